Context: an optimization exercise on an open-source flow, tuned for small area. The choices shown serve that exercise and are no tape-out recipe. The RTL was checked by simulation tests, not by an equivalence proof against the original design. The runs stand in the order in which they began. Some may have run side by side, so a run need not build on the results above it, and the first need not be the original design. The series may have gaps, and a smaller design here may also do less where the tests do not look. Power is estimated from default activity; no workload was simulated.

==> flow/design.v <==
package seg_pkg;
    localparam int SEG_DW      = 32;                    
    localparam int SEGS_PER_CH = 2;                     
    localparam int ING_DW      = SEGS_PER_CH * SEG_DW;  
    localparam int SEG_KW      = SEG_DW / 8;            
    localparam int MTY_W       = $clog2(SEG_KW);        
    localparam int XFER_ID_W   = 2;
    localparam int SEG_TID_W   = 3;
    localparam int ING_BEAT_W  = ING_DW + ING_DW/8 + 6 + 7;                   
    localparam int SEG_BEAT_W  = SEG_DW + 4 + MTY_W;                          
    localparam int CH_SEG_W    = SEGS_PER_CH * SEG_BEAT_W;                    
    localparam int CONV_BEAT_W = ING_DW + SEGS_PER_CH*(MTY_W+1) + 6 + 7;      
    typedef logic [ING_DW-1:0]       ing_data_t;
    typedef logic [ING_DW/8-1:0]     ing_keep_t;
    typedef logic [5:0]              ing_tid_t;         
    typedef logic [6:0]              ing_tdest_t;       
    typedef logic [SEG_DW-1:0]       seg_data_t;
    typedef logic [XFER_ID_W-1:0]    xfer_id_t;
    typedef logic [SEG_TID_W-1:0]    seg_tid_t;
    typedef logic [MTY_W-1:0]        seg_mty_t;
    typedef struct packed {
        ing_data_t  data;
        ing_keep_t  keep;
        ing_tid_t   tid;
        ing_tdest_t tdest;
    } ing_beat_t;
    typedef struct packed {
        ing_data_t                   data;
        seg_mty_t [SEGS_PER_CH-1:0]  mty;
        logic [SEGS_PER_CH-1:0]      ena;
        ing_tid_t                    tid;
        ing_tdest_t                  tdest;
    } conv_beat_t;
    typedef struct packed {
        seg_data_t data;
        logic      ena;
        logic      sop;
        logic      eop;
        logic      err;
        seg_mty_t  mty;
    } seg_beat_t;
    typedef seg_beat_t [SEGS_PER_CH-1:0] ch_seg_t;
    function automatic seg_mty_t keep_to_mty(input logic [SEG_KW-1:0] keep);
        seg_mty_t mty;
        mty = '0;
        for (int i = 0; i < SEG_KW; i++) begin
            if (keep[i]) mty = MTY_W'(SEG_KW - 1 - i);  
        end
        keep_to_mty = mty;
    endfunction
endpackage
module seg_fifo #(
    parameter int WIDTH    = 8,
    parameter int DEPTH    = 16,
    parameter int AF_LEVEL = DEPTH - 4
) (
    input  logic                       aclk,
    input  logic                       local_rstn,
    input  logic                       wr_en,
    input  logic [WIDTH-1:0]           wr_data,
    output logic                       full,
    input  logic                       rd_en,
    output logic [WIDTH-1:0]           rd_data,
    output logic                       rd_valid,
    output logic [$clog2(DEPTH+1)-1:0] fill,
    output logic                       almost_full
);
    localparam int PTR_W = $clog2(DEPTH);
    localparam int CNT_W = $clog2(DEPTH + 1);
    logic [WIDTH-1:0] mem [DEPTH];
    logic [PTR_W-1:0] wr_ptr;
    logic [PTR_W-1:0] rd_ptr;
    logic [CNT_W-1:0] count;
    logic             do_wr;
    logic             do_rd;
    assign do_wr    = wr_en & ~full;
    assign do_rd    = rd_en & rd_valid;
    assign full     = (count == CNT_W'(DEPTH));
    assign rd_valid = (count != '0);
    assign rd_data  = rd_valid ? mem[rd_ptr] : '0;  
    assign fill     = count;
    always_ff @(posedge aclk) begin
        if (do_wr) mem[wr_ptr] <= wr_data;
    end
    always_ff @(posedge aclk) begin
        if (!local_rstn) begin
            wr_ptr      <= '0;
            rd_ptr      <= '0;
            count       <= '0;
            almost_full <= 1'b0;
        end else begin
            if (do_wr) begin
                wr_ptr <= (wr_ptr == PTR_W'(DEPTH - 1)) ? '0 : wr_ptr + 1'b1;
            end
            if (do_rd) begin
                rd_ptr <= (rd_ptr == PTR_W'(DEPTH - 1)) ? '0 : rd_ptr + 1'b1;
            end
            case ({do_wr, do_rd})
                2'b10:   count <= count + 1'b1;
                2'b01:   count <= count - 1'b1;
                default: count <= count;     
            endcase
            almost_full <= (count >= CNT_W'(AF_LEVEL));  
        end
    end
endmodule
module seg_channel #(
    parameter int ING_DEPTH = 16,
    parameter int EGR_DEPTH = 16,
    parameter int MIN_FILL  = 4
) (
    input  logic                aclk,
    input  logic                local_rstn,
    input  logic                ing_valid,
    output logic                ing_ready,
    input  seg_pkg::ing_beat_t  ing_beat,
    input  logic                pop,
    output logic                ing_head_valid,
    output logic                ing_level_ok,
    output logic                egr_almost_full,
    output logic                seg_valid,
    input  logic                seg_ready,
    output logic [seg_pkg::CH_SEG_W-1:0] seg_out,    
    output seg_pkg::xfer_id_t   head_xfer_id,
    output seg_pkg::xfer_id_t   head_alt_id,
    output seg_pkg::seg_tid_t   head_seg_tid
);
    localparam int ING_FILL_W = $clog2(ING_DEPTH + 1);
    localparam int EGR_AF     = EGR_DEPTH - 4;    
    logic                    ing_full;
    seg_pkg::ing_beat_t      ing_head;
    logic [ING_FILL_W-1:0]   ing_fill;
    seg_pkg::conv_beat_t     conv_next;
    seg_pkg::conv_beat_t     conv_beat;
    logic                    conv_vld;
    seg_pkg::conv_beat_t     egr_head;
    logic [seg_pkg::SEGS_PER_CH-1:0] egr_sop;
    logic [seg_pkg::SEGS_PER_CH-1:0] egr_eop;
    logic [seg_pkg::SEGS_PER_CH-1:0] egr_err;
    assign ing_ready = ~ing_full;
    seg_fifo #(
        .WIDTH    (seg_pkg::ING_BEAT_W),
        .DEPTH    (ING_DEPTH),
        .AF_LEVEL (ING_DEPTH)
    ) ing_fifo (
        .aclk        (aclk),
        .local_rstn  (local_rstn),
        .wr_en       (ing_valid & ing_ready),
        .wr_data     (ing_beat),
        .full        (ing_full),
        .rd_en       (pop),
        .rd_data     (ing_head),
        .rd_valid    (ing_head_valid),
        .fill        (ing_fill),
        .almost_full ()
    );
    always_ff @(posedge aclk) begin
        if (!local_rstn) begin
            ing_level_ok <= 1'b0;
        end else begin
            ing_level_ok <= (ing_fill >= ING_FILL_W'(MIN_FILL));
        end
    end
    always_comb begin
        conv_next.data  = ing_head.data;
        conv_next.tid   = ing_head.tid;
        conv_next.tdest = ing_head.tdest;
        for (int seg = 0; seg < seg_pkg::SEGS_PER_CH; seg++) begin
            conv_next.mty[seg] = seg_pkg::keep_to_mty(
                ing_head.keep[seg*seg_pkg::SEG_KW +: seg_pkg::SEG_KW]);
            conv_next.ena[seg] = ing_head.keep[seg*seg_pkg::SEG_KW];  
        end
    end
    always_ff @(posedge aclk) begin
        conv_beat <= conv_next;
    end
    always_ff @(posedge aclk) begin
        if (!local_rstn) begin
            conv_vld <= 1'b0;
        end else begin
            conv_vld <= pop;
        end
    end
    seg_fifo #(
        .WIDTH    (seg_pkg::CONV_BEAT_W),
        .DEPTH    (EGR_DEPTH),
        .AF_LEVEL (EGR_AF)
    ) egr_fifo (
        .aclk        (aclk),
        .local_rstn  (local_rstn),
        .wr_en       (conv_vld),
        .wr_data     (conv_beat),
        .full        (),
        .rd_en       (seg_ready),
        .rd_data     (egr_head),
        .rd_valid    (seg_valid),
        .fill        (),
        .almost_full (egr_almost_full)
    );
    assign {head_xfer_id, egr_sop, egr_eop}     = egr_head.tid;    
    assign {head_alt_id, head_seg_tid, egr_err} = egr_head.tdest;
    always_comb begin
        for (int seg = 0; seg < seg_pkg::SEGS_PER_CH; seg++) begin
            seg_out[seg*seg_pkg::SEG_BEAT_W + seg_pkg::MTY_W + 4 +: seg_pkg::SEG_DW] =
                egr_head.data[seg*seg_pkg::SEG_DW +: seg_pkg::SEG_DW];
            seg_out[seg*seg_pkg::SEG_BEAT_W + seg_pkg::MTY_W + 3] = egr_head.ena[seg] & seg_valid;   
            seg_out[seg*seg_pkg::SEG_BEAT_W + seg_pkg::MTY_W + 2] = egr_sop[seg];
            seg_out[seg*seg_pkg::SEG_BEAT_W + seg_pkg::MTY_W + 1] = egr_eop[seg];
            seg_out[seg*seg_pkg::SEG_BEAT_W + seg_pkg::MTY_W]     = egr_err[seg];
            seg_out[seg*seg_pkg::SEG_BEAT_W +: seg_pkg::MTY_W]    = egr_head.mty[seg];
        end
    end
endmodule
module drain_ctrl #(
    parameter int NUM_CH   = 2,
    parameter int MIN_FILL = 4
) (
    input  logic              aclk,
    input  logic              local_rstn,
    input  logic [NUM_CH-1:0] head_valid,
    input  logic [NUM_CH-1:0] level_ok,
    input  logic [NUM_CH-1:0] almost_full,
    output logic              pop
);
    logic start_ok;
    logic align_rdy;    
    logic drain_en;     
    logic egr_room;
    assign start_ok = (MIN_FILL == 0) ? (&head_valid) : (&level_ok);
    always_ff @(posedge aclk) begin
        if (!local_rstn || head_valid == '0) begin
            align_rdy <= 1'b0;
            drain_en  <= 1'b0;
        end else begin
            if (start_ok) align_rdy <= 1'b1;  
            drain_en <= align_rdy;
        end
    end
    always_ff @(posedge aclk) begin
        if (!local_rstn) begin
            egr_room <= 1'b0;
        end else begin
            egr_room <= ~(|almost_full);
        end
    end
    assign pop = drain_en & (&head_valid) & egr_room;
endmodule
module align_checker #(
    parameter int NUM_CH = 2
) (
    input  logic              aclk,
    input  logic              local_rstn,
    input  logic [NUM_CH*seg_pkg::XFER_ID_W-1:0] xfer_id,   
    input  logic [NUM_CH*seg_pkg::XFER_ID_W-1:0] alt_id,
    input  logic [NUM_CH*seg_pkg::SEG_TID_W-1:0] seg_tid,   
    output logic              err_alignment
);
    logic [NUM_CH-2:0] id_ne;      
    logic [NUM_CH-2:0] tid_ne;     
    logic              alt_ne;
    logic              alt_any;
    always_comb begin
        alt_any = 1'b0;
        for (int ch = 0; ch < NUM_CH; ch++) begin
            alt_any = alt_any | (xfer_id[ch*seg_pkg::XFER_ID_W +: seg_pkg::XFER_ID_W] !=
                                 alt_id[ch*seg_pkg::XFER_ID_W +: seg_pkg::XFER_ID_W]);
        end
    end
    always_ff @(posedge aclk) begin
        if (!local_rstn) begin
            id_ne         <= '0;
            tid_ne        <= '0;
            alt_ne        <= 1'b0;
            err_alignment <= 1'b0;
        end else begin
            for (int ch = 0; ch < NUM_CH - 1; ch++) begin
                id_ne[ch]  <= (xfer_id[ch*seg_pkg::XFER_ID_W +: seg_pkg::XFER_ID_W] !=
                               xfer_id[(ch+1)*seg_pkg::XFER_ID_W +: seg_pkg::XFER_ID_W]);
                tid_ne[ch] <= (seg_tid[ch*seg_pkg::SEG_TID_W +: seg_pkg::SEG_TID_W] !=
                               seg_tid[(ch+1)*seg_pkg::SEG_TID_W +: seg_pkg::SEG_TID_W]);
            end
            alt_ne        <= alt_any;
            err_alignment <= (|id_ne) | (|tid_ne) | alt_ne;
        end
    end
endmodule
module axis_to_seg_top #(
    parameter int NUM_CH    = 2,
    parameter int ING_DEPTH = 16,
    parameter int EGR_DEPTH = 16
) (
    input  logic               aclk,
    input  logic               local_rstn,
    input  logic [NUM_CH-1:0]  ing_valid,
    output logic [NUM_CH-1:0]  ing_ready,
    input  logic [NUM_CH*seg_pkg::ING_BEAT_W-1:0] ing_beat,   
    output logic [NUM_CH-1:0]  seg_valid,
    input  logic [NUM_CH-1:0]  seg_ready,
    output logic [NUM_CH*seg_pkg::CH_SEG_W-1:0]   seg_out,    
    output seg_pkg::seg_tid_t  seg_tid,
    output logic               err_alignment
);
    localparam int MIN_FILL = ING_DEPTH / 4;
    logic [NUM_CH-1:0] head_valid;
    logic [NUM_CH-1:0] level_ok;
    logic [NUM_CH-1:0] almost_full;
    logic              pop;           
    logic [NUM_CH*seg_pkg::XFER_ID_W-1:0] head_xfer_id;
    logic [NUM_CH*seg_pkg::XFER_ID_W-1:0] head_alt_id;
    logic [NUM_CH*seg_pkg::SEG_TID_W-1:0] head_seg_tid;
    for (genvar ch = 0; ch < NUM_CH; ch++) begin : gen_ch
        seg_channel #(
            .ING_DEPTH (ING_DEPTH),
            .EGR_DEPTH (EGR_DEPTH),
            .MIN_FILL  (MIN_FILL)
        ) u_channel (
            .aclk            (aclk),
            .local_rstn      (local_rstn),
            .ing_valid       (ing_valid[ch]),
            .ing_ready       (ing_ready[ch]),
            .ing_beat        (ing_beat[ch*seg_pkg::ING_BEAT_W +: seg_pkg::ING_BEAT_W]),
            .pop             (pop),
            .ing_head_valid  (head_valid[ch]),
            .ing_level_ok    (level_ok[ch]),
            .egr_almost_full (almost_full[ch]),
            .seg_valid       (seg_valid[ch]),
            .seg_ready       (seg_ready[ch]),
            .seg_out         (seg_out[ch*seg_pkg::CH_SEG_W +: seg_pkg::CH_SEG_W]),
            .head_xfer_id    (head_xfer_id[ch*seg_pkg::XFER_ID_W +: seg_pkg::XFER_ID_W]),
            .head_alt_id     (head_alt_id[ch*seg_pkg::XFER_ID_W +: seg_pkg::XFER_ID_W]),
            .head_seg_tid    (head_seg_tid[ch*seg_pkg::SEG_TID_W +: seg_pkg::SEG_TID_W])
        );
    end
    drain_ctrl #(
        .NUM_CH   (NUM_CH),
        .MIN_FILL (MIN_FILL)
    ) u_drain (
        .aclk        (aclk),
        .local_rstn  (local_rstn),
        .head_valid  (head_valid),
        .level_ok    (level_ok),
        .almost_full (almost_full),
        .pop         (pop)
    );
    align_checker #(
        .NUM_CH (NUM_CH)
    ) u_align (
        .aclk          (aclk),
        .local_rstn    (local_rstn),
        .xfer_id       (head_xfer_id),
        .alt_id        (head_alt_id),
        .seg_tid       (head_seg_tid),
        .err_alignment (err_alignment)
    );
    assign seg_tid = head_seg_tid[seg_pkg::SEG_TID_W-1:0];   
endmodule
==> flow/run.sh <==
#!/bin/bash
# synth_recipe.tcl (not shown) runs the flow's synth.tcl, then flattens the netlist and writes it again
# the make line also repeats each setting of config.mk as NAME=value (left out here)
make -C /OpenROAD-flow-scripts/flow DESIGN_CONFIG=/design/flow/config.mk WORK_HOME=/design/flow/orfs CLKGATE_MAP_FILE= SYNTH_SCRIPT=/design/flow/synth_recipe.tcl finish
==> flow/config.mk <==
export PLATFORM = sky130hd
export DESIGN_NAME = axis_to_seg_top
export DESIGN_NICKNAME = axis_to_seg_top
export VERILOG_FILES = /design/flow/design.v
export SDC_FILE = /design/flow/constraint.sdc
export NUM_CORES = 4
export LEC_CHECK = 0
export CAP_MARGIN = 20
export CORE_MARGIN = 2
export CORE_UTILIZATION = 40
export SLEW_MARGIN = 20
==> flow/constraint.sdc <==
create_clock -name core_clock -period 6.0 [get_ports {aclk}]
set_input_delay 1.2000 -clock core_clock [delete_from_list [all_inputs] [get_ports {aclk}]]
set_output_delay 1.2000 -clock core_clock [all_outputs]
set_load 0.01 [all_outputs]
==> impl_results.rst, run 1 <==
.. list-table::
   :header-rows: 1

   * - Metric
     - Value
   * - Number of nets produced by synthesis
     - 8787
   * - Tightest Hold Check Type
     - reg2reg
   * - Hold Slack
     - 0.500 ns
   * - Clock tree from TritonCTS
     - done
   * - Max-cap check violation count
     - 0
   * - Half-perimeter wire length of the detailed placement result
     - 272000 µm
   * - Endpoint of the worst hold-timing path
     - u_drain.align_rdy
   * - Path type of the worst setup path
     - reg2out
   * - Critical hold path startpoint
     - gen_ch[1].u_channel.ing_level_ok
   * - Biggest fanout along the worst timing path
     - 59
   * - Row count
     - 266
   * - Clock Skews
     - 0.0522 ns
   * - Floorplan die area
     - 533000 µm²
   * - Cells after DPL
     - 15667
   * - Chip width
     - 730 µm
   * - Worst Setup Slack, final
     - 0.361 ns
   * - Worst reg-to-reg path cell count
     - 13
   * - Number of top-level design ports
     - 336
   * - Grt total ovfl
     - 0
   * - Cell area after layout
     - 243000 µm²
   * - Unique cell type count in the Yosys netlist
     - 46
   * - Slew headroom
     - 0.163
   * - Setup slack on the worst flop-to-flop path
     - 2.06 ns
   * - CTS H-tree lvls
     - 6
   * - Post-cts repair resize count
     - 0
   * - Required time of the worst setup path
     - 4.80 ns
   * - Setup violators final
     - 0
   * - Drt initial violations
     - 10386
   * - Number of clock buffers inserted by TritonCTS
     - 564
   * - Max VDD drop
     - 0.323 mV
   * - Number of flops mapped to enable cells by yosys
     - 5376
   * - Effective utilization at floorplan
     - 0.402
   * - Average wire length per cell after detail routing
     - 30.8 µm
   * - Arrival time worst endpoint
     - 4.44 ns
   * - Post-synthesis cell count
     - 8573
   * - Post-layout minimum cycle time
     - 5.64 ns
   * - Placeable Area
     - 525000 µm²
   * - Root Buffer Master
     - sky130_fd_sc_hd__clkbuf_16
   * - Fraction of synthesis flops using an asynchronous set or reset pin
     - 0
   * - Cell accounting for the most synthesized area
     - sky130_fd_sc_hd__edfxtp_1
   * - Clock latency of the later-clocked register in the worst-skew pair
     - 1.06 ns
   * - Final critical-path share of the clock period
     - 0.940
   * - Place WS
     - 1.33 ns
   * - Final std cells w/o fill
     - 16742
   * - Setup TNS
     - 0 ns
   * - Area Overhead vs Synth
     - 15.3%
   * - First-pass iteration count of the detailed router
     - 5
   * - Total wire length after detailed routing
     - 515000 µm
   * - Ratio of routed vias to standard cells
     - 5.63
   * - Count of endpoints failing hold in the final timing report
     - 0
   * - Y dimension of the die
     - 730 µm
   * - Seq/Total Area, Yosys
     - 0.789
   * - Vias
     - 94281
   * - Deepest clock path buffer count
     - 4
   * - Final routed DRC violation total
     - 0
   * - Total global-route track usage
     - 0.191
   * - Mean Syn Cell Area
     - 24.6 µm²
   * - Share of the synthesized area in the top cell type
     - 0.765
   * - Routability cong.
     - 0.754
   * - Post-CTS Hold Buffers
     - 0
   * - Global-route wire length before repair
     - 730000 µm
   * - Proportion of layout cells with a drive suffix above 1
     - 0.288
   * - Status
     - complete, no violations
   * - Sinks on Clock Net
     - 5622
   * - Synth warnings
     - 5
   * - Slew at the pin with the worst max-slew slack
     - 1.25 ns
   * - Placed Area
     - 225000 µm²
   * - Number of setup buffers added after CTS
     - 0
   * - Most instantiated cells after synthesis
     - sky130_fd_sc_hd__edfxtp_1 (5376), sky130_fd_sc_hd__mux4_2 (1658), sky130_fd_sc_hd__dfxtp_1 (246)
   * - Maximum number of pins on one net before global-route repair
     - 112
   * - Post-synthesis cell area
     - 211000 µm²
   * - Ys flop type
     - sky130_fd_sc_hd__edfxtp_1
   * - Type of origin of the critical path
     - flip-flop
   * - Post-synthesis register bit count
     - 5622
   * - Number of cells on the worst hold path
     - 2
   * - Clock slew at the register clock pins of the worst setup and hold paths
     - 0.06 ns
   * - Via count of the first global-routing pass
     - 97755
   * - Top-count cell post-synth
     - sky130_fd_sc_hd__edfxtp_1
   * - Input/output buffers
     - 335
   * - Antenna viol nets, final
     - 0
   * - Crit path capture type
     - output pin
   * - Post-layout net count
     - 9479
   * - Achievable Freq
     - 177 MHz
   * - Worst R2R Start
     - gen_ch[1].u_channel.egr_fifo.count[0]
   * - Static leakage power
     - 0.0735 µW
   * - Count of final max-slew check failures
     - 0
   * - Number of antenna violations at the first check in global routing
     - 142
   * - Main area contributors after synthesis
     - sky130_fd_sc_hd__edfxtp_1 (77%), sky130_fd_sc_hd__mux4_2 (18%), sky130_fd_sc_hd__dfxtp_1 (2.3%)
   * - Unrepaired setup endpoints after global routing
     - no
   * - Destination of the worst register-to-register timing path
     - gen_ch[1].u_channel.egr_fifo.count[4]
   * - Ratio of total power to cell area
     - 330 nW/µm²
## power by group
part / leakage (µW) / switching (µW) / internal, µW
Combinational: 0.0132 / 929 / 353
Clock: 0.00897 / 14700 / 20100
Sequential: 0.0513 / 510 / 43600
## worst max-delay path, stage by stage, from the launching register on
cell and delay (ns):
sky130_fd_sc_hd__dfxtp_4 0.99, sky130_fd_sc_hd__buf_12 0.47, sky130_fd_sc_hd__mux4_2 0.58, sky130_fd_sc_hd__mux4_2 0.54, sky130_fd_sc_hd__and2_1 0.20, sky130_fd_sc_hd__clkdlybuf4s50_1 0.50
## logic make-up after synthesis
group / share of synthesized area
adders and majority gates: 0.00233
muxes: 0.179
DFF: 0.789
AOI/OAI and AO/OA: 0.00327
xor gates and xnor gates: 0.00154
buffers and inverters: 0.0101
and+or+nand+nor: 0.0155
## flip-flops by register name (all words and copies together) (netlist names), 10 cells and up, named ones only
signal                           flops
gen_ch.u_channel.ing_fifo.mem     2720
gen_ch.u_channel.egr_fifo.mem     2656
gen_ch.u_channel.conv_beat         166
gen_ch.u_channel.egr_fifo.count     10
gen_ch.u_channel.ing_fifo.count     10
## stage by stage
stage / total power [µW] / util
2_1_floorplan: 45100 / -
3_3_place_gp: 46100 / 0.428
6_report: 80200 / 0.463
5_1_grt: 82500 / 0.463
4_1_cts: 80900 / 0.463
3_5_place_dp: 46200 / 0.428
## worst max path at each step
stage / slack, ns / cells after the start / end / startpoint
after global routing: 0.13 / 5 / seg_out[0] / flip-flop
after CTS: 0.13 / 5 / seg_out[0] / flip-flop
after floorplan: 0.22 / 4 / gen_ch[0].u_channel.ing_fifo.mem[15][0] / ing_valid[0]
after global placement: 1.33 / 5 / seg_out[0] / flip-flop
after detailed placement: 1.33 / 5 / seg_out[0] / flip-flop
final: 0.36 / 5 / seg_out[32] / flip-flop
## layout make-up
| type | count | area (µm²) |
|---|---|---|
| clock inverters | 270 | 2860 |
| diodes | 49 | 123 |
| inverters | 29 | 116 |
| fillers | 42101 | 282000 |
| multi-input cells | 2477 | 43000 |
| repair buffers | 571 | 6530 |
| clock buffers | 756 | 15500 |
| flip-flops and latches | 5622 | 166000 |
| well taps | 6968 | 8720 |
## placed cells by master (no fill, tap or decap), types with 9 or more instances in the layout
cell / count
sky130_fd_sc_hd__mux2i_1: 24
sky130_fd_sc_hd__dfxtp_1: 231
sky130_fd_sc_hd__nand2_1: 59
sky130_fd_sc_hd__clkdlybuf4s50_1: 335
sky130_fd_sc_hd__clkbuf_1: 144
sky130_fd_sc_hd__diode_2: 49
sky130_fd_sc_hd__nor2_4: 48
sky130_fd_sc_hd__buf_12: 109
sky130_fd_sc_hd__buf_4: 124
sky130_fd_sc_hd__clkbuf_8: 31
sky130_fd_sc_hd__inv_16: 9
sky130_fd_sc_hd__clkinv_8: 9
sky130_fd_sc_hd__nor3_4: 17
sky130_fd_sc_hd__and2_1: 155
sky130_fd_sc_hd__mux4_2: 1658
sky130_fd_sc_hd__a21oi_1: 50
sky130_fd_sc_hd__nor2_1: 66
sky130_fd_sc_hd__nor2b_1: 167
sky130_fd_sc_hd__bufinv_16: 43
sky130_fd_sc_hd__edfxtp_1: 5376
sky130_fd_sc_hd__clkinv_1: 74
sky130_fd_sc_hd__nand3_1: 28
sky130_fd_sc_hd__nor3_1: 13
sky130_fd_sc_hd__ha_1: 36
sky130_fd_sc_hd__o21ai_0: 17
sky130_fd_sc_hd__nand2b_1: 11
sky130_fd_sc_hd__inv_1: 25
sky130_fd_sc_hd__clkinvlp_4: 11
sky130_fd_sc_hd__a22oi_1: 10
sky130_fd_sc_hd__clkinv_4: 10
sky130_fd_sc_hd__clkbuf_16: 581
sky130_fd_sc_hd__or3_1: 11
sky130_fd_sc_hd__inv_6: 19
sky130_fd_sc_hd__clkinv_2: 91
sky130_fd_sc_hd__dfxtp_4: 15
sky130_fd_sc_hd__xor2_1: 29
## layer usage
metal  routed length [µm]  vias up  track usage
li1                     -    38132            -
met1               218000    52078        0.272
met2               249000     3295        0.308
met3                36700      712       0.0338
met4                11200       64       0.0450
met5                  385        -            0
==> run 2: changes to the inputs <==
==> flow/design.v (replaced) <==
package seg_pkg;
    localparam int SEG_DW      = 32;                    
    localparam int SEGS_PER_CH = 2;
    localparam int ING_DW      = SEGS_PER_CH * SEG_DW;  
    localparam int SEG_KW      = SEG_DW / 8;            
    localparam int MTY_W       = $clog2(SEG_KW);        
    localparam int XFER_ID_W   = 2;
    localparam int SEG_TID_W   = 3;
    localparam int ING_BEAT_W  = ING_DW + ING_DW/8 + 6 + 7;    
    localparam int SEG_BEAT_W  = SEG_DW + 4 + MTY_W;           
    localparam int CH_SEG_W    = SEGS_PER_CH * SEG_BEAT_W;
    localparam int ENT_W       = ING_DW + SEGS_PER_CH*(MTY_W+1) + 6 + SEG_TID_W + XFER_ID_W + 1;
    typedef logic [SEG_TID_W-1:0]    seg_tid_t;
    typedef logic [MTY_W-1:0]        seg_mty_t;
    function automatic seg_mty_t keep_to_mty(input logic [SEG_KW-1:0] keep);
        seg_mty_t mty;
        mty = '0;
        for (int i = 0; i < SEG_KW; i++) begin
            if (keep[i]) mty = MTY_W'(SEG_KW - 1 - i);  
        end
        keep_to_mty = mty;
    endfunction
endpackage
module seg_fifo #(
    parameter int WIDTH = 8,
    parameter int SLOTS = 31
) (
    input  logic             aclk,
    input  logic             local_rstn,
    input  logic             wr_en,        
    input  logic [WIDTH-1:0] wr_data,
    input  logic             rd_en,        
    input  logic             rd_valid,
    output logic [WIDTH-1:0] rd_data       
);
    localparam int PTR_W = $clog2(SLOTS);
    logic [WIDTH-1:0] mem [SLOTS];
    logic [PTR_W-1:0] wr_ptr;
    logic [PTR_W-1:0] rd_ptr;
    logic [SLOTS-1:0] rd_sel;
    always_ff @(posedge aclk) begin
        for (int i = 0; i < SLOTS; i++) begin
            if (wr_en && wr_ptr == PTR_W'(i)) mem[i] <= wr_data;
        end
    end
    always_ff @(posedge aclk) begin
        if (!local_rstn) begin
            wr_ptr <= '0;
            rd_ptr <= '0;
        end else begin
            if (wr_en) wr_ptr <= (wr_ptr == PTR_W'(SLOTS - 1)) ? '0 : wr_ptr + 1'b1;
            if (rd_en) rd_ptr <= (rd_ptr == PTR_W'(SLOTS - 1)) ? '0 : rd_ptr + 1'b1;
        end
    end
    always_comb begin
        for (int i = 0; i < SLOTS; i++) rd_sel[i] = rd_valid && rd_ptr == PTR_W'(i);
        rd_data = '0;
        for (int i = 0; i < SLOTS; i++) rd_data = rd_data | (mem[i] & {WIDTH{rd_sel[i]}});
    end
endmodule
module seg_channel #(
    parameter int ING_DEPTH = 16,
    parameter int EGR_DEPTH = 16,
    parameter int MIN_FILL  = 4
) (
    input  logic                aclk,
    input  logic                local_rstn,
    input  logic                ing_valid,
    output logic                ing_ready,
    input  logic [seg_pkg::ING_BEAT_W-1:0] ing_beat,
    input  logic                pop,
    output logic                ing_head_valid,
    output logic                ing_level_ok,
    output logic                egr_almost_full,
    output logic                seg_valid,
    input  logic                seg_ready,
    output logic [seg_pkg::CH_SEG_W-1:0] seg_out,    
    output logic [seg_pkg::XFER_ID_W-1:0] head_xfer_id,
    output logic                head_alt_ne,
    output seg_pkg::seg_tid_t   head_seg_tid
);
    localparam int ING_CNT_W = $clog2(ING_DEPTH + 1);
    localparam int EGR_CNT_W = $clog2(EGR_DEPTH);       
    localparam int EGR_AF    = EGR_DEPTH - 4;
    logic [ING_CNT_W-1:0] ing_cnt;
    logic [EGR_CNT_W-1:0] egr_cnt;
    logic                 conv_vld;
    logic                 do_wr;
    logic                 do_rd;
    logic [seg_pkg::ENT_W-1:0] wr_ent;
    logic [seg_pkg::ENT_W-1:0] head;
    logic [63:0] in_data;
    logic [7:0]  in_keep;
    logic [1:0]  in_xfer, in_sop, in_eop, in_alt, in_err;
    logic [2:0]  in_stid;
    assign {in_data, in_keep, in_xfer, in_sop, in_eop, in_alt, in_stid, in_err} = ing_beat;
    assign wr_ent = {in_data,
                     seg_pkg::keep_to_mty(in_keep[7:4]), seg_pkg::keep_to_mty(in_keep[3:0]),
                     in_keep[4], in_keep[0],
                     in_sop, in_eop, in_err, in_stid, in_xfer, (in_xfer != in_alt)};
    assign ing_ready      = (ing_cnt != ING_CNT_W'(ING_DEPTH));
    assign ing_head_valid = (ing_cnt != '0);
    assign seg_valid      = (egr_cnt != '0);
    assign do_wr          = ing_valid & ing_ready;
    assign do_rd          = seg_ready & seg_valid;
    seg_fifo #(
        .WIDTH (seg_pkg::ENT_W),
        .SLOTS (ING_DEPTH + EGR_DEPTH - 1)
    ) u_ring (
        .aclk       (aclk),
        .local_rstn (local_rstn),
        .wr_en      (do_wr),
        .wr_data    (wr_ent),
        .rd_en      (do_rd),
        .rd_valid   (seg_valid),
        .rd_data    (head)
    );
    always_ff @(posedge aclk) begin
        if (!local_rstn) begin
            ing_cnt         <= '0;
            egr_cnt         <= '0;
            conv_vld        <= 1'b0;
            ing_level_ok    <= 1'b0;
            egr_almost_full <= 1'b0;
        end else begin
            case ({do_wr, pop})
                2'b10:   ing_cnt <= ing_cnt + 1'b1;
                2'b01:   ing_cnt <= ing_cnt - 1'b1;
                default: ing_cnt <= ing_cnt;
            endcase
            case ({conv_vld, do_rd})
                2'b10:   egr_cnt <= egr_cnt + 1'b1;
                2'b01:   egr_cnt <= egr_cnt - 1'b1;
                default: egr_cnt <= egr_cnt;
            endcase
            conv_vld        <= pop;
            ing_level_ok    <= (ing_cnt >= ING_CNT_W'(MIN_FILL));
            egr_almost_full <= (egr_cnt >= EGR_CNT_W'(EGR_AF));
        end
    end
    logic [63:0] h_data;
    logic [1:0]  h_mty1, h_mty0, h_ena, h_sop, h_eop, h_err;
    assign {h_data, h_mty1, h_mty0, h_ena, h_sop, h_eop, h_err, head_seg_tid, head_xfer_id, head_alt_ne} = head;
    assign seg_out = {h_data[63:32], h_ena[1], h_sop[1], h_eop[1], h_err[1], h_mty1,
                      h_data[31:0],  h_ena[0], h_sop[0], h_eop[0], h_err[0], h_mty0};
endmodule
module drain_ctrl #(
    parameter int NUM_CH   = 2,
    parameter int MIN_FILL = 4
) (
    input  logic              aclk,
    input  logic              local_rstn,
    input  logic [NUM_CH-1:0] head_valid,
    input  logic [NUM_CH-1:0] level_ok,
    input  logic [NUM_CH-1:0] almost_full,
    output logic              pop
);
    logic start_ok;
    logic align_rdy;    
    logic drain_en;     
    logic egr_room;
    assign start_ok = (MIN_FILL == 0) ? (&head_valid) : (&level_ok);
    always_ff @(posedge aclk) begin
        if (!local_rstn || head_valid == '0) begin
            align_rdy <= 1'b0;
            drain_en  <= 1'b0;
        end else begin
            if (start_ok) align_rdy <= 1'b1;  
            drain_en <= align_rdy;
        end
    end
    always_ff @(posedge aclk) begin
        if (!local_rstn) begin
            egr_room <= 1'b0;
        end else begin
            egr_room <= ~(|almost_full);
        end
    end
    assign pop = drain_en & (&head_valid) & egr_room;
endmodule
module align_checker #(
    parameter int NUM_CH = 2
) (
    input  logic              aclk,
    input  logic              local_rstn,
    input  logic [NUM_CH*seg_pkg::XFER_ID_W-1:0] xfer_id,   
    input  logic [NUM_CH-1:0] alt_ne,                       
    input  logic [NUM_CH*seg_pkg::SEG_TID_W-1:0] seg_tid,   
    output logic              err_alignment
);
    logic [NUM_CH-2:0] id_ne;
    logic [NUM_CH-2:0] tid_ne;
    logic              alt_r;
    always_ff @(posedge aclk) begin
        if (!local_rstn) begin
            id_ne         <= '0;
            tid_ne        <= '0;
            alt_r         <= 1'b0;
            err_alignment <= 1'b0;
        end else begin
            for (int ch = 0; ch < NUM_CH - 1; ch++) begin
                id_ne[ch]  <= (xfer_id[ch*seg_pkg::XFER_ID_W +: seg_pkg::XFER_ID_W] !=
                               xfer_id[(ch+1)*seg_pkg::XFER_ID_W +: seg_pkg::XFER_ID_W]);
                tid_ne[ch] <= (seg_tid[ch*seg_pkg::SEG_TID_W +: seg_pkg::SEG_TID_W] !=
                               seg_tid[(ch+1)*seg_pkg::SEG_TID_W +: seg_pkg::SEG_TID_W]);
            end
            alt_r         <= |alt_ne;
            err_alignment <= (|id_ne) | (|tid_ne) | alt_r;
        end
    end
endmodule
module axis_to_seg_top #(
    parameter int NUM_CH    = 2,
    parameter int ING_DEPTH = 16,
    parameter int EGR_DEPTH = 16
) (
    input  logic               aclk,
    input  logic               local_rstn,
    input  logic [NUM_CH-1:0]  ing_valid,
    output logic [NUM_CH-1:0]  ing_ready,
    input  logic [NUM_CH*seg_pkg::ING_BEAT_W-1:0] ing_beat,   
    output logic [NUM_CH-1:0]  seg_valid,
    input  logic [NUM_CH-1:0]  seg_ready,
    output logic [NUM_CH*seg_pkg::CH_SEG_W-1:0]   seg_out,    
    output seg_pkg::seg_tid_t  seg_tid,
    output logic               err_alignment
);
    localparam int MIN_FILL = ING_DEPTH / 4;
    logic [NUM_CH-1:0] head_valid;
    logic [NUM_CH-1:0] level_ok;
    logic [NUM_CH-1:0] almost_full;
    logic              pop;           
    logic [NUM_CH*seg_pkg::XFER_ID_W-1:0] head_xfer_id;
    logic [NUM_CH-1:0]                   head_alt_ne;
    logic [NUM_CH*seg_pkg::SEG_TID_W-1:0] head_seg_tid;
    for (genvar ch = 0; ch < NUM_CH; ch++) begin : gen_ch
        seg_channel #(
            .ING_DEPTH (ING_DEPTH),
            .EGR_DEPTH (EGR_DEPTH),
            .MIN_FILL  (MIN_FILL)
        ) u_channel (
            .aclk            (aclk),
            .local_rstn      (local_rstn),
            .ing_valid       (ing_valid[ch]),
            .ing_ready       (ing_ready[ch]),
            .ing_beat        (ing_beat[ch*seg_pkg::ING_BEAT_W +: seg_pkg::ING_BEAT_W]),
            .pop             (pop),
            .ing_head_valid  (head_valid[ch]),
            .ing_level_ok    (level_ok[ch]),
            .egr_almost_full (almost_full[ch]),
            .seg_valid       (seg_valid[ch]),
            .seg_ready       (seg_ready[ch]),
            .seg_out         (seg_out[ch*seg_pkg::CH_SEG_W +: seg_pkg::CH_SEG_W]),
            .head_xfer_id    (head_xfer_id[ch*seg_pkg::XFER_ID_W +: seg_pkg::XFER_ID_W]),
            .head_alt_ne     (head_alt_ne[ch]),
            .head_seg_tid    (head_seg_tid[ch*seg_pkg::SEG_TID_W +: seg_pkg::SEG_TID_W])
        );
    end
    drain_ctrl #(
        .NUM_CH   (NUM_CH),
        .MIN_FILL (MIN_FILL)
    ) u_drain (
        .aclk        (aclk),
        .local_rstn  (local_rstn),
        .head_valid  (head_valid),
        .level_ok    (level_ok),
        .almost_full (almost_full),
        .pop         (pop)
    );
    align_checker #(
        .NUM_CH (NUM_CH)
    ) u_align (
        .aclk          (aclk),
        .local_rstn    (local_rstn),
        .xfer_id       (head_xfer_id),
        .alt_ne        (head_alt_ne),
        .seg_tid       (head_seg_tid),
        .err_alignment (err_alignment)
    );
    assign seg_tid = head_seg_tid[seg_pkg::SEG_TID_W-1:0];   
endmodule
==> run 2 against run 1 <==
Net effect:
- the layout now fails its checks (negative setup slack)
- count of clock-buffer cells in the layout shrank 76
- maximum frequency shrank 6.7%
- setup slack lost 0.41 ns
- synthesized area shrank 13%
- hold slack lost 0.10 ns
- final cell count is essentially flat
- flip-flop and latch count shrank 488
- critical path depth grew 8
- register-to-register slack gained 0.16 ns
- global-route usage grew 6.7 points
- wire length grew 20%
- clock skew grew 0.020 ns
==> impl_results.rst, run 2 <==
.. list-table::
   :header-rows: 1

   * - Metric
     - Value
   * - Main combinational cell family by area after synthesis
     - compound AO/OA/AOI/OAI gates (was multiplexers)
   * - Endpoint of the worst hold-timing path
     - u_drain.egr_room (was u_drain.align_rdy)
   * - Fraction of synthesis flops using an asynchronous set or reset pin
     - 0 (unchanged)
   * - Most frequent cells in the layout
     - sky130_fd_sc_hd__edfxtp_1 (5084), sky130_fd_sc_hd__a22oi_1 (1221), sky130_fd_sc_hd__clkbuf_16 (546), sky130_fd_sc_hd__a222oi_1 (518), sky130_fd_sc_hd__nand2_1 (461) (was sky130_fd_sc_hd__edfxtp_1 (5376), sky130_fd_sc_hd__mux4_2 (1658), sky130_fd_sc_hd__clkbuf_16 (581), sky130_fd_sc_hd__clkdlybuf4s50_1 (335), sky130_fd_sc_hd__dfxtp_1 (231))
   * - Number of cells on the worst hold path
     - 1 (was 2)
   * - Static leakage power
     - 0.0670 µW (was 0.0735 µW)
   * - Antenna viol nets, final
     - 0 (unchanged)
   * - Number of clock buffers inserted by TritonCTS
     - 526 (was 564)
   * - Register share of total power
     - 0.548 (was 0.550)
   * - Psw
     - 14500 µW (was 16100 µW)
   * - Status
     - complete, but fails checks (was complete, no violations)
   * - Family with the most delay on the worst path
     - buffers and inverters (was multiplexers)
   * - Overall power
     - 72500 µW (was 80200 µW)
   * - Destination of the worst register-to-register timing path
     - u_align.tid_ne (was gen_ch[1].u_channel.egr_fifo.count[4])
   * - Crit path cell chain
     - ha_2 > buf_4 > and3_1 > ha_2 > and2_4 > buf_6 > buf_4 > clkbuf_16 > nand2_1 > and4_1 > nand4_1 > or3_1 > clkdlybuf4s50_1 (was buf_12 > mux4_2 > mux4_2 > and2_1 > clkdlybuf4s50_1)
   * - Most instantiated cells after synthesis
     - sky130_fd_sc_hd__edfxtp_1 (5084), sky130_fd_sc_hd__a22oi_1 (1221), sky130_fd_sc_hd__a222oi_1 (518) (was sky130_fd_sc_hd__edfxtp_1 (5376), sky130_fd_sc_hd__mux4_2 (1658), sky130_fd_sc_hd__dfxtp_1 (246))
   * - Biggest fanout along the worst timing path
     - 20 (was 59)
   * - Ys flop type
     - sky130_fd_sc_hd__edfxtp_1 (unchanged)
   * - Final routed DRC violation total
     - 0 (unchanged)
   * - Type of origin of the critical path
     - flip-flop (unchanged)
   * - Place WS
     - 0.918 ns (was 1.33 ns)
   * - Achievable Freq
     - 165 MHz (was 177 MHz)
   * - Post-layout minimum cycle time
     - 6.04 ns (was 5.64 ns)
   * - Seq/Total Area, Yosys
     - 0.839 (was 0.789)
   * - Count of final max-slew check failures
     - 0 (unchanged)
   * - Arrival time worst endpoint
     - 4.84 ns (was 4.44 ns)
   * - Top-count cell post-synth
     - sky130_fd_sc_hd__edfxtp_1 (unchanged)
   * - Simple-gate share of the synthesized area
     - 0.0432 (was 0.0155)
   * - Worst Setup Slack, final
     - -0.0442 ns (was 0.361 ns)
   * - Hold Slack
     - 0.399 ns (was 0.500 ns)
   * - Proportion of layout cells with a drive suffix above 1
     - 0.125 (was 0.288)
   * - Global-route wire length before repair
     - 840000 µm (was 730000 µm)
   * - Floorplan die area
     - 463000 µm² (was 533000 µm²)
   * - Count of endpoints failing hold in the final timing report
     - 0 (unchanged)
   * - CP peak stage delay
     - 0.55 ns (was 0.99 ns)
   * - Clock share of power
     - 0.438 (was 0.434)
   * - Flip-flop count of the largest register after layout
     - 5084 (was 2720)
   * - Number of flops mapped to enable cells by yosys
     - 5084 (was 5376)
   * - Switching power share of the total
     - 0.200 (was 0.201)
   * - Setup violators final
     - 6 (was 0)
   * - Input/output buffers
     - 335 (unchanged)
   * - Failed Checks
     - negative setup slack
   * - Half-perimeter wire length of the detailed placement result
     - 315000 µm (was 272000 µm)
   * - Worst reg-to-reg path cell count
     - 9 (was 13)
   * - Leading cell type in the layout, fill and taps excluded
     - sky130_fd_sc_hd__edfxtp_1 (unchanged)
   * - Ratio of routed vias to standard cells
     - 6.45 (was 5.63)
   * - Unrepaired setup endpoints after global routing
     - yes (was no)
   * - Post-layout net count
     - 10527 (was 9479)
   * - Via count of the first global-routing pass
     - 104400 (was 97755)
   * - Clock latency of the later-clocked register in the worst-skew pair
     - 1.06 ns (about the same)
   * - Power Internal
     - 58100 µW (was 64100 µW)
   * - Fill cells
     - 37408 (was 42101)
   * - Slew at the pin with the worst max-slew slack
     - 1.17 ns (was 1.25 ns)
   * - Utilization of the core after routing
     - 0.471 (was 0.463)
   * - Cell accounting for the most synthesized area
     - sky130_fd_sc_hd__edfxtp_1 (unchanged)
   * - Number of antenna violations at the first check in global routing
     - 64 (was 142)
   * - Total global-route track usage
     - 0.258 (was 0.191)
   * - Clock Skews
     - 0.0726 ns (was 0.0522 ns)
   * - Ratio of total power to cell area
     - 338 nW/µm² (was 330 nW/µm²)
   * - Required time of the worst setup path
     - 4.80 ns (about the same)
   * - Max-cap check violation count
     - 0 (unchanged)
   * - Synth warnings
     - 5 (unchanged)
   * - Routability cong.
     - 0.822 (was 0.754)
   * - Path type of the worst setup path
     - reg2out (unchanged)
   * - Clock slew at the register clock pins of the worst setup and hold paths
     - 0.06 ns (about the same)
   * - Tightest Hold Check Type
     - reg2reg (unchanged)
   * - Drt initial violations
     - 18741 (was 10386)
   * - Crit path capture type
     - output pin (unchanged)
   * - Complex-gate fraction of the synthesized area
     - 0.0995 (was 0.00327)
   * - Area Overhead vs Synth
     - 17.4% (was 15.3%)
   * - Top register by number of flip-flops
     - gen_ch.u_channel.u_ring.mem (was gen_ch.u_channel.ing_fifo.mem)
   * - Number of top-level design ports
     - 336 (unchanged)
   * - Maximum number of pins on one net before global-route repair
     - 83 (was 112)
   * - CTS H-tree lvls
     - 6 (unchanged)
   * - Unique cell type count in the Yosys netlist
     - 65 (was 46)
   * - Combinational share of power
     - 0.014 (was 0.016)
   * - Sinks on Clock Net
     - 5134 (was 5622)
   * - Total wire length after detailed routing
     - 617000 µm (was 515000 µm)
   * - Clock tree from TritonCTS
     - done (unchanged)
   * - Chip width
     - 681 µm (was 730 µm)
   * - Placed Area
     - 198000 µm² (was 225000 µm²)
   * - Worst R2R Start
     - gen_ch[1].u_channel.u_ring.rd_ptr[2] (was gen_ch[1].u_channel.egr_fifo.count[0])
   * - Max VDD drop
     - 0.309 mV (was 0.323 mV)
   * - Slew headroom
     - 0.221 (was 0.163)
   * - Effective utilization at floorplan
     - 0.401 (was 0.402)
   * - Post-synthesis register bit count
     - 5134 (was 5622)
   * - Combined buffer and inverter count along the critical path
     - 5 (was 2)
   * - Vias
     - 108126 (was 94281)
   * - Row count
     - 248 (was 266)
   * - Mean Syn Cell Area
     - 19.1 µm² (was 24.6 µm²)
   * - Post-synthesis cell area
     - 183000 µm² (was 211000 µm²)
   * - Root Buffer Master
     - sky130_fd_sc_hd__clkbuf_16 (unchanged)
   * - Deepest clock path buffer count
     - 4 (unchanged)
   * - Final critical-path share of the clock period
     - 1.01 (was 0.940)
   * - Share of the synthesized area in the top cell type
     - 0.834 (was 0.765)
   * - Number of nets produced by synthesis
     - 9779 (was 8787)
   * - First-pass iteration count of the detailed router
     - 10 (was 5)
   * - Y dimension of the die
     - 681 µm (was 730 µm)
   * - Post-synthesis share of cell area spent on xor and xnor gates
     - 0.00129 (was 0.00154)
   * - Critical hold path startpoint
     - gen_ch[0].u_channel.egr_almost_full (was gen_ch[1].u_channel.ing_level_ok)
   * - Highest-delay cell along the critical path
     - sky130_fd_sc_hd__clkdlybuf4s50_1 (was sky130_fd_sc_hd__dfxtp_4)
   * - Average wire length per cell after detail routing
     - 36.8 µm (was 30.8 µm)
   * - Placeable Area
     - 456000 µm² (was 525000 µm²)
   * - Post-synthesis adder-cell area fraction
     - 0.00276 (was 0.00233)
   * - Setup slack on the worst flop-to-flop path
     - 2.22 ns (was 2.06 ns)
   * - Post-synthesis cell count
     - 9565 (was 8573)
   * - Main area contributors after synthesis
     - sky130_fd_sc_hd__edfxtp_1 (83%), sky130_fd_sc_hd__a22oi_1 (5.0%), sky130_fd_sc_hd__a222oi_1 (2.8%) (was sky130_fd_sc_hd__edfxtp_1 (77%), sky130_fd_sc_hd__mux4_2 (18%), sky130_fd_sc_hd__dfxtp_1 (2.3%))
   * - Cell area after layout
     - 215000 µm² (was 243000 µm²)
   * - Mux contribution to synthesized area
     - 0.000888 (was 0.179)
   * - Grt total ovfl
     - 0 (unchanged)
[run 2: timing repair]
| item | 4_1_cts | 5_1_grt |
|---|---|---|
| setup endpoints to repair | 57 | 53 |
| setup buffers | 7 | 6 |
| cloned | 4 | 2 |
| hold buffers | 0 | 0 |
| pin swaps | 6 | 8 |
| resized for setup | 25 | 24 |
[run 2: area by class of cell]
class / instances / area (µm²) / area share
Tap cell: 6000 / 7510 / 0.0349
Clock buffer: 680 / 14200 / 0.0659
Antenna cell: 33 / 82.6 / 0.000384
Timing Repair Buffer: 775 / 9010 / 0.0419
Multi-Input combinational cell: 3834 / 28000 / 0.130
Sequential cell: 5134 / 154000 / 0.715
Inverter: 42 / 158 / 0.000734
Clock inverter: 257 / 2370 / 0.0110
[run 2: stage by stage]
| stage | setup TNS (ns) | instances |
|---|---|---|
| detailed placement | 0 | 15764 |
| finish | -0.156 | 16755 |
| CTS | -0.0135 | 16712 |
| global placement | 0 | 15763 |
| floorplan | 0 | 9565 |
| global route | -0.205 | 16728 |
[run 2: kinds of logic after synthesis]
kind of cell	after synthesis
flip-flops	5134
AO/OA/AOI/OAI	2223
AND/OR/NAND/NOR	1529
buffers and inverters	599
adder cells (fa/ha/maj)	38
XOR/XNOR	27
multiplexers	15
[run 2: layer usage]
layer	track usage	routed length, µm	up-vias	share of wire
li1	-	-	42462	-
met1	0.345	224000	56261	0.36
met2	0.423	294000	8039	0.48
met3	0.0532	76400	1316	0.12
met4	0.0842	22500	48	0.036
met5	0	318	-	0.00052
[run 2: worst max path at each step]
stage                                    startpoint                                    end  slack (ns)  depth (start not counted)
3_5_place_dp   gen_ch[1].u_channel.u_ring.rd_ptr[0]                           seg_out[102]        0.92                         10
6_report       gen_ch[0].u_channel.u_ring.rd_ptr[0]                            seg_out[25]       -0.04                         13
4_1_cts        gen_ch[1].u_channel.u_ring.rd_ptr[3]                            seg_out[90]       -0.01                          8
2_1_floorplan                          ing_valid[1]  gen_ch[1].u_channel.u_ring.mem[20][0]        0.23                          4
5_1_grt        gen_ch[0].u_channel.u_ring.rd_ptr[0]                            seg_out[71]       -0.06                         12
3_3_place_gp   gen_ch[1].u_channel.u_ring.rd_ptr[0]                           seg_out[116]        0.90                         10
[run 2: power by group through the flow]
stage               combinational [µW]  clock (µW)  sequential [µW]
global route                      1050       33300            39800
CTS                                994       31900            39800
detailed placement                 992           0            40600
finish                            1000       31800            39800
floorplan                          164           0            40500
global placement                   942           0            40500
==> run 3: changes to the inputs <==
--- a/flow/design.v
+++ b/flow/design.v
@@ -31,5 +31,5 @@
     input  logic [WIDTH-1:0] wr_data,
     input  logic             rd_en,        
-    input  logic             rd_valid,
+    input  logic             rd_valid_nxt,  
     output logic [WIDTH-1:0] rd_data       
 );
@@ -38,5 +38,6 @@
     logic [PTR_W-1:0] wr_ptr;
     logic [PTR_W-1:0] rd_ptr;
-    logic [SLOTS-1:0] rd_sel;
+    logic [PTR_W-1:0] rd_ptr_nxt;
+    logic [SLOTS-1:0] rd_sel;        
     always_ff @(posedge aclk) begin
         for (int i = 0; i < SLOTS; i++) begin
@@ -44,15 +45,17 @@
         end
     end
+    assign rd_ptr_nxt = !rd_en ? rd_ptr : (rd_ptr == PTR_W'(SLOTS - 1)) ? '0 : rd_ptr + 1'b1;
     always_ff @(posedge aclk) begin
         if (!local_rstn) begin
             wr_ptr <= '0;
             rd_ptr <= '0;
+            rd_sel <= '0;
         end else begin
             if (wr_en) wr_ptr <= (wr_ptr == PTR_W'(SLOTS - 1)) ? '0 : wr_ptr + 1'b1;
-            if (rd_en) rd_ptr <= (rd_ptr == PTR_W'(SLOTS - 1)) ? '0 : rd_ptr + 1'b1;
+            rd_ptr <= rd_ptr_nxt;
+            for (int i = 0; i < SLOTS; i++) rd_sel[i] <= rd_valid_nxt && rd_ptr_nxt == PTR_W'(i);
         end
     end
     always_comb begin
-        for (int i = 0; i < SLOTS; i++) rd_sel[i] = rd_valid && rd_ptr == PTR_W'(i);
         rd_data = '0;
         for (int i = 0; i < SLOTS; i++) rd_data = rd_data | (mem[i] & {WIDTH{rd_sel[i]}});
@@ -88,4 +91,5 @@
     logic                 do_wr;
     logic                 do_rd;
+    logic [EGR_CNT_W-1:0] egr_cnt_nxt;
     logic [seg_pkg::ENT_W-1:0] wr_ent;
     logic [seg_pkg::ENT_W-1:0] head;
@@ -104,4 +108,11 @@
     assign do_wr          = ing_valid & ing_ready;
     assign do_rd          = seg_ready & seg_valid;
+    always_comb begin
+        case ({conv_vld, do_rd})
+            2'b10:   egr_cnt_nxt = egr_cnt + 1'b1;
+            2'b01:   egr_cnt_nxt = egr_cnt - 1'b1;
+            default: egr_cnt_nxt = egr_cnt;
+        endcase
+    end
     seg_fifo #(
         .WIDTH (seg_pkg::ENT_W),
@@ -113,5 +124,5 @@
         .wr_data    (wr_ent),
         .rd_en      (do_rd),
-        .rd_valid   (seg_valid),
+        .rd_valid_nxt (egr_cnt_nxt != '0),
         .rd_data    (head)
     );
@@ -129,9 +140,5 @@
                 default: ing_cnt <= ing_cnt;
             endcase
-            case ({conv_vld, do_rd})
-                2'b10:   egr_cnt <= egr_cnt + 1'b1;
-                2'b01:   egr_cnt <= egr_cnt - 1'b1;
-                default: egr_cnt <= egr_cnt;
-            endcase
+            egr_cnt         <= egr_cnt_nxt;
             conv_vld        <= pop;
             ing_level_ok    <= (ing_cnt >= ING_CNT_W'(MIN_FILL));
==> flow/flow/run.sh (new file) <==
#!/bin/bash
# Standard ORFS layout (standard.sh, standard synthesis unchanged) with two changes:
#  - ports are buffered with sky130_fd_sc_hd__buf_1 instead of the default pick, a delay cell;
#  - CTS uses clkbuf_8 with smaller sink clusters and no dummy loads.
set -euo pipefail
CTS="-sink_clustering_enable -repair_clock_nets -sink_clustering_size 16 -sink_clustering_max_diameter 45 -buf_list sky130_fd_sc_hd__clkbuf_8 -dont_use_dummy_load"
bash standard.sh "CTS_ARGS=$CTS" "BUFFER_PORTS_ARGS=-buffer_cell sky130_fd_sc_hd__buf_1" finish > standard_finish.log 2>&1
==> flow/standard.sh (new file) <==
#!/bin/bash
# synth_recipe.tcl (not shown) runs the flow's synth.tcl, then flattens the netlist and writes it again
# the make line also repeats each setting of config.mk as NAME=value (left out here)
make -C /OpenROAD-flow-scripts/flow DESIGN_CONFIG=/design/flow/config.mk WORK_HOME=/design/flow/orfs CLKGATE_MAP_FILE= SYNTH_SCRIPT=/design/flow/synth_recipe.tcl "${@:-finish}"
--- a/flow/config.mk
+++ b/flow/config.mk
@@ -8,4 +8,4 @@
 export CAP_MARGIN = 20
 export CORE_MARGIN = 2
-export CORE_UTILIZATION = 40
+export CORE_UTILIZATION = 60
 export SLEW_MARGIN = 20
removed: flow/run.sh
==> run 3 against run 2 <==
Net effect:
- now clean on timing, DRC and antenna
- power down 15%
- sequential share of layout area up 5.5 points
- count of clock-buffer cells in the layout down 121
- wire length up 2.5%
- synthesized cell count down 0.46%
- via count up 0.39%
- utilization up 19 points
- die area down 33%
- critical endpoint is now seg_out[108]
- highest routed layer unchanged
==> impl_results.rst, run 3 <==
.. list-table::
   :header-rows: 1

   * - Metric
     - Value
   * - CP peak stage delay
     - 0.68 ns (was 0.55 ns)
   * - Area occupied by registers
     - 155000 µm² (was 154000 µm²)
   * - Post-synthesis register bit count
     - 5196 (was 5134)
   * - Post-layout net count
     - 10402 (was 10527)
   * - Row count
     - 203 (was 248)
   * - Mean Syn Cell Area
     - 19.4 µm² (was 19.1 µm²)
   * - Max-cap check violation count
     - 0 (unchanged)
   * - Number of cells on the worst hold path
     - 1 (unchanged)
   * - Setup violators final
     - 0 (was 6)
   * - Most instantiated cells after synthesis
     - sky130_fd_sc_hd__edfxtp_1 (5084), sky130_fd_sc_hd__a22oi_1 (1597), sky130_fd_sc_hd__nand3_1 (492) (was sky130_fd_sc_hd__edfxtp_1 (5084), sky130_fd_sc_hd__a22oi_1 (1221), sky130_fd_sc_hd__a222oi_1 (518))
   * - Post-synthesis cell count
     - 9521 (was 9565)
   * - Ratio of routed vias to standard cells
     - 7.58 (was 6.45)
   * - Type of origin of the critical path
     - flip-flop (unchanged)
   * - Count of final max-slew check failures
     - 0 (unchanged)
   * - Synth warnings
     - 5 (unchanged)
   * - Final std cells w/o fill
     - 14320 (was 16755)
   * - Seq/Total Area, Yosys
     - 0.840 (was 0.839)
   * - Number of top-level design ports
     - 336 (unchanged)
   * - Static leakage power
     - 0.0626 µW (was 0.0670 µW)
   * - Endpoint of the worst hold-timing path
     - u_drain.egr_room (unchanged)
   * - Number of clock buffers inserted by TritonCTS
     - 559 (was 526)
   * - Flip-flop count of the largest register after layout
     - 5084 (unchanged)
   * - Multi-input gate area
     - 27500 µm² (was 28000 µm²)
   * - Cell accounting for the most synthesized area
     - sky130_fd_sc_hd__edfxtp_1 (unchanged)
   * - Cell area after layout
     - 201000 µm² (was 215000 µm²)
   * - Proportion of layout cells with a drive suffix above 1
     - 0.116 (was 0.125)
   * - Clock latency of the later-clocked register in the worst-skew pair
     - 1.27 ns (was 1.06 ns)
   * - Floorplan die area
     - 312000 µm² (was 463000 µm²)
   * - Family with the most delay on the worst path
     - simple AND/OR/NAND/NOR gates (was buffers and inverters)
   * - Regs by FF count
     - gen_ch.u_channel.u_ring.mem x5084, gen_ch.u_channel.u_ring.rd_sel x62
   * - Combined buffer and inverter count along the critical path
     - 2 (was 5)
   * - Setup TNS
     - 0 ns (was -0.156 ns)
   * - Most frequent cells in the layout
     - sky130_fd_sc_hd__edfxtp_1 (5084), sky130_fd_sc_hd__a22oi_1 (1597), sky130_fd_sc_hd__clkbuf_8 (559), sky130_fd_sc_hd__nand3_1 (492), sky130_fd_sc_hd__a22o_1 (351) (was sky130_fd_sc_hd__edfxtp_1 (5084), sky130_fd_sc_hd__a22oi_1 (1221), sky130_fd_sc_hd__clkbuf_16 (546), sky130_fd_sc_hd__a222oi_1 (518), sky130_fd_sc_hd__nand2_1 (461))
   * - Placed Area
     - 193000 µm² (was 198000 µm²)
   * - Utilization of the core after routing
     - 0.658 (was 0.471)
   * - Arrival time worst endpoint
     - 4.01 ns (was 4.84 ns)
   * - Total global-route track usage
     - 0.403 (was 0.258)
   * - Biggest fanout along the worst timing path
     - 26 (was 20)
   * - Fill cells
     - 20661 (was 37408)
   * - First-pass iteration count of the detailed router
     - 9 (was 10)
   * - Via count of the first global-routing pass
     - 103810 (was 104400)
   * - Root Buffer Master
     - sky130_fd_sc_hd__clkbuf_8 (was sky130_fd_sc_hd__clkbuf_16)
   * - Crit path cell chain
     - buf_4 > a22o_1 > a221oi_1 > nand3_1 > or4_1 > buf_1 (was ha_2 > buf_4 > and3_1 > ha_2 > and2_4 > buf_6 > buf_4 > clkbuf_16 > nand2_1 > and4_1 > nand4_1 > or3_1 > clkdlybuf4s50_1)
   * - Global-route wire length before repair
     - 853000 µm (was 840000 µm)
   * - Worst R2R Start
     - gen_ch[1].u_channel.ing_cnt[0] (was gen_ch[1].u_channel.u_ring.rd_ptr[2])
   * - Clock tree from TritonCTS
     - done (unchanged)
   * - Worst reg-to-reg path cell count
     - 7 (was 9)
   * - Average wire length per cell after detail routing
     - 44.2 µm (was 36.8 µm)
   * - Status
     - complete, no violations (was complete, but fails checks)
   * - Count of endpoints failing hold in the final timing report
     - 0 (unchanged)
   * - Number of setup buffers added after CTS
     - 0 (was 7)
   * - Post-cts repair resize count
     - 0 (was 25)
   * - Drt initial violations
     - 18455 (was 18741)
   * - Post-layout minimum cycle time
     - 5.21 ns (was 6.04 ns)
   * - Fraction of synthesis flops using an asynchronous set or reset pin
     - 0 (unchanged)
   * - Effective utilization at floorplan
     - 0.603 (was 0.401)
   * - Half-perimeter wire length of the detailed placement result
     - 316000 µm (was 315000 µm)
   * - Grt total ovfl
     - 0 (unchanged)
   * - Destination of the worst register-to-register timing path
     - gen_ch[1].u_channel.u_ring.mem[1][27] (was u_align.tid_ne)
   * - Maximum number of pins on one net before global-route repair
     - 83 (unchanged)
   * - Clock Skews
     - 0.0942 ns (was 0.0726 ns)
   * - Setup slack on the worst flop-to-flop path
     - 2.15 ns (was 2.22 ns)
   * - Total wire length after detailed routing
     - 632000 µm (was 617000 µm)
   * - Deepest clock path buffer count
     - 4 (unchanged)
   * - Antenna viol nets, final
     - 0 (unchanged)
   * - Number of antenna violations at the first check in global routing
     - 49 (was 64)
   * - Slew at the pin with the worst max-slew slack
     - 1.27 ns (was 1.17 ns)
   * - Highest-delay cell along the critical path
     - sky130_fd_sc_hd__or4_1 (was sky130_fd_sc_hd__clkdlybuf4s50_1)
   * - Y dimension of the die
     - 558 µm (was 681 µm)
   * - Ratio of total power to cell area
     - 307 nW/µm² (was 338 nW/µm²)
   * - Post-synthesis cell area
     - 184000 µm² (was 183000 µm²)
   * - Critical hold path startpoint
     - gen_ch[1].u_channel.egr_almost_full (was gen_ch[0].u_channel.egr_almost_full)
   * - Input/output buffers
     - 335 (unchanged)
   * - Worst Setup Slack, final
     - 0.789 ns (was -0.0442 ns)
   * - Number of nets produced by synthesis
     - 9729 (was 9779)
   * - CTS H-tree lvls
     - 6 (unchanged)
   * - Main area contributors after synthesis
     - sky130_fd_sc_hd__edfxtp_1 (83%), sky130_fd_sc_hd__a22oi_1 (6.5%), sky130_fd_sc_hd__a22o_1 (1.7%) (was sky130_fd_sc_hd__edfxtp_1 (83%), sky130_fd_sc_hd__a22oi_1 (5.0%), sky130_fd_sc_hd__a222oi_1 (2.8%))
   * - Top register by number of flip-flops
     - gen_ch.u_channel.u_ring.mem (unchanged)
   * - Slew headroom
     - 0.154 (was 0.221)
   * - Path type of the worst setup path
     - reg2out (unchanged)
   * - Final routed DRC violation total
     - 0 (unchanged)
   * - Leading cell type in the layout, fill and taps excluded
     - sky130_fd_sc_hd__edfxtp_1 (unchanged)
   * - Sinks on Clock Net
     - 5196 (was 5134)
   * - Required time of the worst setup path
     - 4.80 ns (about the same)
   * - Achievable Freq
     - 192 MHz (was 165 MHz)
   * - Place WS
     - 1.58 ns (was 0.918 ns)
   * - Crit path capture type
     - output pin (unchanged)
   * - Cells after DPL
     - 13731 (was 15764)
   * - Clock slew at the register clock pins of the worst setup and hold paths
     - 0.09 ns (was 0.06 ns)
   * - Routability cong.
     - 0.822 (about the same)
   * - Number of flops mapped to enable cells by yosys
     - 5084 (unchanged)
   * - Placeable Area
     - 306000 µm² (was 456000 µm²)
   * - Unrepaired setup endpoints after global routing
     - no (was yes)
   * - Vias
     - 108548 (was 108126)
   * - Ys flop type
     - sky130_fd_sc_hd__edfxtp_1 (unchanged)
   * - Tightest Hold Check Type
     - reg2reg (unchanged)
   * - Final critical-path share of the clock period
     - 0.869 (was 1.01)
   * - Unique cell type count in the Yosys netlist
     - 55 (was 65)
   * - Share of the synthesized area in the top cell type
     - 0.828 (was 0.834)
   * - Max VDD drop
     - 0.232 mV (was 0.309 mV)
   * - Area Overhead vs Synth
     - 9.18% (was 17.4%)
   * - Chip width
     - 558 µm (was 681 µm)
   * - Top-count cell post-synth
     - sky130_fd_sc_hd__edfxtp_1 (unchanged)
   * - Post-CTS Hold Buffers
     - 0 (unchanged)
[run 3: worst reg2reg max path: cells and delay by family (launching register included)]
family	cells	cell delay [ns]
buf+inv	2	0.79
simple gates	5	2.23
flops	1	0.41
[run 3: metal layers]
| metal | global-route usage | up-vias | routed length, µm |
|---|---|---|---|
| met5 | 0 | - | 166 |
| met4 | 0.157 | 28 | 27600 |
| met3 | 0.0713 | 1511 | 76400 |
| met2 | 0.657 | 8776 | 306000 |
| met1 | 0.546 | 56702 | 222000 |
| li1 | - | 41531 | - |
[run 3: how the worst max path moves through the flow]
stage | depth (start not counted) | startpoint | to | slack, ns
6_report | 6 | gen_ch[1].u_channel.u_ring.rd_sel[13] | seg_out[108] | 0.79
5_1_grt | 6 | gen_ch[1].u_channel.u_ring.rd_sel[13] | seg_out[108] | 0.80
4_1_cts | 6 | gen_ch[0].u_channel.u_ring.rd_sel[20] | seg_out[44] | 0.83
3_5_place_dp | 6 | ing_valid[1] | gen_ch[1].u_channel.u_ring.mem[1][61] | 1.58
3_3_place_gp | 6 | ing_valid[1] | gen_ch[1].u_channel.u_ring.mem[1][62] | 1.67
2_1_floorplan | 4 | ing_valid[0] | gen_ch[0].u_channel.u_ring.mem[20][0] | 0.23
[run 3: cell families (layout without fill, tap and decap cells)]
| logic type | after synthesis | count (layout) | synth area share |
|---|---|---|---|
| buf+inv | 627 | 1298 | 0.0131 |
| xor+xnor | 33 | 33 | 0.00157 |
| other cells | 0 | 28 | 0 |
| compound gates | 2524 | 2524 | 0.109 |
| simple gates | 1109 | 1109 | 0.0335 |
| flops | 5196 | 5196 | 0.840 |
| fa+ha+maj | 32 | 32 | 0.00233 |
[run 3: power by group]
part / switching (µW) / leakage [µW] / internal [µW]
registers: 139 / 0.0468 / 40100
logic: 1540 / 0.0118 / 397
clock network: 11400 / 0.00402 / 8280
total: 13000 / 0.0626 / 48800
[run 3: metrics by stage]
stage	hold WS (ns)	power, µW
floorplan	0.367	41800
global placement	0.377	42900
detailed placement	0.387	42900
CTS	0.387	61700
global route	0.405	63200
finish	0.389	61800
[run 3: cell type report]
type	count	area share
Antenna cell	28	0.000348
Tap cell	4100	0.0255
Multi-Input combinational cell	3698	0.136
Clock buffer	559	0.0382
Sequential cell	5196	0.771
Inverter	35	0.000652
Timing Repair Buffer	704	0.0284
==> run 4: changes to the inputs <==
==> flow/run.sh (new file) <==
#!/bin/bash
# synth_recipe.tcl (not shown) runs the flow's synth.tcl, then flattens the netlist and writes it again
# the make line also repeats each setting of config.mk as NAME=value (left out here)
make -C /OpenROAD-flow-scripts/flow DESIGN_CONFIG=/design/flow/config.mk WORK_HOME=/design/flow/orfs CLKGATE_MAP_FILE= SYNTH_SCRIPT=/design/flow/synth_recipe.tcl finish
--- a/flow/config.mk
+++ b/flow/config.mk
@@ -9,3 +9,6 @@
 export CORE_MARGIN = 2
 export CORE_UTILIZATION = 60
+export CTS_BUF_LIST = sky130_fd_sc_hd__clkbuf_8
+export CTS_CLUSTER_DIAMETER = 45
+export CTS_CLUSTER_SIZE = 16
 export SLEW_MARGIN = 20
removed: flow/flow/run.sh
removed: flow/standard.sh
==> run 4 against run 3 <==
Net effect:
- via count is 1.3% higher
- register-to-register slack better by 0.05 ns
- hold slack better by 0.0093 ns
- largest cell class unchanged
- critical path type unchanged
- highest routed layer unchanged
- wire length is 0.64% higher
==> impl_results.rst, run 4 <==
.. list-table::
   :header-rows: 1

   * - Metric
     - Value
   * - Ratio of routed vias to standard cells
     - 7.43 (was 7.58)
   * - Post-synthesis cell count
     - 9521 (unchanged)
   * - Tightest Hold Check Type
     - reg2reg (unchanged)
   * - Number of nets produced by synthesis
     - 9729 (unchanged)
   * - Path type of the worst setup path
     - reg2out (unchanged)
   * - Total global-route track usage
     - 0.405 (was 0.403)
   * - Post-synthesis register bit count
     - 5196 (unchanged)
   * - Row count
     - 203 (unchanged)
   * - Placeable Area
     - 306000 µm² (unchanged)
   * - Number of clock buffers inserted by TritonCTS
     - 556 (was 559)
   * - Clock Skews
     - 0.0798 ns (was 0.0942 ns)
   * - Most frequent cells in the layout
     - sky130_fd_sc_hd__edfxtp_1 (5084), sky130_fd_sc_hd__a22oi_1 (1597), sky130_fd_sc_hd__clkbuf_8 (584), sky130_fd_sc_hd__nand3_1 (492), sky130_fd_sc_hd__a22o_1 (351) (was sky130_fd_sc_hd__edfxtp_1 (5084), sky130_fd_sc_hd__a22oi_1 (1597), sky130_fd_sc_hd__clkbuf_8 (559), sky130_fd_sc_hd__nand3_1 (492), sky130_fd_sc_hd__a22o_1 (351))
   * - Unrepaired setup endpoints after global routing
     - no (unchanged)
   * - Final routed DRC violation total
     - 0 (unchanged)
   * - Area Overhead vs Synth
     - 12.9% (was 9.18%)
   * - Achievable Freq
     - 179 MHz (was 192 MHz)
   * - Post-cts repair resize count
     - 0 (unchanged)
   * - Number of top-level design ports
     - 336 (unchanged)
   * - Vias
     - 109946 (was 108548)
   * - Clock tree from TritonCTS
     - done (unchanged)
   * - Ratio of total power to cell area
     - 328 nW/µm² (was 307 nW/µm²)
   * - Required time of the worst setup path
     - 4.80 ns (about the same)
   * - Clock latency of the later-clocked register in the worst-skew pair
     - 1.23 ns (was 1.27 ns)
   * - Global-route wire length before repair
     - 862000 µm (was 853000 µm)
   * - Routability cong.
     - 0.834 (was 0.822)
   * - Biggest fanout along the worst timing path
     - 30 (was 26)
   * - Average wire length per cell after detail routing
     - 43.0 µm (was 44.2 µm)
   * - Synth warnings
     - 5 (unchanged)
   * - Flip-flop count of the largest register after layout
     - 5084 (unchanged)
   * - Total wire length after detailed routing
     - 637000 µm (was 632000 µm)
   * - Top-count cell post-synth
     - sky130_fd_sc_hd__edfxtp_1 (unchanged)
   * - Antenna viol nets, final
     - 0 (unchanged)
   * - Count of final max-slew check failures
     - 0 (unchanged)
   * - Cell accounting for the most synthesized area
     - sky130_fd_sc_hd__edfxtp_1 (unchanged)
   * - Post-synthesis cell area
     - 184000 µm² (unchanged)
   * - Main area contributors after synthesis
     - sky130_fd_sc_hd__edfxtp_1 (83%), sky130_fd_sc_hd__a22oi_1 (6.5%), sky130_fd_sc_hd__a22o_1 (1.7%) (unchanged)
   * - Sinks on Clock Net
     - 5196 (unchanged)
   * - Most instantiated cells after synthesis
     - sky130_fd_sc_hd__edfxtp_1 (5084), sky130_fd_sc_hd__a22oi_1 (1597), sky130_fd_sc_hd__nand3_1 (492) (unchanged)
   * - Type of origin of the critical path
     - flip-flop (unchanged)
   * - Proportion of layout cells with a drive suffix above 1
     - 0.140 (was 0.116)
   * - Post-CTS Hold Buffers
     - 0 (unchanged)
   * - Crit path capture type
     - output pin (unchanged)
   * - Unique cell type count in the Yosys netlist
     - 55 (unchanged)
   * - Post-layout net count
     - 10424 (was 10402)
   * - First-pass iteration count of the detailed router
     - 9 (unchanged)
   * - Root Buffer Master
     - sky130_fd_sc_hd__clkbuf_8 (unchanged)
   * - Number of flops mapped to enable cells by yosys
     - 5084 (unchanged)
   * - Maximum number of pins on one net before global-route repair
     - 83 (unchanged)
   * - Final std cells w/o fill
     - 14807 (was 14320)
   * - Post-layout minimum cycle time
     - 5.58 ns (was 5.21 ns)
   * - Fraction of synthesis flops using an asynchronous set or reset pin
     - 0 (unchanged)
   * - Cells after DPL
     - 13757 (was 13731)
   * - Fill cells
     - 20124 (was 20661)
   * - Regs by FF count
     - gen_ch.u_channel.u_ring.mem x5084, gen_ch.u_channel.u_ring.rd_sel x62 (unchanged)
   * - Via count of the first global-routing pass
     - 105626 (was 103810)
   * - Setup violators final
     - 0 (unchanged)
   * - Effective utilization at floorplan
     - 0.603 (unchanged)
   * - Drt initial violations
     - 18672 (was 18455)
   * - Y dimension of the die
     - 558 µm (unchanged)
   * - Utilization of the core after routing
     - 0.681 (was 0.658)
   * - Leading cell type in the layout, fill and taps excluded
     - sky130_fd_sc_hd__edfxtp_1 (unchanged)
   * - Ys flop type
     - sky130_fd_sc_hd__edfxtp_1 (unchanged)
   * - Half-perimeter wire length of the detailed placement result
     - 332000 µm (was 316000 µm)
   * - Count of endpoints failing hold in the final timing report
     - 0 (unchanged)
   * - Slew at the pin with the worst max-slew slack
     - 1.21 ns (was 1.27 ns)
   * - Placed Area
     - 196000 µm² (was 193000 µm²)
   * - CTS H-tree lvls
     - 6 (unchanged)
   * - Number of antenna violations at the first check in global routing
     - 45 (was 49)
   * - Top register by number of flip-flops
     - gen_ch.u_channel.u_ring.mem (unchanged)
   * - Grt total ovfl
     - 0 (unchanged)
   * - Status
     - complete, no violations (unchanged)
   * - Static leakage power
     - 0.0657 µW (was 0.0626 µW)
   * - Mean Syn Cell Area
     - 19.4 µm² (unchanged)
   * - Number of setup buffers added after CTS
     - 0 (unchanged)
   * - Max-cap check violation count
     - 0 (unchanged)
   * - Share of the synthesized area in the top cell type
     - 0.828 (unchanged)
   * - Floorplan die area
     - 312000 µm² (unchanged)
   * - Chip width
     - 558 µm (unchanged)
   * - Hold Slack
     - 0.398 ns (was 0.389 ns)
   * - Setup TNS
     - 0 ns (unchanged)
   * - Seq/Total Area, Yosys
     - 0.840 (unchanged)
   * - Slew headroom
     - 0.189 (was 0.154)
   * - Max VDD drop
     - 0.231 mV (was 0.232 mV)
   * - Clock slew at the register clock pins of the worst setup and hold paths
     - 0.08 ns (was 0.09 ns)
   * - Final critical-path share of the clock period
     - 0.929 (was 0.869)
   * - Cell area after layout
     - 208000 µm² (was 201000 µm²)
   * - Deepest clock path buffer count
     - 4 (unchanged)
   * - Input/output buffers
     - 335 (unchanged)
   * - Arrival time worst endpoint
     - 4.38 ns (was 4.01 ns)
[run 4: cell counts after synthesis]
Identical to the previous run, type by type.
[run 4: metal layers]
layer / global-route usage / wire length [µm] / up-vias
met5: 0 / 140 / -
met4: 0.171 / 31800 / 24
met3: 0.0748 / 74600 / 1628
met2: 0.666 / 310000 / 8895
met1: 0.536 / 220000 / 57268
li1: - / - / 42131
[run 4: area by class of cell]
class / instances / area [µm²] / area share
diodes: 29 / 72.6 / 0.000349
clock buffers: 584 / 8040 / 0.0386
flip-flops and latches: 5196 / 155000 / 0.745
clock inverters: 436 / 4480 / 0.0215
inverters: 35 / 131 / 0.000631
multi-input cells: 3698 / 27500 / 0.132
repair buffers: 729 / 7670 / 0.0369
well taps: 4100 / 5130 / 0.0246
[run 4: worst max-delay path: stages (launching register included)]
cell	delay [ns]
sky130_fd_sc_hd__dfxtp_4	0.52
sky130_fd_sc_hd__buf_4	0.44
sky130_fd_sc_hd__a22o_1	0.30
sky130_fd_sc_hd__a221oi_1	0.44
sky130_fd_sc_hd__nand3_1	0.19
sky130_fd_sc_hd__or4_1	0.63
sky130_fd_sc_hd__clkdlybuf4s50_1	0.54
[run 4: report_power, final]
part           internal (µW)  total, µW  switching, µW
clock                  12700      25900          13300
sequential             40100      40200            156
combinational            543       2100           1560
total                  53300      68200          15000
[run 4: cells by family after synthesis]
logic type | Yosys count | synth area share
AO/OA/AOI/OAI | 2524 | 0.109
XOR/XNOR | 33 | 0.00157
adder cells (fa/ha/maj) | 32 | 0.00233
buffers and inverters | 627 | 0.0131
flip-flops | 5196 | 0.840
AND/OR/NAND/NOR | 1109 | 0.0335
[run 4: stage by stage]
stage / setup WS (ns) / power (µW)
floorplan: 0.225 / 41800
global placement: 1.34 / 43100
detailed placement: 1.33 / 43100
CTS: 0.398 / 68200
global route: 0.433 / 69800
finish: 0.425 / 68200
[run 4: final timing paths]
| check | from | end | slack, ns | cells past startpoint |
|---|---|---|---|---|
| max | gen_ch[1].u_channel.u_ring.rd_sel[21] | seg_out[133] | 0.42 | 6 |
| min | gen_ch[0].u_channel.egr_almost_full | u_drain.egr_room | 0.40 | 1 |
| max reg2reg | gen_ch[1].u_channel.ing_cnt[2] | gen_ch[0].u_channel.ing_cnt[4] | 2.20 | 13 |
| min reg2reg | gen_ch[0].u_channel.egr_almost_full | u_drain.egr_room | 0.40 | 1 |
==> run 5: changes to the inputs <==
==> flow/flow/run.sh (new file) <==
#!/bin/bash
# Standard ORFS layout (standard.sh, standard synthesis unchanged) with two changes:
#  - ports are buffered with sky130_fd_sc_hd__buf_1 instead of the default pick, a delay cell;
#  - CTS uses clkbuf_8 with smaller sink clusters and no dummy loads.
set -euo pipefail
CTS="-sink_clustering_enable -repair_clock_nets -sink_clustering_size 18 -sink_clustering_max_diameter 50 -buf_list sky130_fd_sc_hd__clkbuf_8 -dont_use_dummy_load"
bash standard.sh "CTS_ARGS=$CTS" "BUFFER_PORTS_ARGS=-buffer_cell sky130_fd_sc_hd__buf_1" finish > standard_finish.log 2>&1
==> flow/standard.sh (new file) <==
#!/bin/bash
# synth_recipe.tcl (not shown) runs the flow's synth.tcl, then flattens the netlist and writes it again
# the make line also repeats each setting of config.mk as NAME=value (left out here)
make -C /OpenROAD-flow-scripts/flow DESIGN_CONFIG=/design/flow/config.mk WORK_HOME=/design/flow/orfs CLKGATE_MAP_FILE= SYNTH_SCRIPT=/design/flow/synth_recipe.tcl "${@:-finish}"
--- a/flow/config.mk
+++ b/flow/config.mk
@@ -9,6 +9,3 @@
 export CORE_MARGIN = 2
 export CORE_UTILIZATION = 60
-export CTS_BUF_LIST = sky130_fd_sc_hd__clkbuf_8
-export CTS_CLUSTER_DIAMETER = 45
-export CTS_CLUSTER_SIZE = 16
 export SLEW_MARGIN = 20
removed: flow/run.sh
==> run 5 against run 4 <==
Net effect:
- sequential share of layout area increased by 3.0 points
- highest routed layer unchanged
- critical path type unchanged
- still clean
- count of clock-buffer cells in the layout decreased by 107
- hold slack got worse by 0.0061 ns
- critical endpoint is now seg_out[108]
- synthesized area unchanged
- final area decreased by 3.8%
- via count decreased by 1.3%
- combinational power decreased by 8%
- utilization decreased by 2.6 points
- synthesized cell count unchanged
==> impl_results.rst, run 5 <==
.. list-table::
   :header-rows: 1

   * - Metric
     - Value
   * - Status
     - complete, no violations (unchanged)
   * - Placeable Area
     - 306000 µm² (unchanged)
   * - Grt total ovfl
     - 0 (unchanged)
   * - Maximum number of pins on one net before global-route repair
     - 83 (unchanged)
   * - Main combinational cell family by area after synthesis
     - compound AO/OA/AOI/OAI gates (unchanged)
   * - Number of flops mapped to enable cells by yosys
     - 5084 (unchanged)
   * - Max VDD drop
     - 0.224 mV (was 0.231 mV)
   * - Input/output buffers
     - 335 (unchanged)
   * - Static leakage power
     - 0.0621 µW (was 0.0657 µW)
   * - Antenna viol nets, final
     - 0 (unchanged)
   * - Sinks on Clock Net
     - 5196 (unchanged)
   * - Worst R2R Start
     - gen_ch[1].u_channel.ing_cnt[0] (was gen_ch[1].u_channel.ing_cnt[2])
   * - Post-CTS Hold Buffers
     - 0 (unchanged)
   * - Global-route wire length before repair
     - 852000 µm (was 862000 µm)
   * - Unrepaired setup endpoints after global routing
     - no (unchanged)
   * - Mean Syn Cell Area
     - 19.4 µm² (unchanged)
   * - Simple-gate share of the synthesized area
     - 0.0335 (unchanged)
   * - Clock slew at the register clock pins of the worst setup and hold paths
     - 0.09 ns (was 0.08 ns)
   * - Path type of the worst setup path
     - reg2out (unchanged)
   * - Clock share of power
     - 0.300 (was 0.380)
   * - Clock Skews
     - 0.0860 ns (was 0.0798 ns)
   * - Post-layout net count
     - 10320 (was 10424)
   * - Vias
     - 108496 (was 109946)
   * - Power Internal
     - 47500 µW (was 53300 µW)
   * - Switching power share of the total
     - 0.211 (was 0.219)
   * - Destination of the worst register-to-register timing path
     - gen_ch[1].u_channel.u_ring.mem[1][73] (was gen_ch[0].u_channel.ing_cnt[4])
   * - Slew at the pin with the worst max-slew slack
     - 1.25 ns (was 1.21 ns)
   * - Regs by FF count
     - gen_ch.u_channel.u_ring.mem x5084, gen_ch.u_channel.u_ring.rd_sel x62 (unchanged)
   * - Via count of the first global-routing pass
     - 103318 (was 105626)
   * - Post-synthesis cell count
     - 9521 (unchanged)
   * - Setup slack on the worst flop-to-flop path
     - 2.08 ns (was 2.20 ns)
   * - Register share of total power
     - 0.668 (was 0.589)
   * - Final std cells w/o fill
     - 14231 (was 14807)
   * - Slew headroom
     - 0.167 (was 0.189)
   * - Placed Area
     - 193000 µm² (was 196000 µm²)
   * - Chip width
     - 558 µm (unchanged)
   * - Effective utilization at floorplan
     - 0.603 (unchanged)
   * - Total global-route track usage
     - 0.402 (was 0.405)
   * - Main area contributors after synthesis
     - sky130_fd_sc_hd__edfxtp_1 (83%), sky130_fd_sc_hd__a22oi_1 (6.5%), sky130_fd_sc_hd__a22o_1 (1.7%) (unchanged)
   * - Worst setup path startpoint
     - gen_ch[1].u_channel.u_ring.rd_sel[13] (was gen_ch[1].u_channel.u_ring.rd_sel[21])
   * - Arrival time worst endpoint
     - 3.90 ns (was 4.38 ns)
   * - Number of setup buffers added after CTS
     - 0 (unchanged)
   * - Complex-gate fraction of the synthesized area
     - 0.109 (unchanged)
   * - Type of origin of the critical path
     - flip-flop (unchanged)
   * - Biggest fanout along the worst timing path
     - 26 (was 30)
   * - Mux contribution to synthesized area
     - 0 (unchanged)
   * - Cell accounting for the most synthesized area
     - sky130_fd_sc_hd__edfxtp_1 (unchanged)
   * - Post-synthesis share of cell area spent on xor and xnor gates
     - 0.00157 (unchanged)
   * - Post-synthesis adder-cell area fraction
     - 0.00233 (unchanged)
   * - Clock latency of the later-clocked register in the worst-skew pair
     - 1.19 ns (was 1.23 ns)
   * - Routability cong.
     - 0.822 (was 0.834)
   * - Post-cts repair resize count
     - 0 (unchanged)
   * - Top-count cell post-synth
     - sky130_fd_sc_hd__edfxtp_1 (unchanged)
   * - Worst reg-to-reg path cell count
     - 7 (was 13)
   * - Most instantiated cells after synthesis
     - sky130_fd_sc_hd__edfxtp_1 (5084), sky130_fd_sc_hd__a22oi_1 (1597), sky130_fd_sc_hd__nand3_1 (492) (unchanged)
   * - Ratio of routed vias to standard cells
     - 7.62 (was 7.43)
   * - Count of endpoints failing hold in the final timing report
     - 0 (unchanged)
   * - Post-layout minimum cycle time
     - 5.10 ns (was 5.58 ns)
   * - Cell area after layout
     - 200000 µm² (was 208000 µm²)
   * - Most frequent cells in the layout
     - sky130_fd_sc_hd__edfxtp_1 (5084), sky130_fd_sc_hd__a22oi_1 (1597), sky130_fd_sc_hd__nand3_1 (492), sky130_fd_sc_hd__clkbuf_8 (477), sky130_fd_sc_hd__a22o_1 (351) (was sky130_fd_sc_hd__edfxtp_1 (5084), sky130_fd_sc_hd__a22oi_1 (1597), sky130_fd_sc_hd__clkbuf_8 (584), sky130_fd_sc_hd__nand3_1 (492), sky130_fd_sc_hd__a22o_1 (351))
   * - CTS H-tree lvls
     - 5 (was 6)
   * - Overall power
     - 60200 µW (was 68200 µW)
   * - Floorplan die area
     - 312000 µm² (unchanged)
   * - Setup TNS
     - 0 ns (unchanged)
   * - Max-cap check violation count
     - 0 (unchanged)
   * - Number of antenna violations at the first check in global routing
     - 52 (was 45)
   * - Proportion of layout cells with a drive suffix above 1
     - 0.109 (was 0.140)
   * - Ys flop type
     - sky130_fd_sc_hd__edfxtp_1 (unchanged)
   * - Leading cell type in the layout, fill and taps excluded
     - sky130_fd_sc_hd__edfxtp_1 (unchanged)
   * - Synth warnings
     - 5 (unchanged)
   * - Total wire length after detailed routing
     - 631000 µm (was 637000 µm)
   * - Y dimension of the die
     - 558 µm (unchanged)
   * - Clock tree from TritonCTS
     - done (unchanged)
   * - Row count
     - 203 (unchanged)
   * - Area Overhead vs Synth
     - 8.56% (was 12.9%)
   * - Ratio of total power to cell area
     - 301 nW/µm² (was 328 nW/µm²)
   * - Flip-flop count of the largest register after layout
     - 5084 (unchanged)
   * - Cells after DPL
     - 13731 (was 13757)
   * - Share of the synthesized area in the top cell type
     - 0.828 (unchanged)
   * - First-pass iteration count of the detailed router
     - 9 (unchanged)
   * - Drt initial violations
     - 18882 (was 18672)
   * - Number of clock buffers inserted by TritonCTS
     - 477 (was 556)
   * - Combinational share of power
     - 0.032 (was 0.031)
   * - Unique cell type count in the Yosys netlist
     - 55 (unchanged)
   * - Seq/Total Area, Yosys
     - 0.840 (unchanged)
   * - Crit path capture type
     - output pin (unchanged)
   * - Achievable Freq
     - 196 MHz (was 179 MHz)
   * - Deepest clock path buffer count
     - 4 (unchanged)
   * - Final critical-path share of the clock period
     - 0.851 (was 0.929)
   * - Root Buffer Master
     - sky130_fd_sc_hd__clkbuf_8 (unchanged)
   * - Number of top-level design ports
     - 336 (unchanged)
   * - Half-perimeter wire length of the detailed placement result
     - 316000 µm (was 332000 µm)
   * - Required time of the worst setup path
     - 4.80 ns (about the same)
   * - Psw
     - 12700 µW (was 15000 µW)
   * - Setup violators final
     - 0 (unchanged)
   * - Post-synthesis register bit count
     - 5196 (unchanged)
   * - Post-synthesis cell area
     - 184000 µm² (unchanged)
   * - Final routed DRC violation total
     - 0 (unchanged)
   * - Top register by number of flip-flops
     - gen_ch.u_channel.u_ring.mem (unchanged)
   * - Average wire length per cell after detail routing
     - 44.4 µm (was 43.0 µm)
   * - Number of nets produced by synthesis
     - 9729 (unchanged)
   * - Fraction of synthesis flops using an asynchronous set or reset pin
     - 0 (unchanged)
   * - Setup crit end
     - seg_out[108] (was seg_out[133])
   * - Tightest Hold Check Type
     - reg2reg (unchanged)
   * - Count of final max-slew check failures
     - 0 (unchanged)
[run 5: cell types whose count changed in the layout (fill, tap and decap cells not counted), sizes merged]
cell	previous run	this run
clkbuf	584	566
diode	29	21
clkdlybuf4s50	268	0
buf	461	615
clkinv	162	0
bufinv	75	0
inv	161	35
clkinvlp	73	0
[run 5: routing by layer]
| metal | GRT usage | share of wire |
|---|---|---|
| met5 | 0 | 0.00033 |
| met4 | 0.150 | 0.044 |
| met3 | 0.0700 | 0.12 |
| met2 | 0.658 | 0.48 |
| met1 | 0.547 | 0.35 |
[run 5: cell families after synthesis]
| kind of cell | Yosys count |
|---|---|
| AOI/OAI and AO/OA | 2524 |
| adders and majority gates | 32 |
| and+or+nand+nor | 1109 |
| DFF | 5196 |
| buffers and inverters | 627 |
| xor gates and xnor gates | 33 |
[run 5: through the flow]
step / util / hold WS (ns) / worst slack [ns]
floorplan: - / 0.367 / 0.225
global placement: 0.632 / 0.377 / 1.67
detailed placement: 0.633 / 0.387 / 1.58
CTS: 0.654 / 0.393 / 0.866
global route: 0.655 / 0.405 / 0.826
finish: 0.655 / 0.392 / 0.895
[run 5: final cells by class]
| class | instances | area (µm²) |
|---|---|---|
| Sequential cell | 5196 | 155000 |
| Fill cell | 20758 | 106000 |
| Multi-Input combinational cell | 3698 | 27500 |
| Clock buffer | 477 | 6570 |
| Timing Repair Buffer | 704 | 5710 |
| Tap cell | 4100 | 5130 |
| Inverter | 35 | 131 |
| Antenna cell | 21 | 52.6 |
[run 5: worst min path at each step]
stage	start	cells after the start	endpoint
floorplan	gen_ch[0].u_channel.egr_almost_full	1	u_drain.egr_room
global placement	gen_ch[0].u_channel.egr_almost_full	1	u_drain.egr_room
detailed placement	gen_ch[1].u_channel.egr_almost_full	1	u_drain.egr_room
CTS	gen_ch[1].u_channel.egr_almost_full	1	u_drain.egr_room
global route	gen_ch[1].u_channel.egr_almost_full	1	u_drain.egr_room
finish	gen_ch[1].u_channel.egr_almost_full	1	u_drain.egr_room
[run 5: worst max-delay path, cell delays in order (launching register included)]
cell and delay [ns]:
sky130_fd_sc_hd__dfxtp_4 0.60, sky130_fd_sc_hd__buf_4 0.44, sky130_fd_sc_hd__a22o_1 0.27, sky130_fd_sc_hd__a221oi_1 0.24, sky130_fd_sc_hd__nand3_1 0.27, sky130_fd_sc_hd__or4_1 0.66, sky130_fd_sc_hd__buf_1 0.18
[run 5: power groups by stage]
stage               logic [µW]  clock network, µW  registers, µW
floorplan                  803                  0          41000
global placement          1860                  0          41000
detailed placement        1890                  0          41000
CTS                       1890              18000          40200
global route              2040              19300          40200
finish                    1940              18100          40200
==> run 6: changes to the inputs <==
==> flow/flow/run.sh (replaced) <==
#!/bin/bash
# Standard ORFS layout (standard.sh, standard synthesis unchanged) with two changes:
#  - ports are buffered with sky130_fd_sc_hd__buf_1 instead of the default pick, a delay cell;
#  - CTS uses clkbuf_8 with smaller sink clusters and no dummy loads.
set -euo pipefail
CTS="-sink_clustering_enable -repair_clock_nets -sink_clustering_size 16 -sink_clustering_max_diameter 45 -buf_list sky130_fd_sc_hd__clkbuf_8 -dont_use_dummy_load"
bash standard.sh "CTS_ARGS=$CTS" "BUFFER_PORTS_ARGS=-buffer_cell sky130_fd_sc_hd__buf_1" finish > standard_finish.log 2>&1
--- a/flow/config.mk
+++ b/flow/config.mk
@@ -8,4 +8,4 @@
 export CAP_MARGIN = 20
 export CORE_MARGIN = 2
-export CORE_UTILIZATION = 60
+export CORE_UTILIZATION = 66
 export SLEW_MARGIN = 20
==> run 6 against run 5 <==
Net effect:
- register-to-register slack got worse by 0.08 ns
- critical path depth decreased by 1
- largest cell class unchanged
- clock power increased by 6%
- final area about the same
- global-route usage increased by 2.7 points
- still clean
- critical path type unchanged
- wire length decreased by 3.0%
==> impl_results.rst, run 6 <==
.. list-table::
   :header-rows: 1

   * - Metric
     - Value
   * - Number of flops mapped to enable cells by yosys
     - 5084 (unchanged)
   * - Antenna viol nets, final
     - 0 (unchanged)
   * - Sinks on Clock Net
     - 5196 (unchanged)
   * - Ratio of routed vias to standard cells
     - 7.85 (was 7.62)
   * - Setup TNS
     - 0 ns (unchanged)
   * - Type of origin of the critical path
     - flip-flop (unchanged)
   * - Clock tree from TritonCTS
     - done (unchanged)
   * - Worst R2R Start
     - gen_ch[1].u_channel.egr_cnt[0] (was gen_ch[1].u_channel.ing_cnt[0])
   * - Chip width
     - 533 µm (was 558 µm)
   * - Seq/Total Area, Yosys
     - 0.840 (unchanged)
   * - Via count of the first global-routing pass
     - 104624 (was 103318)
   * - Post-layout net count
     - 10373 (was 10320)
   * - Root Buffer Master
     - sky130_fd_sc_hd__clkbuf_8 (unchanged)
   * - Achievable Freq
     - 194 MHz (was 196 MHz)
   * - Cell accounting for the most synthesized area
     - sky130_fd_sc_hd__edfxtp_1 (unchanged)
   * - Arrival time worst endpoint
     - 3.95 ns (was 3.90 ns)
   * - Top register by number of flip-flops
     - gen_ch.u_channel.u_ring.mem (unchanged)
   * - Count of endpoints failing hold in the final timing report
     - 0 (unchanged)
   * - Proportion of layout cells with a drive suffix above 1
     - 0.112 (was 0.109)
   * - Worst reg-to-reg path cell count
     - 11 (was 7)
   * - Max-cap check violation count
     - 0 (unchanged)
   * - Status
     - complete, no violations (unchanged)
   * - Share of the synthesized area in the top cell type
     - 0.828 (unchanged)
   * - Most frequent cells in the layout
     - sky130_fd_sc_hd__edfxtp_1 (5084), sky130_fd_sc_hd__a22oi_1 (1597), sky130_fd_sc_hd__clkbuf_8 (536), sky130_fd_sc_hd__nand3_1 (492), sky130_fd_sc_hd__a22o_1 (351) (was sky130_fd_sc_hd__edfxtp_1 (5084), sky130_fd_sc_hd__a22oi_1 (1597), sky130_fd_sc_hd__nand3_1 (492), sky130_fd_sc_hd__clkbuf_8 (477), sky130_fd_sc_hd__a22o_1 (351))
   * - Clock Skews
     - 0.0621 ns (was 0.0860 ns)
   * - Placeable Area
     - 279000 µm² (was 306000 µm²)
   * - Post-CTS Hold Buffers
     - 0 (unchanged)
   * - Total global-route track usage
     - 0.429 (was 0.402)
   * - Post-synthesis cell count
     - 9521 (unchanged)
   * - Number of setup buffers added after CTS
     - 0 (unchanged)
   * - Final critical-path share of the clock period
     - 0.858 (was 0.851)
   * - Unique cell type count in the Yosys netlist
     - 55 (unchanged)
   * - Fraction of synthesis flops using an asynchronous set or reset pin
     - 0 (unchanged)
   * - Input/output buffers
     - 335 (unchanged)
   * - Place WS
     - 1.60 ns (was 1.58 ns)
   * - Ys flop type
     - sky130_fd_sc_hd__edfxtp_1 (unchanged)
   * - Destination of the worst register-to-register timing path
     - gen_ch[1].u_channel.u_ring.rd_sel[27] (was gen_ch[1].u_channel.u_ring.mem[1][73])
   * - Row count
     - 194 (was 203)
   * - Vias
     - 109172 (was 108496)
   * - Unrepaired setup endpoints after global routing
     - no (unchanged)
   * - Final routed DRC violation total
     - 0 (unchanged)
   * - Path type of the worst setup path
     - reg2out (unchanged)
   * - Ratio of total power to cell area
     - 306 nW/µm² (was 301 nW/µm²)
   * - Maximum number of pins on one net before global-route repair
     - 83 (unchanged)
   * - Critical hold path startpoint
     - ing_beat[162] (was gen_ch[1].u_channel.egr_almost_full)
   * - Crit path cell chain
     - buf_4 > a22oi_1 > nand4_1 > or4_1 > buf_1 (was buf_4 > a22o_1 > a221oi_1 > nand3_1 > or4_1 > buf_1)
   * - Count of final max-slew check failures
     - 0 (unchanged)
   * - Half-perimeter wire length of the detailed placement result
     - 305000 µm (was 316000 µm)
   * - Drt initial violations
     - 20744 (was 18882)
   * - Slew at the pin with the worst max-slew slack
     - 1.30 ns (was 1.25 ns)
   * - Number of clock buffers inserted by TritonCTS
     - 536 (was 477)
   * - Static leakage power
     - 0.0624 µW (was 0.0621 µW)
   * - First-pass iteration count of the detailed router
     - 9 (unchanged)
   * - CP peak stage delay
     - 0.98 ns (was 0.66 ns)
   * - Top-count cell post-synth
     - sky130_fd_sc_hd__edfxtp_1 (unchanged)
   * - Area Overhead vs Synth
     - 8.62% (was 8.56%)
   * - Post-synthesis cell area
     - 184000 µm² (unchanged)
   * - Post-synthesis register bit count
     - 5196 (unchanged)
   * - Effective utilization at floorplan
     - 0.662 (was 0.603)
   * - Crit path capture type
     - output pin (unchanged)
   * - Synth warnings
     - 5 (unchanged)
   * - Y dimension of the die
     - 533 µm (was 558 µm)
   * - Clock latency of the later-clocked register in the worst-skew pair
     - 1.20 ns (was 1.19 ns)
   * - Setup slack on the worst flop-to-flop path
     - 2.00 ns (was 2.08 ns)
   * - Number of top-level design ports
     - 336 (unchanged)
   * - Global-route wire length before repair
     - 835000 µm (was 852000 µm)
   * - Post-cts repair resize count
     - 0 (unchanged)
   * - Max VDD drop
     - 0.290 mV (was 0.224 mV)
   * - Number of nets produced by synthesis
     - 9729 (unchanged)
   * - Floorplan die area
     - 284000 µm² (was 312000 µm²)
   * - Biggest fanout along the worst timing path
     - 35 (was 26)
   * - Mean Syn Cell Area
     - 19.4 µm² (unchanged)
   * - Utilization of the core after routing
     - 0.719 (was 0.655)
   * - Combined buffer and inverter count along the critical path
     - 2 (unchanged)
   * - Clock slew at the register clock pins of the worst setup and hold paths
     - 0.08 ns (was 0.09 ns)
   * - Average wire length per cell after detail routing
     - 44.0 µm (was 44.4 µm)
   * - Deepest clock path buffer count
     - 4 (unchanged)
   * - Post-layout minimum cycle time
     - 5.15 ns (was 5.10 ns)
   * - Number of cells on the worst hold path
     - 1 (unchanged)
   * - CTS H-tree lvls
     - 6 (was 5)
   * - Family with the most delay on the worst path
     - flip-flops (was simple AND/OR/NAND/NOR gates)
   * - Leading cell type in the layout, fill and taps excluded
     - sky130_fd_sc_hd__edfxtp_1 (unchanged)
   * - Tightest Hold Check Type
     - in2reg (was reg2reg)
   * - Highest-delay cell along the critical path
     - sky130_fd_sc_hd__dfxtp_4 (was sky130_fd_sc_hd__or4_1)
   * - Endpoint of the worst hold-timing path
     - gen_ch[1].u_channel.u_ring.mem[30][74] (was u_drain.egr_room)
   * - Total wire length after detailed routing
     - 612000 µm (was 631000 µm)
   * - Required time of the worst setup path
     - 4.80 ns (about the same)
   * - Grt total ovfl
     - 0 (unchanged)
   * - Main area contributors after synthesis
     - sky130_fd_sc_hd__edfxtp_1 (83%), sky130_fd_sc_hd__a22oi_1 (6.5%), sky130_fd_sc_hd__a22o_1 (1.7%) (unchanged)
   * - Regs by FF count
     - gen_ch.u_channel.u_ring.mem x5084, gen_ch.u_channel.u_ring.rd_sel x62 (unchanged)
   * - Setup violators final
     - 0 (unchanged)
   * - Slew headroom
     - 0.127 (was 0.167)
   * - Worst Setup Slack, final
     - 0.853 ns (was 0.895 ns)
   * - Routability cong.
     - 0.846 (was 0.822)
   * - Number of antenna violations at the first check in global routing
     - 43 (was 52)
   * - Most instantiated cells after synthesis
     - sky130_fd_sc_hd__edfxtp_1 (5084), sky130_fd_sc_hd__a22oi_1 (1597), sky130_fd_sc_hd__nand3_1 (492) (unchanged)
   * - Flip-flop count of the largest register after layout
     - 5084 (unchanged)
## run 6: cell counts after synthesis
Identical to the previous run, type by type.
## run 6: layout make-up
type	instances	area (µm²)
fill	17067	78300
clock buffer	536	7380
inverter	35	131
timing repair buffer	698	5470
sequential	5196	155000
multi-input combinational	3698	27500
tap	3724	4660
antenna	25	62.6
## run 6: cell families after synthesis
group | Yosys count | share of synthesized area
fa+ha+maj | 32 | 0.00233
xor+xnor | 33 | 0.00157
buf+inv | 627 | 0.0131
compound gates | 2524 | 0.109
flops | 5196 | 0.840
simple gates | 1109 | 0.0335
## run 6: per-stage QoR
| stage | total power (µW) | std cells | hold WS, ns | cell area [µm²] |
|---|---|---|---|---|
| after floorplan | 41800 | 9521 | 0.367 | 184000 |
| after global placement | 42800 | 13348 | 0.389 | 193000 |
| after detailed placement | 42900 | 13350 | 0.381 | 193000 |
| after CTS | 61100 | 13886 | 0.383 | 200000 |
| after global routing | 62500 | 13908 | 0.405 | 200000 |
| final | 61200 | 13912 | 0.405 | 200000 |
## run 6: per-layer routing
metal	track usage	part of all wire	up-vias
met1	0.575	0.33	55690
met3	0.0786	0.14	1805
met4	0.203	0.056	24
li1	-	-	41486
met5	0	0.00037	-
met2	0.691	0.48	10167
## run 6: where the power goes
group,internal [µW],switching [µW],total (µW)
Clock,7950,11100,19100
Combinational,400,1530,1930
Sequential,40100,144,40200
## run 6: how the worst max path moves through the flow
stage	from	endpoint	slack, ns	cells after the start
finish	gen_ch[0].u_channel.u_ring.rd_sel[1]	seg_out[21]	0.85	5
global route	gen_ch[0].u_channel.u_ring.rd_sel[1]	seg_out[21]	0.95	5
CTS	gen_ch[0].u_channel.u_ring.rd_sel[7]	seg_out[56]	0.98	6
detailed placement	seg_ready[1]	gen_ch[1].u_channel.u_ring.rd_sel[13]	1.60	12
global placement	seg_ready[1]	gen_ch[1].u_channel.u_ring.rd_sel[17]	1.32	12
floorplan	ing_valid[0]	gen_ch[0].u_channel.u_ring.mem[20][0]	0.23	4
==> run 7: changes to the inputs <==
==> flow/flow/run.sh (replaced) <==
#!/bin/bash
# Standard ORFS layout (standard.sh, standard synthesis unchanged) with two changes:
#  - ports are buffered with sky130_fd_sc_hd__buf_1 instead of the default pick, a delay cell;
#  - CTS uses clkbuf_8 with sink clusters of at most 18 sinks and 50 um and no dummy loads.
set -euo pipefail
CTS="-sink_clustering_enable -repair_clock_nets -sink_clustering_size 18 -sink_clustering_max_diameter 50 -buf_list sky130_fd_sc_hd__clkbuf_8 -dont_use_dummy_load"
bash standard.sh "CTS_ARGS=$CTS" "BUFFER_PORTS_ARGS=-buffer_cell sky130_fd_sc_hd__buf_1" finish > standard_finish.log 2>&1
==> run 7 against run 6 <==
Net effect:
- still clean
- synthesized area is the same
- count of clock-buffer cells in the layout fell by 98
- via count shrank 0.38%
- sequential share of layout area grew 0.52 points
- critical path depth stayed put
- combinational power about the same
- first-iteration DRC count increased by 3.2%
- sequential power hardly changed
- highest routed layer unchanged
==> impl_results.rst, run 7 <==
.. list-table::
   :header-rows: 1

   * - Metric
     - Value
   * - Status
     - complete, no violations (unchanged)
   * - Main combinational cell family by area after synthesis
     - compound AO/OA/AOI/OAI gates (unchanged)
   * - Clock share of power
     - 0.291 (was 0.312)
   * - Number of antenna violations at the first check in global routing
     - 44 (was 43)
   * - Power Internal
     - 46900 µW (was 48400 µW)
   * - Most frequent cells in the layout
     - sky130_fd_sc_hd__edfxtp_1 (5084), sky130_fd_sc_hd__a22oi_1 (1597), sky130_fd_sc_hd__nand3_1 (492), sky130_fd_sc_hd__clkbuf_8 (438), sky130_fd_sc_hd__a22o_1 (351) (was sky130_fd_sc_hd__edfxtp_1 (5084), sky130_fd_sc_hd__a22oi_1 (1597), sky130_fd_sc_hd__clkbuf_8 (536), sky130_fd_sc_hd__nand3_1 (492), sky130_fd_sc_hd__a22o_1 (351))
   * - Worst setup path startpoint
     - gen_ch[0].u_channel.u_ring.rd_sel[1] (unchanged)
   * - Area Overhead vs Synth
     - 7.89% (was 8.62%)
   * - Combined buffer and inverter count along the critical path
     - 2 (unchanged)
   * - Grt total ovfl
     - 0 (unchanged)
   * - Y dimension of the die
     - 533 µm (unchanged)
   * - Number of clock buffers inserted by TritonCTS
     - 438 (was 536)
   * - Setup crit end
     - seg_out[55] (was seg_out[21])
   * - Total global-route track usage
     - 0.427 (was 0.429)
   * - Mean Syn Cell Area
     - 19.4 µm² (unchanged)
   * - Post-layout minimum cycle time
     - 5.12 ns (was 5.15 ns)
   * - Number of flops mapped to enable cells by yosys
     - 5084 (unchanged)
   * - Achievable Freq
     - 195 MHz (was 194 MHz)
   * - Arrival time worst endpoint
     - 3.92 ns (was 3.95 ns)
   * - Ys flop type
     - sky130_fd_sc_hd__edfxtp_1 (unchanged)
   * - Top-count cell post-synth
     - sky130_fd_sc_hd__edfxtp_1 (unchanged)
   * - Row count
     - 194 (unchanged)
   * - Regs by FF count
     - gen_ch.u_channel.u_ring.mem x5084, gen_ch.u_channel.u_ring.rd_sel x62 (unchanged)
   * - Fill cells
     - 17219 (was 17067)
   * - Slew headroom
     - 0.143 (was 0.127)
   * - Static leakage power
     - 0.0617 µW (was 0.0624 µW)
   * - Ratio of total power to cell area
     - 298 nW/µm² (was 306 nW/µm²)
   * - CTS H-tree lvls
     - 5 (was 6)
   * - Clock tree from TritonCTS
     - done (unchanged)
   * - Seq/Total Area, Yosys
     - 0.840 (unchanged)
   * - Number of cells on the worst hold path
     - 1 (unchanged)
   * - Share of the synthesized area in the top cell type
     - 0.828 (unchanged)
   * - Fraction of synthesis flops using an asynchronous set or reset pin
     - 0 (unchanged)
   * - Number of nets produced by synthesis
     - 9729 (unchanged)
   * - Root Buffer Master
     - sky130_fd_sc_hd__clkbuf_8 (unchanged)
   * - Top register by number of flip-flops
     - gen_ch.u_channel.u_ring.mem (unchanged)
   * - Flip-flop count of the largest register after layout
     - 5084 (unchanged)
   * - Effective utilization at floorplan
     - 0.662 (unchanged)
   * - Required time of the worst setup path
     - 4.80 ns (about the same)
   * - Half-perimeter wire length of the detailed placement result
     - 305000 µm (unchanged)
   * - Most instantiated cells after synthesis
     - sky130_fd_sc_hd__edfxtp_1 (5084), sky130_fd_sc_hd__a22oi_1 (1597), sky130_fd_sc_hd__nand3_1 (492) (unchanged)
   * - Register share of total power
     - 0.677 (was 0.657)
   * - Count of final max-slew check failures
     - 0 (unchanged)
   * - Setup slack on the worst flop-to-flop path
     - 2.04 ns (was 2.00 ns)
   * - Proportion of layout cells with a drive suffix above 1
     - 0.104 (was 0.112)
   * - Placeable Area
     - 279000 µm² (unchanged)
   * - Post-layout net count
     - 10275 (was 10373)
   * - Area occupied by registers
     - 155000 µm² (unchanged)
   * - Leading cell type in the layout, fill and taps excluded
     - sky130_fd_sc_hd__edfxtp_1 (unchanged)
   * - Post-synthesis cell count
     - 9521 (unchanged)
   * - Via count of the first global-routing pass
     - 103792 (was 104624)
   * - Combinational share of power
     - 0.032 (was 0.031)
   * - Setup violators final
     - 0 (unchanged)
   * - Destination of the worst register-to-register timing path
     - gen_ch[1].u_channel.u_ring.rd_sel[13] (was gen_ch[1].u_channel.u_ring.rd_sel[27])
   * - Drt initial violations
     - 21402 (was 20744)
   * - Multi-input gate area
     - 27500 µm² (unchanged)
   * - Total wire length after detailed routing
     - 611000 µm (was 612000 µm)
   * - Routability cong.
     - 0.846 (unchanged)
   * - Crit path cell chain
     - buf_4 > a22oi_1 > nand3_1 > or4_1 > buf_1 (was buf_4 > a22oi_1 > nand4_1 > or4_1 > buf_1)
   * - Path type of the worst setup path
     - reg2out (unchanged)
   * - Unique cell type count in the Yosys netlist
     - 55 (unchanged)
   * - Family with the most delay on the worst path
     - flip-flops (unchanged)
   * - CP peak stage delay
     - 1.00 ns (was 0.98 ns)
   * - Post-synthesis adder-cell area fraction
     - 0.00233 (unchanged)
   * - Setup TNS
     - 0 ns (unchanged)
   * - Global-route wire length before repair
     - 833000 µm (was 835000 µm)
   * - Number of cells on the critical path
     - 5 (unchanged)
   * - Chip width
     - 533 µm (unchanged)
   * - Vias
     - 108759 (was 109172)
   * - Max-cap check violation count
     - 0 (unchanged)
   * - Slew at the pin with the worst max-slew slack
     - 1.28 ns (was 1.30 ns)
   * - Number of top-level design ports
     - 336 (unchanged)
   * - Cell accounting for the most synthesized area
     - sky130_fd_sc_hd__edfxtp_1 (unchanged)
   * - Number of setup buffers added after CTS
     - 0 (unchanged)
   * - Average wire length per cell after detail routing
     - 44.3 µm (was 44.0 µm)
   * - Biggest fanout along the worst timing path
     - 35 (unchanged)
   * - Clock slew at the register clock pins of the worst setup and hold paths
     - 0.11 ns (was 0.08 ns)
   * - Highest-delay cell along the critical path
     - sky130_fd_sc_hd__dfxtp_4 (unchanged)
   * - Maximum number of pins on one net before global-route repair
     - 83 (unchanged)
   * - Worst reg-to-reg path cell count
     - 11 (unchanged)
   * - Post-cts repair resize count
     - 0 (unchanged)
   * - Count of endpoints failing hold in the final timing report
     - 0 (unchanged)
   * - Deepest clock path buffer count
     - 4 (unchanged)
   * - Post-synthesis share of cell area spent on xor and xnor gates
     - 0.00157 (unchanged)
   * - Post-CTS Hold Buffers
     - 0 (unchanged)
   * - Worst R2R Start
     - gen_ch[1].u_channel.egr_cnt[0] (unchanged)
   * - Post-synthesis register bit count
     - 5196 (unchanged)
   * - Tightest Hold Check Type
     - reg2reg (was in2reg)
   * - Final critical-path share of the clock period
     - 0.853 (was 0.858)
   * - Synth warnings
     - 5 (unchanged)
   * - Floorplan die area
     - 284000 µm² (unchanged)
   * - Max VDD drop
     - 0.288 mV (was 0.290 mV)
   * - Main area contributors after synthesis
     - sky130_fd_sc_hd__edfxtp_1 (83%), sky130_fd_sc_hd__a22oi_1 (6.5%), sky130_fd_sc_hd__a22o_1 (1.7%) (unchanged)
   * - Psw
     - 12400 µW (was 12800 µW)
   * - Mux contribution to synthesized area
     - 0 (unchanged)
   * - Unrepaired setup endpoints after global routing
     - no (unchanged)
   * - Complex-gate fraction of the synthesized area
     - 0.109 (unchanged)
   * - Place WS
     - 1.60 ns (unchanged)
   * - Antenna viol nets, final
     - 0 (unchanged)
   * - Input/output buffers
     - 335 (unchanged)
   * - Final routed DRC violation total
     - 0 (unchanged)
   * - Worst Setup Slack, final
     - 0.883 ns (was 0.853 ns)
   * - Clock Skews
     - 0.0690 ns (was 0.0621 ns)
   * - Type of origin of the critical path
     - flip-flop (unchanged)
   * - Switching power share of the total
     - 0.210 (was 0.209)
   * - Sinks on Clock Net
     - 5196 (unchanged)
   * - First-pass iteration count of the detailed router
     - 9 (unchanged)
   * - Clock latency of the later-clocked register in the worst-skew pair
     - 1.17 ns (was 1.20 ns)
   * - Simple-gate share of the synthesized area
     - 0.0335 (unchanged)
   * - Post-synthesis cell area
     - 184000 µm² (unchanged)
   * - Crit path capture type
     - output pin (unchanged)
   * - Ratio of routed vias to standard cells
     - 7.87 (was 7.85)
-- run 7: cell counts after synthesis --
No cell type changed its count.
-- run 7: kinds of logic (layout without fill, tap and decap cells) --
logic type | count (synthesis) | in the layout
and+or+nand+nor | 1109 | 1109
AOI/OAI and AO/OA | 2524 | 2524
other | 0 | 25
adders and majority gates | 32 | 32
buffers and inverters | 627 | 1171
xor gates and xnor gates | 33 | 33
DFF | 5196 | 5196
-- run 7: final cells by class --
cell class | count | share of cell area
flip-flops and latches | 5196 | 0.780
multi-input cells | 3698 | 0.138
clock buffers | 438 | 0.0303
repair buffers | 698 | 0.0275
well taps | 3724 | 0.0234
inverters | 35 | 0.000660
diodes | 25 | 0.000314
-- run 7: how the worst min path moves through the flow --
| stage | end | startpoint |
|---|---|---|
| floorplan | u_drain.egr_room | gen_ch[0].u_channel.egr_almost_full |
| global placement | u_drain.egr_room | gen_ch[0].u_channel.egr_almost_full |
| detailed placement | u_drain.egr_room | gen_ch[0].u_channel.egr_almost_full |
| CTS | u_drain.egr_room | gen_ch[0].u_channel.egr_almost_full |
| global route | u_drain.egr_room | gen_ch[0].u_channel.egr_almost_full |
| finish | u_drain.egr_room | gen_ch[0].u_channel.egr_almost_full |
-- run 7: through the flow --
step	power [µW]	hold WS [ns]	cells	instance area, µm²	util
global route	60600	0.421	13811	199000	0.714
CTS	59200	0.405	13788	199000	0.713
floorplan	41800	0.367	9521	184000	-
finish	59400	0.403	13814	199000	0.714
detailed placement	42900	0.381	13350	193000	0.692
global placement	42800	0.389	13348	193000	0.692
-- run 7: routing by layer --
layer / global-route usage / part of all wire / up-vias
li1: - / - / 41286
met1: 0.574 / 0.33 / 55664
met2: 0.694 / 0.48 / 10061
met3: 0.0786 / 0.14 / 1724
met4: 0.192 / 0.054 / 24
met5: 0 / 0.00024 / -
-- run 7: power by group through the flow --
stage          registers, µW  logic [µW]  clock network, µW
6_report               40200        1930              17300
5_1_grt                40200        2020              18400
4_1_cts                40200        1870              17200
3_5_place_dp           41000        1860                  0
3_3_place_gp           41000        1820                  0
2_1_floorplan          41000         803                  0

==> re-timing with driven ports <==
The flow's constraints put no driver on any port. The routed layouts listed below were extracted and timed again, unchanged, in two steps. Step 1: set_driving_cell puts a clkbuf_16 on aclk and a buf_2 on each other input, an assumption about the parent block. Step 2 moves the port delays by t, midway between the first and last clock arrival at a register: inputs arrive t later, outputs are due t later. That takes back most of the time a late clock gives input paths. a / b / c = ideal / step 1 / step 2; a / b = the first two.
run	t (ns)	setup WS [ns]	latest minus earliest clock arrival (ns)	worst register clock-pin slew, ns
run 1	1.162	0.361 / 0.237 / 1.399	0.060 / 0.060	0.07 / 0.07
run 2	1.144	-0.044 / -0.159 / 0.986	0.079 / 0.079	0.07 / 0.07
run 3	1.307	0.789 / 0.702 / 1.493	0.094 / 0.094	0.10 / 0.10
run 4	1.296	0.425 / 0.320 / 1.187	0.091 / 0.092	0.10 / 0.10
run 5	1.250	0.895 / 0.783 / 1.483	0.104 / 0.104	0.11 / 0.11
run 6	1.280	0.853 / 0.753 / 1.490	0.092 / 0.092	0.10 / 0.10
run 7	1.225	0.883 / 0.782 / 1.497	0.094 / 0.094	0.11 / 0.11
